This design comes from an exercise in tuning for small area on the open sky130 flow, not from production work.
In this exercise RTL edits were held to simulation tests only and were not proved equivalent to the original.
Runs are listed by start time; runs that overlapped did not see each other's results, and the first one shown may already differ from the original design.
Not every run is shown, and edits may drop behaviour that the tests do not exercise.
No activity file was given, so power comes from the tool's default toggle rates.

==> flow/design.v <==
`timescale 1ns/100ps
package rs_pkg;
    typedef logic [31:0] word_t;
    typedef logic [5:0]  phys_reg_t;
    typedef logic [7:0]  rob_order_t;
    typedef logic [1:0]  instr_class_t;
    typedef logic [15:0] ctrl_word_t;
    localparam instr_class_t CLASS_ALU = 2'd0;
    localparam instr_class_t CLASS_MUL = 2'd1;
    localparam instr_class_t CLASS_MEM = 2'd2;
endpackage
`timescale 1ns/100ps
module rs_dispatch_router (
    input  logic                 dispatch_valid,
    input  rs_pkg::instr_class_t dispatch_class,
    input  logic                 rs1_used,
    input  logic                 rs1_rdy,
    input  rs_pkg::phys_reg_t    rs1_paddr,
    input  rs_pkg::word_t        rs1_data,
    input  logic                 rs2_used,
    input  logic                 rs2_rdy,
    input  rs_pkg::phys_reg_t    rs2_paddr,
    input  rs_pkg::word_t        rs2_data,
    input  logic                 wb_valid,
    input  rs_pkg::phys_reg_t    wb_paddr,
    input  rs_pkg::word_t        wb_data,
    input  logic                 alu_full,
    input  logic                 mul_full,
    input  logic                 mem_full,
    output logic                 alu_push,
    output logic                 mul_push,
    output logic                 mem_push,
    output logic                 push_w1,
    output rs_pkg::word_t        push_v1,
    output logic                 push_w2,
    output rs_pkg::word_t        push_v2,
    output logic                 stall
);
    logic target_full;
    logic wait1, wait2, hit1, hit2;
    assign wait1 = rs1_used && !rs1_rdy;
    assign wait2 = rs2_used && !rs2_rdy;
    assign hit1  = wait1 && wb_valid && (rs1_paddr == wb_paddr);
    assign hit2  = wait2 && wb_valid && (rs2_paddr == wb_paddr);
    assign push_w1 = wait1 && !hit1;
    assign push_w2 = wait2 && !hit2;
    assign push_v1[31:6] = hit1 ? wb_data[31:6] : rs1_data[31:6];
    assign push_v2[31:6] = hit2 ? wb_data[31:6] : rs2_data[31:6];
    assign push_v1[5:0]  = hit1 ? wb_data[5:0] : (wait1 ? rs1_paddr : rs1_data[5:0]);
    assign push_v2[5:0]  = hit2 ? wb_data[5:0] : (wait2 ? rs2_paddr : rs2_data[5:0]);
    always_comb begin
        case (dispatch_class)
            rs_pkg::CLASS_ALU: target_full = alu_full;
            rs_pkg::CLASS_MUL: target_full = mul_full;
            rs_pkg::CLASS_MEM: target_full = mem_full;
            default:           target_full = 1'b0;
        endcase
    end
    assign stall = dispatch_valid && target_full;
    assign alu_push = dispatch_valid && !alu_full && dispatch_class == rs_pkg::CLASS_ALU;
    assign mul_push = dispatch_valid && !mul_full && dispatch_class == rs_pkg::CLASS_MUL;
    assign mem_push = dispatch_valid && !mem_full && dispatch_class == rs_pkg::CLASS_MEM;
endmodule
`timescale 1ns/100ps
module rs_unordered_station #(
    parameter int NUM_ENTRIES = 8
) (
    input  logic               clk,
    input  logic               rst,
    input  logic               push,
    input  logic               push_w1,
    input  rs_pkg::word_t      push_v1,
    input  logic               push_w2,
    input  rs_pkg::word_t      push_v2,
    input  rs_pkg::rob_order_t push_order,
    input  rs_pkg::ctrl_word_t push_ctrl,
    input  logic               wb_valid,
    input  rs_pkg::phys_reg_t  wb_paddr,
    input  rs_pkg::word_t      wb_data,
    output logic               full,
    input  logic               issue_req,
    output logic               issue_valid,
    output rs_pkg::rob_order_t issue_order,
    output rs_pkg::word_t      issue_rs1_data,
    output rs_pkg::word_t      issue_rs2_data,
    output rs_pkg::ctrl_word_t issue_ctrl
);
    logic [NUM_ENTRIES-1:0]       valid;
    logic [NUM_ENTRIES-1:0]       w1, w2;
    logic [NUM_ENTRIES-1:0][31:0] v1;
    logic [NUM_ENTRIES-1:0][31:0] v2;
    logic [NUM_ENTRIES-1:0][7:0] order;
    logic [NUM_ENTRIES-1:0][15:0] ctrl;
    logic [NUM_ENTRIES-1:0]       rdy;
    logic [NUM_ENTRIES-1:0]       free_sel;
    logic [NUM_ENTRIES-1:0]       issue_sel;
    logic [NUM_ENTRIES-1:0]       wake1, wake2;
    assign full = &valid;
    for (genvar i = 0; i < NUM_ENTRIES; i++) begin : g_wake
        assign wake1[i] = wb_valid && w1[i] && (v1[i][5:0] == wb_paddr);
        assign wake2[i] = wb_valid && w2[i] && (v2[i][5:0] == wb_paddr);
    end
    always_comb begin
        for (int i = 0; i < NUM_ENTRIES; i++) begin
            rdy[i]   = valid[i] && !w1[i] && !w2[i];
        end
    end
    always_comb begin
        for (int i = 0; i < NUM_ENTRIES; i++) begin
            free_sel[i]  = !valid[i] && ((valid & ((1 << i) - 1)) == ((1 << i) - 1));
            issue_sel[i] = rdy[i] && ((rdy & ((1 << i) - 1)) == '0);
        end
    end
    assign issue_valid = issue_req && (|rdy);
    always_comb begin
        issue_order    = '0;
        issue_rs1_data = '0;
        issue_rs2_data = '0;
        issue_ctrl     = '0;
        for (int i = 0; i < NUM_ENTRIES; i++) begin
            issue_order    = issue_order    | ({8{issue_sel[i]}}  & order[i]);
            issue_rs1_data = issue_rs1_data | ({32{issue_sel[i]}} & v1[i]);
            issue_rs2_data = issue_rs2_data | ({32{issue_sel[i]}} & v2[i]);
            issue_ctrl     = issue_ctrl     | ({16{issue_sel[i]}} & ctrl[i]);
        end
    end
    always_ff @(posedge clk) begin
        if (rst) begin
            valid <= '0;
        end else begin
            valid <= (valid & ~(issue_sel & {NUM_ENTRIES{issue_req}}))
                   | (free_sel & {NUM_ENTRIES{push}});
        end
    end
    always_ff @(posedge clk) begin
        for (int i = 0; i < NUM_ENTRIES; i++) begin
            if (push && free_sel[i]) begin
                w1[i]    <= push_w1;
                v1[i]    <= push_v1;
                w2[i]    <= push_w2;
                v2[i]    <= push_v2;
                order[i] <= push_order;
                ctrl[i]  <= push_ctrl;
            end else begin
                if (wake1[i]) begin
                    w1[i] <= 1'b0;
                    v1[i] <= wb_data;
                end
                if (wake2[i]) begin
                    w2[i] <= 1'b0;
                    v2[i] <= wb_data;
                end
            end
        end
    end
endmodule
`timescale 1ns/100ps
module rs_mem_queue #(
    parameter int ENTRY_BITS = 4
) (
    input  logic               clk,
    input  logic               rst,
    input  logic               push,
    input  logic               push_w1,
    input  rs_pkg::word_t      push_v1,
    input  logic               push_w2,
    input  rs_pkg::word_t      push_v2,
    input  rs_pkg::rob_order_t push_order,
    input  rs_pkg::ctrl_word_t push_ctrl,
    input  logic               wb_valid,
    input  rs_pkg::phys_reg_t  wb_paddr,
    input  rs_pkg::word_t      wb_data,
    input  rs_pkg::rob_order_t rob_head_order,
    output logic               full,
    input  logic               issue_req,
    output logic               issue_valid,
    output rs_pkg::rob_order_t issue_order,
    output rs_pkg::word_t      issue_rs1_data,
    output rs_pkg::word_t      issue_rs2_data,
    output rs_pkg::ctrl_word_t issue_ctrl
);
    localparam int NUM_ENTRIES = 2 ** ENTRY_BITS;
    typedef logic [ENTRY_BITS:0]   ptr_t;
    typedef logic [ENTRY_BITS-1:0] slot_t;
    logic [NUM_ENTRIES-1:0]       w1, w2;
    logic [NUM_ENTRIES-1:0][31:0] v1;
    logic [NUM_ENTRIES-1:0][31:0] v2;
    logic [NUM_ENTRIES-1:0][7:0] order;
    logic [NUM_ENTRIES-1:0][15:0] ctrl;
    ptr_t                   head;
    ptr_t                   tail;
    slot_t                  head_idx;
    slot_t                  tail_idx;
    logic                   empty;
    logic [NUM_ENTRIES-1:0] head_sel;
    logic                   head_w1, head_w2;
    logic                   do_issue;
    logic [NUM_ENTRIES-1:0] wake1, wake2;
    assign head_idx = head[ENTRY_BITS-1:0];
    assign tail_idx = tail[ENTRY_BITS-1:0];
    assign full  = (head[ENTRY_BITS] != tail[ENTRY_BITS]) && (head_idx == tail_idx);
    assign empty = (head == tail);
    for (genvar i = 0; i < NUM_ENTRIES; i++) begin : g_wake
        assign wake1[i] = wb_valid && w1[i] && (v1[i][5:0] == wb_paddr);
        assign wake2[i] = wb_valid && w2[i] && (v2[i][5:0] == wb_paddr);
    end
    always_comb begin
        for (int i = 0; i < NUM_ENTRIES; i++) begin
            head_sel[i] = (head_idx == slot_t'(i));
        end
    end
    always_comb begin
        head_w1        = 1'b0;
        head_w2        = 1'b0;
        issue_order    = '0;
        issue_rs1_data = '0;
        issue_rs2_data = '0;
        issue_ctrl     = '0;
        for (int i = 0; i < NUM_ENTRIES; i++) begin
            head_w1        = head_w1        | (head_sel[i] & w1[i]);
            head_w2        = head_w2        | (head_sel[i] & w2[i]);
            issue_order    = issue_order    | ({8{head_sel[i]}}  & order[i]);
            issue_rs1_data = issue_rs1_data | ({32{head_sel[i]}} & v1[i]);
            issue_rs2_data = issue_rs2_data | ({32{head_sel[i]}} & v2[i]);
            issue_ctrl     = issue_ctrl     | ({16{head_sel[i]}} & ctrl[i]);
        end
    end
    assign do_issue = issue_req && !empty && !head_w1 && !head_w2
                      && (issue_order == rob_head_order);
    assign issue_valid = do_issue;
    always_ff @(posedge clk) begin
        if (rst) begin
            head <= '0;
            tail <= '0;
        end else begin
            if (push) begin
                tail <= tail + ptr_t'(1);
            end
            if (do_issue) begin
                head <= head + ptr_t'(1);
            end
        end
    end
    always_ff @(posedge clk) begin
        for (int i = 0; i < NUM_ENTRIES; i++) begin
            if (push && tail_idx == slot_t'(i)) begin
                w1[i]    <= push_w1;
                v1[i]    <= push_v1;
                w2[i]    <= push_w2;
                v2[i]    <= push_v2;
                order[i] <= push_order;
                ctrl[i]  <= push_ctrl;
            end else begin
                if (wake1[i]) begin
                    w1[i] <= 1'b0;
                    v1[i] <= wb_data;
                end
                if (wake2[i]) begin
                    w2[i] <= 1'b0;
                    v2[i] <= wb_data;
                end
            end
        end
    end
endmodule
`timescale 1ns/100ps
module rs_top #(
    parameter int ALU_ENTRIES    = 8,
    parameter int MUL_ENTRIES    = 4,
    parameter int MEM_ENTRY_BITS = 4
) (
    input  logic                 clk,
    input  logic                 rst,
    input  logic                 dispatch_valid,
    input  rs_pkg::instr_class_t dispatch_class,
    input  rs_pkg::rob_order_t   dispatch_order,
    input  logic                 dispatch_rs1_used,
    input  logic                 dispatch_rs1_rdy,
    input  rs_pkg::phys_reg_t    dispatch_rs1_paddr,
    input  rs_pkg::word_t        dispatch_rs1_data,
    input  logic                 dispatch_rs2_used,
    input  logic                 dispatch_rs2_rdy,
    input  rs_pkg::phys_reg_t    dispatch_rs2_paddr,
    input  rs_pkg::word_t        dispatch_rs2_data,
    input  rs_pkg::ctrl_word_t   dispatch_ctrl,
    output logic                 stall,
    input  logic                 wb_valid,
    input  rs_pkg::phys_reg_t    wb_paddr,
    input  rs_pkg::word_t        wb_data,
    input  rs_pkg::rob_order_t   rob_head_order,
    input  logic                 alu_issue_req,
    output logic                 alu_issue_valid,
    output rs_pkg::rob_order_t   alu_issue_order,
    output rs_pkg::word_t        alu_issue_rs1_data,
    output rs_pkg::word_t        alu_issue_rs2_data,
    output rs_pkg::ctrl_word_t   alu_issue_ctrl,
    input  logic                 mul_issue_req,
    output logic                 mul_issue_valid,
    output rs_pkg::rob_order_t   mul_issue_order,
    output rs_pkg::word_t        mul_issue_rs1_data,
    output rs_pkg::word_t        mul_issue_rs2_data,
    output rs_pkg::ctrl_word_t   mul_issue_ctrl,
    input  logic                 mem_issue_req,
    output logic                 mem_issue_valid,
    output rs_pkg::rob_order_t   mem_issue_order,
    output rs_pkg::word_t        mem_issue_rs1_data,
    output rs_pkg::word_t        mem_issue_rs2_data,
    output rs_pkg::ctrl_word_t   mem_issue_ctrl
);
    logic          alu_push, mul_push, mem_push;
    logic          alu_full, mul_full, mem_full;
    logic          push_w1, push_w2;
    rs_pkg::word_t push_v1, push_v2;
    rs_dispatch_router rs_dispatch_router_i (
        .dispatch_valid (dispatch_valid),
        .dispatch_class (dispatch_class),
        .rs1_used       (dispatch_rs1_used),
        .rs1_rdy        (dispatch_rs1_rdy),
        .rs1_paddr      (dispatch_rs1_paddr),
        .rs1_data       (dispatch_rs1_data),
        .rs2_used       (dispatch_rs2_used),
        .rs2_rdy        (dispatch_rs2_rdy),
        .rs2_paddr      (dispatch_rs2_paddr),
        .rs2_data       (dispatch_rs2_data),
        .wb_valid       (wb_valid),
        .wb_paddr       (wb_paddr),
        .wb_data        (wb_data),
        .alu_full       (alu_full),
        .mul_full       (mul_full),
        .mem_full       (mem_full),
        .alu_push       (alu_push),
        .mul_push       (mul_push),
        .mem_push       (mem_push),
        .push_w1        (push_w1),
        .push_v1        (push_v1),
        .push_w2        (push_w2),
        .push_v2        (push_v2),
        .stall          (stall)
    );
    rs_unordered_station #(.NUM_ENTRIES(ALU_ENTRIES)) alu_station_i (
        .clk            (clk),
        .rst            (rst),
        .push           (alu_push),
        .push_w1        (push_w1),
        .push_v1        (push_v1),
        .push_w2        (push_w2),
        .push_v2        (push_v2),
        .push_order     (dispatch_order),
        .push_ctrl      (dispatch_ctrl),
        .wb_valid       (wb_valid),
        .wb_paddr       (wb_paddr),
        .wb_data        (wb_data),
        .full           (alu_full),
        .issue_req      (alu_issue_req),
        .issue_valid    (alu_issue_valid),
        .issue_order    (alu_issue_order),
        .issue_rs1_data (alu_issue_rs1_data),
        .issue_rs2_data (alu_issue_rs2_data),
        .issue_ctrl     (alu_issue_ctrl)
    );
    rs_unordered_station #(.NUM_ENTRIES(MUL_ENTRIES)) mul_station_i (
        .clk            (clk),
        .rst            (rst),
        .push           (mul_push),
        .push_w1        (push_w1),
        .push_v1        (push_v1),
        .push_w2        (push_w2),
        .push_v2        (push_v2),
        .push_order     (dispatch_order),
        .push_ctrl      (dispatch_ctrl),
        .wb_valid       (wb_valid),
        .wb_paddr       (wb_paddr),
        .wb_data        (wb_data),
        .full           (mul_full),
        .issue_req      (mul_issue_req),
        .issue_valid    (mul_issue_valid),
        .issue_order    (mul_issue_order),
        .issue_rs1_data (mul_issue_rs1_data),
        .issue_rs2_data (mul_issue_rs2_data),
        .issue_ctrl     (mul_issue_ctrl)
    );
    rs_mem_queue #(.ENTRY_BITS(MEM_ENTRY_BITS)) mem_queue_i (
        .clk            (clk),
        .rst            (rst),
        .push           (mem_push),
        .push_w1        (push_w1),
        .push_v1        (push_v1),
        .push_w2        (push_w2),
        .push_v2        (push_v2),
        .push_order     (dispatch_order),
        .push_ctrl      (dispatch_ctrl),
        .wb_valid       (wb_valid),
        .wb_paddr       (wb_paddr),
        .wb_data        (wb_data),
        .rob_head_order (rob_head_order),
        .full           (mem_full),
        .issue_req      (mem_issue_req),
        .issue_valid    (mem_issue_valid),
        .issue_order    (mem_issue_order),
        .issue_rs1_data (mem_issue_rs1_data),
        .issue_rs2_data (mem_issue_rs2_data),
        .issue_ctrl     (mem_issue_ctrl)
    );
endmodule
==> flow/run.sh <==
#!/bin/bash
# synth_recipe.tcl (not shown) runs the flow's synth.tcl, then flattens the netlist and writes it again
# the make line also repeats each setting of config.mk as NAME=value (left out here)
make -C /OpenROAD-flow-scripts/flow DESIGN_CONFIG=/design/flow/config.mk WORK_HOME=/design/flow/orfs CLKGATE_MAP_FILE= SYNTH_SCRIPT=/design/flow/synth_recipe.tcl finish
==> flow/config.mk <==
export PLATFORM = sky130hd
export DESIGN_NAME = rs_top
export DESIGN_NICKNAME = rs_top
export VERILOG_FILES = /design/flow/design.v
export SDC_FILE = /design/flow/constraint.sdc
export NUM_CORES = 4
export LEC_CHECK = 0
export CAP_MARGIN = 20
export CORE_MARGIN = 2
export CORE_UTILIZATION = 40
export SLEW_MARGIN = 20
==> flow/constraint.sdc <==
create_clock -name core_clock -period 7.0 [get_ports {clk}]
set_input_delay 1.4000 -clock core_clock [delete_from_list [all_inputs] [get_ports {clk}]]
set_output_delay 1.4000 -clock core_clock [all_outputs]
set_load 0.01 [all_outputs]
==> flow_summary.toml, run 1 <==
[die]
coreArea_um2 = 277000
rows = 193
io_pins = 427
start_util = 0.402
fp.dieH_um = 531
die_area_um2 = 282000
dieWidth_um = 531

[sta]
slew_headroom = 0.168
finalCritPeriodShare = 0.936
drv_slew = 0
fmax_ghz = 0.153
finalHoldViolations = 0
period_minus_slack_ns = 6.55
rsz0062_at_grt = "false"
setup_viol = 0
fin_skew_ns = 0.0408
fin_setup_tns_ns = 0
worst_slew_pin_slew_ns = 1.24

[synth]
synthTopCellsByCount = "edfxtp_1, a21oi_1, nor2_1, clkbuf_1, o21ai_0"
synth_comb_area_leader = "compound AO/OA/AOI/OAI gates"
synth_top_area_share = 0.680
synth_ff_type = "edfxtp_1"
yosysWarnings = 4
yosys-top-cells-area = "edfxtp_1, a21oi_1, nor2_1"
synth-edff-count = 2520
synthMuxAreaShare = 0.00760
synthAdderAreaFrac = 0.000899
syn-cell-area_um2 = 111000
ys_seq_area_frac = 0.684
synthDistinctLibCells = 71
syn_inst = 8728
synthArstFlopShare = 0
synthSimpleGateAreaFrac = 0.0630
syn-mean-instance-area_um2 = 12.8
yosysTopAreaCell = "edfxtp_1"
yosys_register_bits = 2542
synth_xor_area_frac = 0.0284
syn_nets = 8895
synth_most_common_cell = "edfxtp_1"
synth-compound-area-share = 0.184

[clock_tree]
clock-root-buffer = "clkbuf_16"
cts-resized-gates = 0
h-tree-depth = 5
cts_setup_buffers = 0
clk_pin_slew_ns = 0.06
tritoncts.num_buffers = 281
clkSinkCount = 2542
clk_latency_ns = 0.95
cts_tree = "built"
clockBufferDepth = 4
postCtsHoldBufs = 0

[detailed_routing]
vias = 84000
drt_wl_total_um = 427000
first_pass_iters = 6
dr.first_iter.drc_count = 13800
routed_via_density = 6.58
drcViolationCount = 0
ant_nets = 0
wl_per_cell_um = 33.4

[placement]
hpwl_um = 253000
dpl_cell_area_um2 = 121000
gp_congestion = 0.930
port_buffers = 426

[layout]
nets = 9045
drive_gt1_frac = 0.0977
synthToLayoutAreaGrowth_pct = 16.7
post-route-cell-area_um2 = 130000
fillers = 24400

[worst_setup_path]
cp.arrival_ns = 5.15
crit_fanout = 16
start_kind = "flop"
cp_common_cell = "buf_4"
crit_chain = "ha_1 > buf_4 > a22o_1 > a211oi_1 > a2111oi_0 > buf_4 > o21ai_0 > a2111o_1 > nor3_1 > and4_1 > clkdlybuf4s50_1"
crit_slowest_cell = "ha_1"
path_class = "reg -> out"
slowest_delay_ns = 0.69
crit_family = "compound AO/OA/AOI/OAI gates"
critPathBufInv = 3
worstPathRequired_ns = 5.60
crit_path_end_kind = "output port"

[pwr]
irDropWorstVdd_v = 0.000196
powerDensity_nw_per_um2 = 252
p_leak_uw = 0.0420
finalPower_uw = 32800

[run_status]
status = "complete, no violations"

[global_routing]
grt_pass1_vias = 79000
track_usage = 0.292
grt_antenna_before_repair = 11
gr-total-overflow = 0
grt_pass1_wl_um = 594000
grt_max_degree = 181

[flow_run]
max_cap_viol_count = 0

[min_path]
hold_class = "reg -> reg"
[registers in the layout, indices dropped and copies added, names as in the netlist, 16 cells and up]
signal,cells
alu_station_i.order,64
mem_queue_i.w1,16
mem_queue_i.v2,512
alu_station_i.v2,256
mem_queue_i.ctrl,256
mem_queue_i.v1,512
alu_station_i.ctrl,128
mul_station_i.ctrl,64
mul_station_i.v2,128
mem_queue_i.w2,16
alu_station_i.v1,256
mem_queue_i.order,128
mul_station_i.v1,128
mul_station_i.order,32
[routing by layer]
layer | up-vias | wire length (µm) | global-route usage
met5 | - | 49 | 0
met2 | 6435 | 192000 | 0.451
met4 | 8 | 19100 | 0.112
met1 | 42300 | 160000 | 0.401
met3 | 1011 | 56200 | 0.0640
li1 | 34300 | - | -
[layout by cell type, fill, tap and decap left out, drive strengths merged, types with 91 or more instances in the layout]
master and n:
edfxtp 2520, nand4 139, xnor2 148, nor2 1044
a22o 326, clkdlybuf4s50 411, clkbuf 365, buf 340
o21ai 470, a221o 267, xor2 213, a22oi 113
a21oi 1478, a221oi 410, clkinv 91, nand2 317
[where the power goes]
| part | leakage (µW) | switching, µW | internal, µW |
|---|---|---|---|
| combinational | 0.0149 | 1240 | 552 |
| sequential | 0.0230 | 37.1 | 16800 |
| clock | 0.00411 | 6000 | 8110 |
| total | 0.0420 | 7280 | 25500 |
[kinds of logic (layout without fill, tap and decap cells)]
family / after synthesis / in the layout
AOI/OAI and AO/OA: 3150 / 3150
xor gates and xnor gates: 361 / 361
adders and majority gates: 8 / 8
buffers and inverters: 926 / 1269
DFF: 2542 / 2542
muxes: 72 / 72
other: 0 / 2
and+or+nand+nor: 1669 / 1669
[final timing paths]
check	slack, ns	startpoint	depth (start not counted)	endpoint
worst max-delay path	0.45	mem_queue_i.head[1]$_SDFFE_PP0P_	11	mem_issue_valid
worst min-delay path	0.52	alu_station_i.valid[4]$_SDFF_PP0_	2	alu_station_i.valid[4]$_SDFF_PP0_
worst max register to register	2.02	mem_queue_i.head[3]$_SDFFE_PP0P_	10	mem_queue_i.v2[83]$_DFFE_PP_
worst min register to register	0.52	alu_station_i.valid[4]$_SDFF_PP0_	2	alu_station_i.valid[4]$_SDFF_PP0_
[per-stage QoR]
stage | cells | hold slack, ns | setup slack (ns) | util
final | 12800 | 0.521 | 0.451 | 0.469
after floorplan | 8728 | 0.458 | 0.330 | -
after CTS | 12800 | 0.519 | 0.380 | 0.468
after detailed placement | 12300 | 0.504 | 1.39 | 0.437
after global placement | 12300 | 0.492 | 1.45 | 0.437
after global routing | 12800 | 0.551 | 0.188 | 0.469
[worst register-to-register path: stages, from the launching register on]
cell     delay, ns
dfxtp_2       0.77
buf_4         0.51
xor2_1        0.21
nor4_1        0.07
buf_4         0.23
a21oi_1       0.22
buf_4         0.38
nand3_1       0.69
inv_4         0.86
buf_4         0.57
a21oi_1       0.16
[cell type report]
type                       count  area (µm²)  area share
tap                         3705        4640      0.0357
antenna                        2        5.00   0.0000385
sequential                  2542       76100       0.586
clock buffer                 363        7570      0.0583
clock inverter               113         872     0.00672
inverter                      40         218     0.00168
multi-input combinational   5260       32800       0.253
timing repair buffer         753        7560      0.0582
==> run 2: changes to the inputs <==
--- a/flow/design.v
+++ b/flow/design.v
@@ -87,8 +87,8 @@
 );
     logic [NUM_ENTRIES-1:0]       valid;
     logic [NUM_ENTRIES-1:0]       w1, w2;
-    logic [NUM_ENTRIES-1:0][31:0] v1;
-    logic [NUM_ENTRIES-1:0][31:0] v2;
+    logic [NUM_ENTRIES-1:0][31:0] nv1;
+    logic [NUM_ENTRIES-1:0][31:0] nv2;
     logic [NUM_ENTRIES-1:0][7:0] order;
     logic [NUM_ENTRIES-1:0][15:0] ctrl;
     logic [NUM_ENTRIES-1:0]       rdy;
@@ -97,8 +97,8 @@
     logic [NUM_ENTRIES-1:0]       wake1, wake2;
     assign full = &valid;
     for (genvar i = 0; i < NUM_ENTRIES; i++) begin : g_wake
-        assign wake1[i] = wb_valid && w1[i] && (v1[i][5:0] == wb_paddr);
-        assign wake2[i] = wb_valid && w2[i] && (v2[i][5:0] == wb_paddr);
+        assign wake1[i] = wb_valid && w1[i] && (nv1[i][5:0] == ~wb_paddr);
+        assign wake2[i] = wb_valid && w2[i] && (nv2[i][5:0] == ~wb_paddr);
     end
     always_comb begin
         for (int i = 0; i < NUM_ENTRIES; i++) begin
@@ -119,8 +119,8 @@
         issue_ctrl     = '0;
         for (int i = 0; i < NUM_ENTRIES; i++) begin
             issue_order    = issue_order    | ({8{issue_sel[i]}}  & order[i]);
-            issue_rs1_data = issue_rs1_data | ({32{issue_sel[i]}} & v1[i]);
-            issue_rs2_data = issue_rs2_data | ({32{issue_sel[i]}} & v2[i]);
+            issue_rs1_data = issue_rs1_data | ({32{issue_sel[i]}} & ~nv1[i]);
+            issue_rs2_data = issue_rs2_data | ({32{issue_sel[i]}} & ~nv2[i]);
             issue_ctrl     = issue_ctrl     | ({16{issue_sel[i]}} & ctrl[i]);
         end
     end
@@ -132,24 +132,23 @@
                    | (free_sel & {NUM_ENTRIES{push}});
         end
     end
-    always_ff @(posedge clk) begin
-        for (int i = 0; i < NUM_ENTRIES; i++) begin
-            if (push && free_sel[i]) begin
-                w1[i]    <= push_w1;
-                v1[i]    <= push_v1;
-                w2[i]    <= push_w2;
-                v2[i]    <= push_v2;
+    for (genvar i = 0; i < NUM_ENTRIES; i++) begin : g_entry
+        logic sp, sw1, sw2;
+        assign sp  = push && (free_sel[i]);
+        assign sw1 = !sp && wake1[i];
+        assign sw2 = !sp && wake2[i];
+        always_ff @(posedge clk) begin
+            if (sp || sw1) begin
+                nv1[i] <= ~(({32{sp}} | wb_data) & ({32{sw1}} | push_v1));
+            end
+            if (sp || sw2) begin
+                nv2[i] <= ~(({32{sp}} | wb_data) & ({32{sw2}} | push_v2));
+            end
+            w1[i] <= sp ? push_w1 : (w1[i] && !wake1[i]);
+            w2[i] <= sp ? push_w2 : (w2[i] && !wake2[i]);
+            if (sp) begin
                 order[i] <= push_order;
                 ctrl[i]  <= push_ctrl;
-            end else begin
-                if (wake1[i]) begin
-                    w1[i] <= 1'b0;
-                    v1[i] <= wb_data;
-                end
-                if (wake2[i]) begin
-                    w2[i] <= 1'b0;
-                    v2[i] <= wb_data;
-                end
             end
         end
     end
@@ -183,8 +182,8 @@
     typedef logic [ENTRY_BITS:0]   ptr_t;
     typedef logic [ENTRY_BITS-1:0] slot_t;
     logic [NUM_ENTRIES-1:0]       w1, w2;
-    logic [NUM_ENTRIES-1:0][31:0] v1;
-    logic [NUM_ENTRIES-1:0][31:0] v2;
+    logic [NUM_ENTRIES-1:0][31:0] nv1;
+    logic [NUM_ENTRIES-1:0][31:0] nv2;
     logic [NUM_ENTRIES-1:0][7:0] order;
     logic [NUM_ENTRIES-1:0][15:0] ctrl;
     ptr_t                   head;
@@ -201,8 +200,8 @@
     assign full  = (head[ENTRY_BITS] != tail[ENTRY_BITS]) && (head_idx == tail_idx);
     assign empty = (head == tail);
     for (genvar i = 0; i < NUM_ENTRIES; i++) begin : g_wake
-        assign wake1[i] = wb_valid && w1[i] && (v1[i][5:0] == wb_paddr);
-        assign wake2[i] = wb_valid && w2[i] && (v2[i][5:0] == wb_paddr);
+        assign wake1[i] = wb_valid && w1[i] && (nv1[i][5:0] == ~wb_paddr);
+        assign wake2[i] = wb_valid && w2[i] && (nv2[i][5:0] == ~wb_paddr);
     end
     always_comb begin
         for (int i = 0; i < NUM_ENTRIES; i++) begin
@@ -220,8 +219,8 @@
             head_w1        = head_w1        | (head_sel[i] & w1[i]);
             head_w2        = head_w2        | (head_sel[i] & w2[i]);
             issue_order    = issue_order    | ({8{head_sel[i]}}  & order[i]);
-            issue_rs1_data = issue_rs1_data | ({32{head_sel[i]}} & v1[i]);
-            issue_rs2_data = issue_rs2_data | ({32{head_sel[i]}} & v2[i]);
+            issue_rs1_data = issue_rs1_data | ({32{head_sel[i]}} & ~nv1[i]);
+            issue_rs2_data = issue_rs2_data | ({32{head_sel[i]}} & ~nv2[i]);
             issue_ctrl     = issue_ctrl     | ({16{head_sel[i]}} & ctrl[i]);
         end
     end
@@ -241,24 +240,23 @@
             end
         end
     end
-    always_ff @(posedge clk) begin
-        for (int i = 0; i < NUM_ENTRIES; i++) begin
-            if (push && tail_idx == slot_t'(i)) begin
-                w1[i]    <= push_w1;
-                v1[i]    <= push_v1;
-                w2[i]    <= push_w2;
-                v2[i]    <= push_v2;
+    for (genvar i = 0; i < NUM_ENTRIES; i++) begin : g_entry
+        logic sp, sw1, sw2;
+        assign sp  = push && (tail_idx == slot_t'(i));
+        assign sw1 = !sp && wake1[i];
+        assign sw2 = !sp && wake2[i];
+        always_ff @(posedge clk) begin
+            if (sp || sw1) begin
+                nv1[i] <= ~(({32{sp}} | wb_data) & ({32{sw1}} | push_v1));
+            end
+            if (sp || sw2) begin
+                nv2[i] <= ~(({32{sp}} | wb_data) & ({32{sw2}} | push_v2));
+            end
+            w1[i] <= sp ? push_w1 : (w1[i] && !wake1[i]);
+            w2[i] <= sp ? push_w2 : (w2[i] && !wake2[i]);
+            if (sp) begin
                 order[i] <= push_order;
                 ctrl[i]  <= push_ctrl;
-            end else begin
-                if (wake1[i]) begin
-                    w1[i] <= 1'b0;
-                    v1[i] <= wb_data;
-                end
-                if (wake2[i]) begin
-                    w2[i] <= 1'b0;
-                    v2[i] <= wb_data;
-                end
             end
         end
     end
==> flow/flow/run.sh (new file) <==
#!/bin/bash
# Standard layout, with two changes: the port buffers are the smallest buffer
# (every port still gets one), and CTS inserts no dummy loads.
set -euo pipefail
cd "$(dirname "$0")/.."
{
  echo 'export BUFFER_PORTS_ARGS = -buffer_cell sky130_fd_sc_hd__buf_1'
  echo 'export CTS_ARGS = -sink_clustering_enable -repair_clock_nets -sink_clustering_size 22 -sink_clustering_max_diameter 60 -buf_list sky130_fd_sc_hd__clkbuf_16 -dont_use_dummy_load'
} >> config.mk
bash standard.sh > standard.log 2>&1
==> flow/standard.sh (new file) <==
#!/bin/bash
# synth_recipe.tcl (not shown) runs the flow's synth.tcl, then flattens the netlist and writes it again
# the make line also repeats each setting of config.mk as NAME=value (left out here)
make -C /OpenROAD-flow-scripts/flow DESIGN_CONFIG=/design/flow/config.mk WORK_HOME=/design/flow/orfs CLKGATE_MAP_FILE= SYNTH_SCRIPT=/design/flow/synth_recipe.tcl "${@:-finish}"
--- a/flow/config.mk
+++ b/flow/config.mk
@@ -7,5 +7,10 @@
 export LEC_CHECK = 0
 export CAP_MARGIN = 20
 export CORE_MARGIN = 2
-export CORE_UTILIZATION = 40
+export CORE_UTILIZATION = 50
+export CTS_BUF_LIST = sky130_fd_sc_hd__clkbuf_16
+export CTS_CLUSTER_DIAMETER = 60
+export CTS_CLUSTER_SIZE = 22
 export SLEW_MARGIN = 20
+export BUFFER_PORTS_ARGS = -buffer_cell sky130_fd_sc_hd__buf_1
+export CTS_ARGS = -sink_clustering_enable -repair_clock_nets -sink_clustering_size 22 -sink_clustering_max_diameter 60 -buf_list sky130_fd_sc_hd__clkbuf_16 -dont_use_dummy_load
removed: flow/run.sh
==> run 2 against run 1 <==
Still clean. Via count is 3.6% higher. Final area is 7.9% lower. Power decreased by 14%. Final cell count fell by 12%. Clock skew rose by 0.029 ns. Sequential share of layout area grew 4.6 points. Non-clock buffer count fell by 21. First-iteration DRC count grew 21%. Area after synthesis shrank 0.46%. Critical endpoint is now mem_issue_rs2_data[6]. Largest cell class unchanged. Highest routed layer unchanged.
==> flow_summary.toml, run 2 <==
[detailed_routing]
drt_wl_total_um = 457000
routed_via_density = 7.70
dr.first_iter.drc_count = 16600
drcViolationCount = 0
ant_nets = 0
first_pass_iters = 8
vias = 87100
wl_per_cell_um = 40.5

[min_path]
hold_class = "reg -> reg"

[clock_tree]
clk_pin_slew_ns = 0.09
clock-root-buffer = "clkbuf_16"
clkSinkCount = 2542
cts_setup_buffers = 0
cts_tree = "built"
cts-resized-gates = 0
tritoncts.num_buffers = 168
postCtsHoldBufs = 0
h-tree-depth = 4
clockBufferDepth = 3
clk_latency_ns = 0.87

[sta]
fmax_ghz = 0.162
finalCritPeriodShare = 0.881
slew_headroom = 0.108
drv_slew = 0
fin_setup_tns_ns = 0
worst_slew_pin_slew_ns = 1.34
setup_viol = 0
period_minus_slack_ns = 6.17
rsz0062_at_grt = "false"
fin_skew_ns = 0.0700
finalHoldViolations = 0

[global_routing]
grt_pass1_vias = 81600
grt_max_degree = 102
grt_antenna_before_repair = 20
gr-total-overflow = 0
grt_pass1_wl_um = 628000
track_usage = 0.394

[synth]
synth_ff_type = "edfxtp_1"
syn-cell-area_um2 = 111000
yosysTopAreaCell = "edfxtp_1"
ys_seq_area_frac = 0.682
syn_nets = 8657
synthTopCellsByCount = "edfxtp_1, o22ai_1, clkbuf_1, nor2_1, nand2_1"
syn_inst = 8490
synth_top_area_share = 0.668
synth_most_common_cell = "edfxtp_1"
yosysWarnings = 4
synthDistinctLibCells = 68
synth-edff-count = 2464
syn-mean-instance-area_um2 = 13.0
yosys_register_bits = 2542
synthArstFlopShare = 0
yosys-top-cells-area = "edfxtp_1, o22ai_1, clkbuf_1"

[die]
dieWidth_um = 475
die_area_um2 = 225000
coreArea_um2 = 220000
start_util = 0.504
rows = 172
fp.dieH_um = 475
io_pins = 427

[layout]
multi_input_area_um2 = 31600
fillers = 18500
reg.largest.list = "mem_queue_i.nv1: 512 flops, mem_queue_i.nv2: 512 flops"
final_common_cell = "edfxtp_1"
finalCoreUtilization = 0.543
synthToLayoutAreaGrowth_pct = 7.88
seqCellArea_um2 = 75600
drive_gt1_frac = 0.0933
fin_cells = 11300
post-route-cell-area_um2 = 120000
final_cell_mix = "edfxtp_1, o22ai_1, nor2_1"
nets = 8508

[placement]
hpwl_um = 269000
gp_congestion = 0.991
port_buffers = 426
dpl_cell_area_um2 = 115000
dp.cells = 11100

[worst_setup_path]
cp_common_cell = "buf_4"
crit_path_end_kind = "output port"
start_kind = "flop"
slowest_delay_ns = 0.82
critPathBufInv = 4
path_class = "reg -> out"
cp.arrival_ns = 4.77
crit_fanout = 44
crit_family = "simple AND/OR/NAND/NOR gates"
worstPathRequired_ns = 5.60
crit_slowest_cell = "nand2_4"
crit_chain = "inv_1 > ha_2 > buf_4 > nand2_4 > buf_4 > o22ai_1 > nor4_1 > nand2_1 > buf_1"
r2r_setup_slack_ns = 1.67

[pwr]
finalPower_uw = 28000
irDropWorstVdd_v = 0.000225
p_leak_uw = 0.0356
powerDensity_nw_per_um2 = 235

[run_status]
status = "complete, no violations"

[flow_run]
max_cap_viol_count = 0
==> run 2: cell count changes after synthesis, moves of 78 or more <==
cell | previous run | this run
o22ai_1 | 2 | 2449
a21oi_1 | 1478 | 86
nor2_1 | 1044 | 522
o21ai_0 | 458 | 102
a221oi_1 | 410 | 116
a22o_1 | 326 | 75
a221o_1 | 267 | 49
o221ai_1 | 1 | 192
buf_2 | 66 | 148
a22oi_1 | 112 | 34
==> run 2: layout make-up <==
cell class,count,share of cell area
antenna,8,0.000168
clock buffer,168,0.0352
inverter,53,0.00217
multi-input combinational,4844,0.264
sequential,2542,0.632
tap,2958,0.0310
timing repair buffer,732,0.0349
==> run 2: routing by layer <==
layer	wire, µm	track usage	up-vias	share of wire
li1	-	-	34100	-
met1	160000	0.523	43700	0.35
met2	194000	0.569	7792	0.42
met3	72000	0.132	1465	0.16
met4	31200	0.221	14	0.068
met5	89	0	-	0.00019
==> run 2: path summary, 6_finish.rpt <==
check | start | end | cells after the start
setup / recovery | mem_queue_i.head[0]$_SDFFE_PP0P_ | mem_issue_rs2_data[6] | 9
hold / removal | mul_station_i.w1[2]$_DFF_P_ | mul_station_i.w1[2]$_DFF_P_ | 2
setup reg to reg | mem_queue_i.head[3]$_SDFFE_PP0P_ | mem_queue_i.nv2[62]$_DFFE_PP_ | 10
hold reg to reg | mul_station_i.w1[2]$_DFF_P_ | mul_station_i.w1[2]$_DFF_P_ | 2
==> run 2: metrics by stage <==
step,setup WS [ns],hold WS (ns)
after global routing,0.777,0.510
after CTS,0.936,0.482
final,0.833,0.485
after floorplan,2.88,0.442
after global placement,1.43,0.459
after detailed placement,1.71,0.472
==> run 2: cells by family after synthesis <==
group | Yosys count | share of synthesized area
and+or+nand+nor | 1251 | 0.0541
muxes | 73 | 0.00723
DFF | 2542 | 0.682
AOI/OAI and AO/OA | 3151 | 0.188
buffers and inverters | 1104 | 0.0395
adders and majority gates | 8 | 0.000904
xor gates and xnor gates | 361 | 0.0285
==> run 2: tightest hold or removal path: stages (launching register included) <==
cell	delay (ns)
dfxtp_1	0.31
inv_1	0.07
o22ai_1	0.06
==> run 2: report_power, final <==
| part | internal [µW] | leakage, µW | switching, µW |
|---|---|---|---|
| Clock | 4240 | 0.00207 | 5030 |
| Sequential | 16800 | 0.0227 | 42.5 |
| Combinational | 532 | 0.0108 | 1410 |
| Total | 21500 | 0.0356 | 6480 |
==> run 3: changes to the inputs <==
==> flow/flow/run.sh (replaced) <==
#!/bin/bash
# Standard layout, with two changes: the port buffers are the smallest buffer
# (every port still gets one), and CTS inserts no dummy loads.
set -euo pipefail
cd "$(dirname "$0")/.."
{
  echo 'export BUFFER_PORTS_ARGS = -buffer_cell sky130_fd_sc_hd__buf_1'
  echo 'export CTS_ARGS = -sink_clustering_enable -repair_clock_nets -sink_clustering_size 14 -sink_clustering_max_diameter 50 -buf_list sky130_fd_sc_hd__clkbuf_8 -dont_use_dummy_load'
} >> config.mk
bash standard.sh > standard.log 2>&1
==> flow/config.mk (replaced) <==
export PLATFORM = sky130hd
export DESIGN_NAME = rs_top
export DESIGN_NICKNAME = rs_top
export VERILOG_FILES = /design/flow/design.v
export SDC_FILE = /design/flow/constraint.sdc
export NUM_CORES = 4
export LEC_CHECK = 0
export CAP_MARGIN = 20
export CORE_MARGIN = 2
export CORE_UTILIZATION = 55
export CTS_BUF_LIST = sky130_fd_sc_hd__clkbuf_8
export CTS_CLUSTER_DIAMETER = 50
export CTS_CLUSTER_SIZE = 14
export SLEW_MARGIN = 20
export BUFFER_PORTS_ARGS = -buffer_cell sky130_fd_sc_hd__buf_1
export CTS_ARGS = -sink_clustering_enable -repair_clock_nets -sink_clustering_size 14 -sink_clustering_max_diameter 50 -buf_list sky130_fd_sc_hd__clkbuf_8 -dont_use_dummy_load
==> run 3 against run 2 <==
Combinational power fell by 3%. Worst hold slack worse by 0.0073 ns. Final area shrank 0.49%. Area after synthesis is the same. Via count increased by 2.2%. Fmax fell by 3.0%. Register-to-register slack improved by 0.13 ns. Non-clock buffer count increased by 20. Global-route usage up 5.4 points. Final cell count fell by 1.5%. Power shrank 2.4%. Critical path type unchanged. Largest cell class unchanged. Largest power group unchanged. Highest routed layer unchanged.
==> flow_summary.toml, run 3 <==
[run_status]
status = "complete, no violations"

[synth]
synth_top_area_share = 0.668
yosysWarnings = 4
synth-edff-count = 2464
syn-mean-instance-area_um2 = 13.0
synth_most_common_cell = "edfxtp_1"
synthArstFlopShare = 0
yosys_register_bits = 2542
yosys-top-cells-area = "edfxtp_1, o22ai_1, clkbuf_1"
synthDistinctLibCells = 68
synth_ff_type = "edfxtp_1"
syn_nets = 8657
synthTopCellsByCount = "edfxtp_1, o22ai_1, clkbuf_1, nor2_1, nand2_1"
yosysTopAreaCell = "edfxtp_1"
syn-cell-area_um2 = 111000
ys_seq_area_frac = 0.682
syn_inst = 8490

[placement]
dp.cells = 10800
dpl_cell_area_um2 = 115000
pre_cts_ws_ns = 1.82
port_buffers = 426
gp_congestion = 0.933
hpwl_um = 268000

[detailed_routing]
vias = 88900
routed_via_density = 7.98
drcViolationCount = 0
ant_nets = 0
drt_wl_total_um = 472000
dr.first_iter.drc_count = 16300
first_pass_iters = 7
wl_per_cell_um = 42.3

[clock_tree]
postCtsHoldBufs = 0
cts_setup_buffers = 0
h-tree-depth = 5
clockBufferDepth = 4
clk_latency_ns = 1.14
clk_pin_slew_ns = 0.06
tritoncts.num_buffers = 274
cts_tree = "built"
cts-resized-gates = 0
clkSinkCount = 2542
clock-root-buffer = "clkbuf_8"

[sta]
finalWorstSetupSlack_ns = 0.639
setup_viol = 0
rsz0062_at_grt = "false"
fin_skew_ns = 0.0937
period_minus_slack_ns = 6.36
drv_slew = 0
finalCritPeriodShare = 0.909
slew_headroom = 0.159
fin_setup_tns_ns = 0
finalHoldViolations = 0
fmax_ghz = 0.157
worst_slew_pin_slew_ns = 1.26

[pwr]
irDropWorstVdd_v = 0.000184
powerDensity_nw_per_um2 = 230
finalPower_uw = 27400
p_leak_uw = 0.0357

[die]
io_pins = 427
rows = 164
fp.dieH_um = 453
dieWidth_um = 453
coreArea_um2 = 200000
start_util = 0.554
die_area_um2 = 205000

[global_routing]
track_usage = 0.448
grt_max_degree = 89
grt_antenna_before_repair = 27
grt_pass1_wl_um = 647000
gr-total-overflow = 0
grt_pass1_vias = 84100

[flow_run]
max_cap_viol_count = 0

[layout]
fillers = 16300
reg.largest.list = "mem_queue_i.nv1: 512 flops, mem_queue_i.nv2: 512 flops"
post-route-cell-area_um2 = 119000
nets = 8634
drive_gt1_frac = 0.108
final_common_cell = "edfxtp_1"
synthToLayoutAreaGrowth_pct = 7.35
fin_cells = 11100
final_cell_mix = "edfxtp_1, o22ai_1, nor2_1"

[min_path]
min_from = "mul_station_i.w1[3]$_DFF_P_"
hold_class = "reg -> reg"

[worst_setup_path]
worstPathRequired_ns = 5.60
critPathLaunch = "mem_queue_i.head[1]$_SDFFE_PP0P_"
critPathBufInv = 3
crit_fanout = 50
path_class = "reg -> out"
crit_chain = "inv_1 > ha_1 > nand2_4 > buf_4 > o22ai_1 > nor2_1 > nand4_1 > buf_1"
start_kind = "flop"
cp.arrival_ns = 4.96
crit_path_end_kind = "output port"
crit_slowest_cell = "ha_1"
slowest_delay_ns = 0.89
crit_family = "simple AND/OR/NAND/NOR gates"
r2r-start = "mem_queue_i.head[3]$_SDFFE_PP0P_"
-- run 3: area by class of cell --
class / count / area (µm²) / area share
sequential: 2542 / 75600 / 0.635
multi-input combinational: 4844 / 31500 / 0.265
timing repair buffer: 752 / 4410 / 0.0371
clock buffer: 274 / 3770 / 0.0317
tap: 2656 / 3320 / 0.0279
inverter: 53 / 265 / 0.00223
antenna: 20 / 50.0 / 0.000421
-- run 3: power breakdown --
group | total [µW] | switching (µW) | internal [µW]
Combinational | 1890 | 1370 | 526
Clock | 8650 | 5140 | 3500
Sequential | 16800 | 40.2 | 16800
Total | 27400 | 6550 | 20800
-- run 3: cell families (layout without fill, tap and decap cells) --
logic type,Yosys count,after routing,synth area share
buffers and inverters,1104,1079,0.0395
other,0,20,0
AOI/OAI and AO/OA,3151,3151,0.188
muxes,73,73,0.00723
xor gates and xnor gates,361,361,0.0285
DFF,2542,2542,0.682
and+or+nand+nor,1251,1251,0.0541
adders and majority gates,8,8,0.000904
-- run 3: per-layer routing --
layer	GRT usage	vias to the layer above	wire length, µm
met3	0.145	1979	71200
met5	0.000933	-	667
met1	0.577	44300	160000
li1	-	34300	-
met2	0.660	8239	204000
met4	0.275	35	36500
-- run 3: worst min-delay path: stages (launching register included) --
cell and delay, ns:
dfxtp_1 0.30, inv_1 0.06, o22ai_1 0.06
-- run 3: path summary, 6_finish.rpt --
path	depth (start not counted)	endpoint	slack, ns
setup reg to reg	11	mem_queue_i.nv1[212]$_DFFE_PP_	1.80
setup / recovery	8	mem_issue_rs1_data[27]	0.64
hold / removal	2	mul_station_i.w1[3]$_DFF_P_	0.48
hold reg to reg	2	mul_station_i.w1[3]$_DFF_P_	0.48
-- run 3: per-stage QoR --
step | hold WS (ns) | util
2_1_floorplan | 0.442 | -
3_3_place_gp | 0.459 | 0.574
3_5_place_dp | 0.470 | 0.574
4_1_cts | 0.478 | 0.593
5_1_grt | 0.508 | 0.594
6_report | 0.478 | 0.594
==> run 4: changes to the inputs <==
--- a/flow/design.v
+++ b/flow/design.v
@@ -31,8 +31,10 @@
     output logic                 mul_push,
     output logic                 mem_push,
     output logic                 push_w1,
+    output logic                 push_hit1,
     output rs_pkg::word_t        push_v1,
     output logic                 push_w2,
+    output logic                 push_hit2,
     output rs_pkg::word_t        push_v2,
     output logic                 stall
 );
@@ -42,12 +44,12 @@
     assign wait2 = rs2_used && !rs2_rdy;
     assign hit1  = wait1 && wb_valid && (rs1_paddr == wb_paddr);
     assign hit2  = wait2 && wb_valid && (rs2_paddr == wb_paddr);
-    assign push_w1 = wait1 && !hit1;
-    assign push_w2 = wait2 && !hit2;
-    assign push_v1[31:6] = hit1 ? wb_data[31:6] : rs1_data[31:6];
-    assign push_v2[31:6] = hit2 ? wb_data[31:6] : rs2_data[31:6];
-    assign push_v1[5:0]  = hit1 ? wb_data[5:0] : (wait1 ? rs1_paddr : rs1_data[5:0]);
-    assign push_v2[5:0]  = hit2 ? wb_data[5:0] : (wait2 ? rs2_paddr : rs2_data[5:0]);
+    assign push_w1   = wait1 && !hit1;
+    assign push_w2   = wait2 && !hit2;
+    assign push_hit1 = hit1;
+    assign push_hit2 = hit2;
+    assign push_v1   = {rs1_data[31:6], wait1 ? rs1_paddr : rs1_data[5:0]};
+    assign push_v2   = {rs2_data[31:6], wait2 ? rs2_paddr : rs2_data[5:0]};
     always_comb begin
         case (dispatch_class)
             rs_pkg::CLASS_ALU: target_full = alu_full;
@@ -69,8 +71,10 @@
     input  logic               rst,
     input  logic               push,
     input  logic               push_w1,
+    input  logic               push_hit1,
     input  rs_pkg::word_t      push_v1,
     input  logic               push_w2,
+    input  logic               push_hit2,
     input  rs_pkg::word_t      push_v2,
     input  rs_pkg::rob_order_t push_order,
     input  rs_pkg::ctrl_word_t push_ctrl,
@@ -133,16 +137,18 @@
         end
     end
     for (genvar i = 0; i < NUM_ENTRIES; i++) begin : g_entry
-        logic sp, sw1, sw2;
+        logic sp, sp1, sp2, sw1, sw2;
         assign sp  = push && (free_sel[i]);
-        assign sw1 = !sp && wake1[i];
-        assign sw2 = !sp && wake2[i];
+        assign sw1 = sp ? push_hit1 : wake1[i];
+        assign sw2 = sp ? push_hit2 : wake2[i];
+        assign sp1 = sp && !push_hit1;
+        assign sp2 = sp && !push_hit2;
         always_ff @(posedge clk) begin
-            if (sp || sw1) begin
-                nv1[i] <= ~(({32{sp}} | wb_data) & ({32{sw1}} | push_v1));
+            if (sp || wake1[i]) begin
+                nv1[i] <= ~(({32{sp1}} | wb_data) & ({32{sw1}} | push_v1));
             end
-            if (sp || sw2) begin
-                nv2[i] <= ~(({32{sp}} | wb_data) & ({32{sw2}} | push_v2));
+            if (sp || wake2[i]) begin
+                nv2[i] <= ~(({32{sp2}} | wb_data) & ({32{sw2}} | push_v2));
             end
             w1[i] <= sp ? push_w1 : (w1[i] && !wake1[i]);
             w2[i] <= sp ? push_w2 : (w2[i] && !wake2[i]);
@@ -161,8 +167,10 @@
     input  logic               rst,
     input  logic               push,
     input  logic               push_w1,
+    input  logic               push_hit1,
     input  rs_pkg::word_t      push_v1,
     input  logic               push_w2,
+    input  logic               push_hit2,
     input  rs_pkg::word_t      push_v2,
     input  rs_pkg::rob_order_t push_order,
     input  rs_pkg::ctrl_word_t push_ctrl,
@@ -241,16 +249,18 @@
         end
     end
     for (genvar i = 0; i < NUM_ENTRIES; i++) begin : g_entry
-        logic sp, sw1, sw2;
+        logic sp, sp1, sp2, sw1, sw2;
         assign sp  = push && (tail_idx == slot_t'(i));
-        assign sw1 = !sp && wake1[i];
-        assign sw2 = !sp && wake2[i];
+        assign sw1 = sp ? push_hit1 : wake1[i];
+        assign sw2 = sp ? push_hit2 : wake2[i];
+        assign sp1 = sp && !push_hit1;
+        assign sp2 = sp && !push_hit2;
         always_ff @(posedge clk) begin
-            if (sp || sw1) begin
-                nv1[i] <= ~(({32{sp}} | wb_data) & ({32{sw1}} | push_v1));
+            if (sp || wake1[i]) begin
+                nv1[i] <= ~(({32{sp1}} | wb_data) & ({32{sw1}} | push_v1));
             end
-            if (sp || sw2) begin
-                nv2[i] <= ~(({32{sp}} | wb_data) & ({32{sw2}} | push_v2));
+            if (sp || wake2[i]) begin
+                nv2[i] <= ~(({32{sp2}} | wb_data) & ({32{sw2}} | push_v2));
             end
             w1[i] <= sp ? push_w1 : (w1[i] && !wake1[i]);
             w2[i] <= sp ? push_w2 : (w2[i] && !wake2[i]);
@@ -307,7 +317,7 @@
 );
     logic          alu_push, mul_push, mem_push;
     logic          alu_full, mul_full, mem_full;
-    logic          push_w1, push_w2;
+    logic          push_w1, push_w2, push_hit1, push_hit2;
     rs_pkg::word_t push_v1, push_v2;
     rs_dispatch_router rs_dispatch_router_i (
         .dispatch_valid (dispatch_valid),
@@ -330,8 +340,10 @@
         .mul_push       (mul_push),
         .mem_push       (mem_push),
         .push_w1        (push_w1),
+        .push_hit1      (push_hit1),
         .push_v1        (push_v1),
         .push_w2        (push_w2),
+        .push_hit2      (push_hit2),
         .push_v2        (push_v2),
         .stall          (stall)
     );
@@ -340,8 +352,10 @@
         .rst            (rst),
         .push           (alu_push),
         .push_w1        (push_w1),
+        .push_hit1      (push_hit1),
         .push_v1        (push_v1),
         .push_w2        (push_w2),
+        .push_hit2      (push_hit2),
         .push_v2        (push_v2),
         .push_order     (dispatch_order),
         .push_ctrl      (dispatch_ctrl),
@@ -361,8 +375,10 @@
         .rst            (rst),
         .push           (mul_push),
         .push_w1        (push_w1),
+        .push_hit1      (push_hit1),
         .push_v1        (push_v1),
         .push_w2        (push_w2),
+        .push_hit2      (push_hit2),
         .push_v2        (push_v2),
         .push_order     (dispatch_order),
         .push_ctrl      (dispatch_ctrl),
@@ -382,8 +398,10 @@
         .rst            (rst),
         .push           (mem_push),
         .push_w1        (push_w1),
+        .push_hit1      (push_hit1),
         .push_v1        (push_v1),
         .push_w2        (push_w2),
+        .push_hit2      (push_hit2),
         .push_v2        (push_v2),
         .push_order     (dispatch_order),
         .push_ctrl      (dispatch_ctrl),
==> flow/flow/run.sh (replaced) <==
#!/bin/bash
# Standard layout, with two changes: the port buffers are the smallest buffer
# (every port still gets one), and CTS inserts no dummy loads.
set -euo pipefail
cd "$(dirname "$0")/.."
{
  echo 'export BUFFER_PORTS_ARGS = -buffer_cell sky130_fd_sc_hd__buf_1'
  echo 'export CTS_ARGS = -sink_clustering_enable -repair_clock_nets -sink_clustering_size 22 -sink_clustering_max_diameter 60 -buf_list sky130_fd_sc_hd__clkbuf_16 -dont_use_dummy_load'
} >> config.mk
bash standard.sh > standard.log 2>&1
==> flow/config.mk (replaced) <==
export PLATFORM = sky130hd
export DESIGN_NAME = rs_top
export DESIGN_NICKNAME = rs_top
export VERILOG_FILES = /design/flow/design.v
export SDC_FILE = /design/flow/constraint.sdc
export NUM_CORES = 4
export LEC_CHECK = 0
export CAP_MARGIN = 20
export CORE_MARGIN = 2
export CORE_UTILIZATION = 50
export CTS_BUF_LIST = sky130_fd_sc_hd__clkbuf_16
export CTS_CLUSTER_DIAMETER = 60
export CTS_CLUSTER_SIZE = 22
export SLEW_MARGIN = 20
export BUFFER_PORTS_ARGS = -buffer_cell sky130_fd_sc_hd__buf_1
export CTS_ARGS = -sink_clustering_enable -repair_clock_nets -sink_clustering_size 22 -sink_clustering_max_diameter 60 -buf_list sky130_fd_sc_hd__clkbuf_16 -dont_use_dummy_load
==> run 4 against run 3 <==
Still clean. Core utilization decreased by 4.8 points. Clock skew increased by 0.0075 ns. Sequential share of layout area decreased by 0.39 points. Routed wire length decreased by 8.3%. Setup slack improved by 0.081 ns. Non-clock buffer count increased by 16. Register-to-register slack improved by 0.06 ns. First-iteration DRC count decreased by 5.4%. Clock power increased by 9.1%. Largest power group unchanged.
==> flow_summary.toml, run 4 <==
[run_status]
status = "complete, no violations"

[sta]
period_minus_slack_ns = 6.28
finalHoldViolations = 0
finalCritPeriodShare = 0.897
slew_headroom = 0.177
rsz0062_at_grt = "false"
fin_setup_tns_ns = 0
setup_viol = 0
worst_slew_pin_slew_ns = 1.23
fin_skew_ns = 0.101
drv_slew = 0
fmax_ghz = 0.159

[synth]
synthAdderAreaFrac = 0.000910
synth-edff-count = 2464
syn_nets = 8652
synth-compound-area-share = 0.190
synth_xor_area_frac = 0.0291
synth_ff_type = "edfxtp_1"
synth_top_area_share = 0.673
synth_comb_area_leader = "compound AO/OA/AOI/OAI gates"
synthDistinctLibCells = 61
synthArstFlopShare = 0
synth_most_common_cell = "edfxtp_1"
ys_seq_area_frac = 0.687
synthMuxAreaShare = 0.00238
synthTopCellsByCount = "edfxtp_1, o22ai_1, clkbuf_1, nor2_1, nand2_1"
syn-cell-area_um2 = 110000
yosysWarnings = 4
syn_inst = 8485
syn-mean-instance-area_um2 = 13.0
yosysTopAreaCell = "edfxtp_1"
yosys_register_bits = 2542
yosys-top-cells-area = "edfxtp_1, o22ai_1, clkbuf_1"
synthSimpleGateAreaFrac = 0.0509

[clock_tree]
postCtsHoldBufs = 0
clock-root-buffer = "clkbuf_16"
cts_tree = "built"
clkSinkCount = 2542
clockBufferDepth = 3
cts-resized-gates = 0
h-tree-depth = 4
cts_setup_buffers = 0
tritoncts.num_buffers = 175
clk_latency_ns = 0.87
clk_pin_slew_ns = 0.09

[global_routing]
gr-total-overflow = 0
grt_pass1_vias = 80700
grt_antenna_before_repair = 18
grt_max_degree = 83
grt_pass1_wl_um = 604000
track_usage = 0.375

[worst_setup_path]
crit_slowest_cell = "dfxtp_1"
r2r_cells = 12
crit_path_end_kind = "output port"
path_class = "reg -> out"
crit_family = "simple AND/OR/NAND/NOR gates"
crit_fanout = 21
worstPathRequired_ns = 5.60
crit_chain = "nor2b_1 > nand2_4 > o22ai_1 > nor4_1 > nand4_1 > or3_1 > nor4b_1 > buf_1"
cp.arrival_ns = 4.88
crit_cells = 8
critPathBufInv = 1
slowest_delay_ns = 0.85
start_kind = "flop"

[die]
start_util = 0.502
coreArea_um2 = 219000
dieWidth_um = 473
rows = 172
fp.dieH_um = 473
io_pins = 427
die_area_um2 = 224000

[detailed_routing]
ant_nets = 0
met1Wirelength_um = 156000
drt_wl_total_um = 433000
dr.first_iter.drc_count = 15400
highest_layer = "met5"
vias = 85900
first_pass_iters = 6
wl_met3_um = 65700
wl_met2_um = 185000
routed_via_density = 7.66
wl_per_cell_um = 38.6
drcViolationCount = 0

[pwr]
finalPower_uw = 28000
p_leak_uw = 0.0358
powerDensity_nw_per_um2 = 234
irDropWorstVdd_v = 0.000242

[layout]
synthToLayoutAreaGrowth_pct = 8.80
seqCellArea_um2 = 75600
fin_cells = 11200
final_cell_mix = "edfxtp_1, o22ai_1, nor2_1"
reg.largest.list = "mem_queue_i.nv1: 512 flops, mem_queue_i.nv2: 512 flops"
multi_input_area_um2 = 31200
nets = 8504
final_common_cell = "edfxtp_1"
fillers = 18300
drive_gt1_frac = 0.0985

[placement]
port_buffers = 426
dp.cells = 11000
gp_congestion = 0.906
hpwl_um = 251000

[flow_run]
max_cap_viol_count = 0

[min_path]
hold_class = "reg -> reg"
min_delay_path_depth = 2
run 4: final timing paths:
check,start,end,slack [ns]
worst max register to register,mem_queue_i.head[2]$_SDFFE_PP0P_,mem_queue_i.nv1[485]$_DFFE_PP_,1.86
worst min register to register,mul_station_i.valid[3]$_SDFF_PP0_,mul_station_i.valid[3]$_SDFF_PP0_,0.50
worst max-delay path,mem_queue_i.head[2]$_SDFFE_PP0P_,mem_issue_valid,0.72
worst min-delay path,mul_station_i.valid[3]$_SDFF_PP0_,mul_station_i.valid[3]$_SDFF_PP0_,0.50
run 4: where the power goes:
part / total (µW) / internal, µW / switching (µW) / leakage (µW)
Sequential: 16800 / 16800 / 38.6 / 0.0226
Combinational: 1750 / 493 / 1260 / 0.0110
Clock: 9440 / 4410 / 5040 / 0.00216
run 4: layout make-up:
class	count	share of cell area
inverter	34	0.00107
tap	2871	0.0300
timing repair buffer	768	0.0397
multi-input combinational	4816	0.261
clock buffer	175	0.0366
sequential	2542	0.631
antenna	8	0.000167
run 4: cells by family (layout without fill, tap and decap cells):
kind of cell	count (synthesis)	count (layout)
AO/OA/AOI/OAI	3192	3192
XOR/XNOR	365	365
adder cells (fa/ha/maj)	8	8
buffers and inverters	1127	977
flip-flops	2542	2542
multiplexers	24	24
other	0	8
AND/OR/NAND/NOR	1227	1227
run 4: through the flow:
stage	util	setup slack, ns	area, µm²	hold slack [ns]
global route	0.546	0.645	120000	0.526
detailed placement	0.525	1.68	115000	0.487
CTS	0.545	0.843	119000	0.501
global placement	0.523	1.53	115000	0.477
floorplan	-	2.69	110000	0.453
finish	0.546	0.720	120000	0.501
run 4: routing by layer:
metal  track usage  up-vias
met2         0.544     7802
met3        0.0981     1272
met1         0.523    42900
met4         0.187       20
met5             0        -
li1              -    34000
run 4: tightest hold or removal path, delay by kind of cell (launching register included):
kind             cells  cell delay [ns]
AO/OA/AOI/OAI        1             0.05
flip-flops           1             0.34
AND/OR/NAND/NOR      1             0.06
==> run 5: changes to the inputs <==
==> flow/flow/run.sh (replaced) <==
#!/bin/bash
# Standard layout, with two changes: the port buffers are the smallest buffer
# (every port still gets one), and CTS inserts no dummy loads.
set -euo pipefail
cd "$(dirname "$0")/.."
{
  echo 'export BUFFER_PORTS_ARGS = -buffer_cell sky130_fd_sc_hd__buf_1'
  echo 'export CTS_ARGS = -sink_clustering_enable -repair_clock_nets -sink_clustering_size 14 -sink_clustering_max_diameter 50 -buf_list sky130_fd_sc_hd__clkbuf_8 -dont_use_dummy_load'
} >> config.mk
bash standard.sh > standard.log 2>&1
==> flow/config.mk (replaced) <==
export PLATFORM = sky130hd
export DESIGN_NAME = rs_top
export DESIGN_NICKNAME = rs_top
export VERILOG_FILES = /design/flow/design.v
export SDC_FILE = /design/flow/constraint.sdc
export NUM_CORES = 4
export LEC_CHECK = 0
export CAP_MARGIN = 10
export CORE_MARGIN = 2
export CORE_UTILIZATION = 50
export CTS_BUF_LIST = sky130_fd_sc_hd__clkbuf_8
export CTS_CLUSTER_DIAMETER = 50
export CTS_CLUSTER_SIZE = 14
export SLEW_MARGIN = 10
export BUFFER_PORTS_ARGS = -buffer_cell sky130_fd_sc_hd__buf_1
export CTS_ARGS = -sink_clustering_enable -repair_clock_nets -sink_clustering_size 14 -sink_clustering_max_diameter 50 -buf_list sky130_fd_sc_hd__clkbuf_8 -dont_use_dummy_load
==> run 5 against run 4 <==
Still clean on timing, DRC and antenna. Critical path depth unchanged. Worst hold slack worse by 0.00061 ns. Final area decreased by 0.84%. Die area unchanged. Largest cell class unchanged. Highest routed layer unchanged.
==> flow_summary.toml, run 5 <==
[clock_tree]
clkSinkCount = 2542
cts_tree = "built"
postCtsHoldBufs = 0
clk_latency_ns = 1.08
clock-root-buffer = "clkbuf_8"
cts-resized-gates = 0
clockBufferDepth = 4
cts_setup_buffers = 0
clk_pin_slew_ns = 0.09
h-tree-depth = 5
tritoncts.num_buffers = 279

[worst_setup_path]
regToRegEndpoint = "mem_queue_i.nv1[509]$_DFFE_PP_"
worstPathRequired_ns = 5.60
crit_path_end_kind = "output port"
cp.arrival_ns = 5.15
start_kind = "flop"
path_class = "reg -> out"
r2r-start = "mem_queue_i.head[2]$_SDFFE_PP0P_"
crit_fanout = 20
crit_chain = "nor2b_1 > and2_1 > o2bb2ai_1 > a211oi_1 > nand4_1 > or3_1 > nor4b_1 > buf_1"
r2r_setup_slack_ns = 1.47
slowest_delay_ns = 0.87
crit_slowest_cell = "dfxtp_1"
r2r_cells = 11

[pwr]
p_leak_uw = 0.0355
powerDensity_nw_per_um2 = 229
finalPower_uw = 27200
irDropWorstVdd_v = 0.000237

[detailed_routing]
vias = 86400
routed_via_density = 7.64
dr.first_iter.drc_count = 15300
first_pass_iters = 7
ant_nets = 0
drt_wl_total_um = 436000
wl_per_cell_um = 38.5
drcViolationCount = 0

[die]
rows = 172
coreArea_um2 = 219000
die_area_um2 = 224000
fp.dieH_um = 473
start_util = 0.502
io_pins = 427
dieWidth_um = 473

[sta]
finalWorstSetupSlack_ns = 0.452
rsz0062_at_grt = "false"
hold_ws_ns = 0.500
fin_setup_tns_ns = 0
fmax_ghz = 0.153
slew_headroom = 0.0711
finalCritPeriodShare = 0.935
finalHoldViolations = 0
fin_skew_ns = 0.116
drv_slew = 0
setup_viol = 0
period_minus_slack_ns = 6.55
worst_slew_pin_slew_ns = 1.39

[placement]
pre_cts_ws_ns = 1.68
port_buffers = 426
hpwl_um = 249000
gp_congestion = 0.906

[layout]
seqCellArea_um2 = 75600
final_cell_mix = "edfxtp_1, o22ai_1, nor2_1"
fillers = 18400
final_common_cell = "edfxtp_1"
reg.largest.list = "mem_queue_i.nv1: 512 flops, mem_queue_i.nv2: 512 flops"
multi_input_area_um2 = 31200
drive_gt1_frac = 0.107
nets = 8591
synthToLayoutAreaGrowth_pct = 7.89

[run_status]
status = "complete, no violations"

[min_path]
min_delay_path_depth = 2
holdPathEnd = "mul_station_i.valid[3]$_SDFF_PP0_"
min_from = "mul_station_i.valid[3]$_SDFF_PP0_"
hold_class = "reg -> reg"

[global_routing]
grt_pass1_wl_um = 606000
gr-total-overflow = 0
track_usage = 0.377
grt_max_degree = 83
grt_pass1_vias = 81700
grt_antenna_before_repair = 10

[synth]
syn-cell-area_um2 = 110000
yosysWarnings = 4
syn-mean-instance-area_um2 = 13.0
synthArstFlopShare = 0
synthTopCellsByCount = "edfxtp_1, o22ai_1, clkbuf_1, nor2_1, nand2_1"
synth_top_area_share = 0.673
synth-edff-count = 2464
ys_seq_area_frac = 0.687
synth_most_common_cell = "edfxtp_1"
syn_nets = 8652
synth_ff_type = "edfxtp_1"
synthDistinctLibCells = 61
syn_inst = 8485
yosys-top-cells-area = "edfxtp_1, o22ai_1, clkbuf_1"
yosysTopAreaCell = "edfxtp_1"
yosys_register_bits = 2542

[flow_run]
max_cap_viol_count = 0
==> run 5: cell types whose count changed in the layout (fill, tap and decap cells not counted), moves of 3 or more <==
cell / previous run / this run
buf_16: 14 / 1
buf_8: 3 / 0
clkbuf_16: 175 / 0
clkbuf_8: 0 / 279
nand2_2: 33 / 40
nand2_4: 24 / 17
==> run 5: report_power, final <==
group	leakage, µW	total, µW	internal, µW	switching, µW
Clock	0.00201	8670	3560	5110
Sequential	0.0226	16800	16800	38.6
Combinational	0.0108	1750	486	1260
==> run 5: kinds of logic after synthesis <==
family,Yosys count,share of synthesized area
xor+xnor,365,0.0291
compound gates,3192,0.190
buf+inv,1127,0.0399
flops,2542,0.687
mux,24,0.00238
simple gates,1227,0.0509
fa+ha+maj,8,0.000910
==> run 5: layout make-up <==
class                      instances  area share
antenna                            6    0.000127
clock buffer                     279      0.0324
inverter                          34     0.00108
multi-input combinational       4816       0.263
sequential                      2542       0.637
tap                             2871      0.0303
timing repair buffer             751      0.0366
==> run 5: worst max-delay path by stage <==
| stage | end | slack (ns) | depth (start not counted) | startpoint |
|---|---|---|---|---|
| finish | mem_issue_valid | 0.45 | 8 | mem_queue_i.head[2]$_SDFFE_PP0P_ |
| global route | mem_issue_valid | 0.44 | 8 | mem_queue_i.head[2]$_SDFFE_PP0P_ |
| CTS | mem_issue_valid | 0.57 | 8 | mem_queue_i.head[2]$_SDFFE_PP0P_ |
| detailed placement | mem_queue_i.nv1[115]$_DFFE_PP_ | 1.68 | 8 | wb_paddr[5] |
| global placement | mem_queue_i.nv1[212]$_DFFE_PP_ | 1.53 | 8 | wb_paddr[5] |
| floorplan | mem_issue_valid | 2.69 | 12 | mem_queue_i.head[0]$_SDFFE_PP0P_ |
==> run 5: layer usage <==
| metal | GRT usage | routed length (µm) | up-vias |
|---|---|---|---|
| met4 | 0.198 | 26800 | 10 |
| met2 | 0.540 | 184000 | 7872 |
| met1 | 0.520 | 157000 | 43100 |
| li1 | - | - | 34100 |
| met5 | 0 | 61 | - |
| met3 | 0.108 | 67100 | 1341 |
==> run 5: metrics by stage <==
stage / util / area [µm²] / std cells
after detailed placement: 0.524 / 115000 / 11000
final: 0.542 / 119000 / 11300
after floorplan: - / 110000 / 8485
after CTS: 0.541 / 119000 / 11300
after global placement: 0.523 / 115000 / 11000
after global routing: 0.542 / 119000 / 11300
==> run 5: worst max-delay path: cells and delay by family, from the launching register on <==
family / cells / cell delay (ns)
buf+inv: 1 / 0.23
compound gates: 2 / 0.53
flops: 1 / 0.87
simple gates: 5 / 2.47
==> run 6: changes to the inputs <==
==> flow/flow/run.sh (replaced) <==
#!/bin/bash
# Standard layout, with two changes: the port buffers are the smallest buffer
# (every port still gets one), and CTS inserts no dummy loads.
set -euo pipefail
cd "$(dirname "$0")/.."
{
  echo 'export BUFFER_PORTS_ARGS = -buffer_cell sky130_fd_sc_hd__buf_1'
  echo 'export CTS_ARGS = -sink_clustering_enable -repair_clock_nets -sink_clustering_size 15 -sink_clustering_max_diameter 60 -buf_list sky130_fd_sc_hd__clkbuf_8 -dont_use_dummy_load'
} >> config.mk
bash standard.sh > standard.log 2>&1
==> flow/config.mk (replaced) <==
export PLATFORM = sky130hd
export DESIGN_NAME = rs_top
export DESIGN_NICKNAME = rs_top
export VERILOG_FILES = /design/flow/design.v
export SDC_FILE = /design/flow/constraint.sdc
export NUM_CORES = 4
export LEC_CHECK = 0
export CAP_MARGIN = 10
export CORE_MARGIN = 2
export CORE_UTILIZATION = 50
export CTS_BUF_LIST = sky130_fd_sc_hd__clkbuf_8
export CTS_CLUSTER_DIAMETER = 60
export CTS_CLUSTER_SIZE = 15
export SLEW_MARGIN = 10
export BUFFER_PORTS_ARGS = -buffer_cell sky130_fd_sc_hd__buf_1
export CTS_ARGS = -sink_clustering_enable -repair_clock_nets -sink_clustering_size 15 -sink_clustering_max_diameter 60 -buf_list sky130_fd_sc_hd__clkbuf_8 -dont_use_dummy_load
==> run 6 against run 5 <==
Still clean on timing, DRC and antenna. Sequential share of layout area rose by 0.57 points. Sequential power is essentially flat. Register-to-register slack gained 0.07 ns. Die area did not move. Combinational power about the same. Largest power group unchanged. Highest routed layer unchanged.
==> flow_summary.toml, run 6 <==
[layout]
seqCellArea_um2 = 75600
synthToLayoutAreaGrowth_pct = 6.94
fin_cells = 11200
reg.largest.list = "mem_queue_i.nv1: 512 flops, mem_queue_i.nv2: 512 flops"
final_cell_mix = "edfxtp_1, o22ai_1, nor2_1"
final_common_cell = "edfxtp_1"
nets = 8515
multi_input_area_um2 = 31200
drive_gt1_frac = 0.0993
fillers = 18500

[worst_setup_path]
crit_path_end_kind = "output port"
regToRegEndpoint = "mem_queue_i.nv1[501]$_DFFE_PP_"
crit_fanout = 21
slowest_delay_ns = 0.85
start_kind = "flop"
crit_family = "simple AND/OR/NAND/NOR gates"
r2r_cells = 11
cp.arrival_ns = 5.07
critPathLaunch = "mem_queue_i.head[2]$_SDFFE_PP0P_"
path_class = "reg -> out"
worstPathRequired_ns = 5.60
critPathBufInv = 1
crit_cells = 8
crit_chain = "nor2b_1 > nand2_4 > o22ai_1 > nor4_1 > nand4_1 > or3_1 > nor4b_1 > buf_1"
r2r-start = "mem_queue_i.head[2]$_SDFFE_PP0P_"
r2r_setup_slack_ns = 1.54
worstSetupEndpoint = "mem_issue_valid"
crit_slowest_cell = "dfxtp_1"

[synth]
syn_nets = 8652
syn_inst = 8485
synthTopCellsByCount = "edfxtp_1, o22ai_1, clkbuf_1, nor2_1, nand2_1"
synth_ff_type = "edfxtp_1"
syn-mean-instance-area_um2 = 13.0
synthDistinctLibCells = 61
synthArstFlopShare = 0
synth_most_common_cell = "edfxtp_1"
yosysWarnings = 4
synth_top_area_share = 0.673
ys_seq_area_frac = 0.687
yosys_register_bits = 2542
yosysTopAreaCell = "edfxtp_1"
yosys-top-cells-area = "edfxtp_1, o22ai_1, clkbuf_1"
synth-edff-count = 2464
syn-cell-area_um2 = 110000

[clock_tree]
cts_tree = "built"
clk_latency_ns = 1.05
cts_setup_buffers = 0
postCtsHoldBufs = 0
clockBufferDepth = 3
tritoncts.num_buffers = 203
clock-root-buffer = "clkbuf_8"
cts-resized-gates = 0
clkSinkCount = 2542
clk_pin_slew_ns = 0.09
h-tree-depth = 4

[sta]
hold_ws_ns = 0.502
fin_skew_ns = 0.164
fin_setup_tns_ns = 0
fmax_ghz = 0.154
finalHoldViolations = 0
setup_viol = 0
period_minus_slack_ns = 6.47
drv_slew = 0
finalCritPeriodShare = 0.925
finalWorstSetupSlack_ns = 0.526
rsz0062_at_grt = "false"
slew_headroom = 0.0843
worst_slew_pin_slew_ns = 1.37

[die]
rows = 172
die_area_um2 = 224000
fp.dieH_um = 473
start_util = 0.502
coreArea_um2 = 219000
dieWidth_um = 473
io_pins = 427

[global_routing]
grt_antenna_before_repair = 13
gr-total-overflow = 0
grt_pass1_wl_um = 605000
grt_max_degree = 83
track_usage = 0.376
grt_pass1_vias = 81000

[min_path]
hold_class = "reg -> reg"

[detailed_routing]
wl_per_cell_um = 38.6
first_pass_iters = 6
ant_nets = 0
vias = 86100
drt_wl_total_um = 434000
drcViolationCount = 0
routed_via_density = 7.67
dr.first_iter.drc_count = 15600

[placement]
dp.cells = 11000
pre_cts_ws_ns = 1.68
hpwl_um = 249000
gp_congestion = 0.906
port_buffers = 426

[pwr]
irDropWorstVdd_v = 0.000232
p_leak_uw = 0.0349
powerDensity_nw_per_um2 = 221

[run_status]
status = "complete, no violations"

[flow_run]
max_cap_viol_count = 0
## run 6: worst min-delay path by stage
stage,startpoint,endpoint,cells past startpoint
4_1_cts,alu_station_i.valid[5]$_SDFF_PP0_,alu_station_i.valid[5]$_SDFF_PP0_,2
3_3_place_gp,alu_station_i.valid[5]$_SDFF_PP0_,alu_station_i.valid[5]$_SDFF_PP0_,2
3_5_place_dp,alu_station_i.valid[5]$_SDFF_PP0_,alu_station_i.valid[5]$_SDFF_PP0_,2
5_1_grt,mul_station_i.valid[3]$_SDFF_PP0_,mul_station_i.valid[3]$_SDFF_PP0_,2
2_1_floorplan,alu_station_i.valid[5]$_SDFF_PP0_,alu_station_i.valid[5]$_SDFF_PP0_,2
6_report,alu_station_i.valid[5]$_SDFF_PP0_,alu_station_i.valid[5]$_SDFF_PP0_,2
## run 6: through the flow
stage          cell area (µm²)  utilization  total power [µW]
4_1_cts                 118000        0.537             25800
6_report                118000        0.537             26000
2_1_floorplan           110000            -             18100
3_5_place_dp            115000        0.524             18800
3_3_place_gp            115000        0.523             18800
5_1_grt                 118000        0.537             26500
## run 6: cells by family (layout without fill, tap and decap cells)
logic type                 after synthesis  in the layout  share of synthesized area
AOI/OAI and AO/OA                     3192           3192                      0.190
DFF                                   2542           2542                      0.687
and+or+nand+nor                       1227           1227                     0.0509
buffers and inverters                 1127            988                     0.0399
xor gates and xnor gates               365            365                     0.0291
muxes                                   24             24                    0.00238
adders and majority gates                8              8                   0.000910
other                                    0              6                          0
## run 6: per-layer routing
layer  up-vias  share of wire  global-route usage
li1      33900              -                   -
met1     43000           0.36               0.524
met2      7868           0.42               0.540
met3      1306           0.15               0.100
met4        12          0.061               0.195
met5         -        0.00017                   0
## run 6: layout make-up
class | instances | area share
inverters | 34 | 0.00109
diodes | 6 | 0.000128
clock buffers | 203 | 0.0238
well taps | 2871 | 0.0305
repair buffers | 751 | 0.0369
multi-input cells | 4816 | 0.265
flip-flops and latches | 2542 | 0.642
## run 6: where the power goes
part	total [µW]	internal (µW)	switching, µW
sequential	16800	16800	38.5
combinational	1750	486	1260
clock	7420	2580	4840
total	26000	19800	6140
## run 6: tightest hold or removal path: stages, from the launching register on
cell,delay [ns]
dfxtp_1,0.34
nand2_1,0.06
a21oi_1,0.06
==> run 7: changes to the inputs <==
==> flow/config.mk (replaced) <==
export PLATFORM = sky130hd
export DESIGN_NAME = rs_top
export DESIGN_NICKNAME = rs_top
export VERILOG_FILES = /design/flow/design.v
export SDC_FILE = /design/flow/constraint.sdc
export NUM_CORES = 4
export LEC_CHECK = 0
export CAP_MARGIN = 3
export CORE_MARGIN = 2
export CORE_UTILIZATION = 55
export CTS_BUF_LIST = sky130_fd_sc_hd__clkbuf_8
export CTS_CLUSTER_DIAMETER = 60
export CTS_CLUSTER_SIZE = 15
export SLEW_MARGIN = 3
export BUFFER_PORTS_ARGS = -buffer_cell sky130_fd_sc_hd__buf_1
export CTS_ARGS = -sink_clustering_enable -repair_clock_nets -sink_clustering_size 15 -sink_clustering_max_diameter 60 -buf_list sky130_fd_sc_hd__clkbuf_8 -dont_use_dummy_load
==> run 7 against run 6 <==
Sequential power barely moved. Largest power group unchanged. Die area fell by 9.0%. Worst hold slack improved by 0.00050 ns. Setup slack improved by 0.094 ns. Routed wire length fell by 2.7%. Via count fell by 0.72%. Now fails the layout checks on capacitance limit, slew limit. Fmax rose by 1.5%. Synthesized cell count did not move. Largest cell class unchanged. First-iteration DRC count fell by 6.6%. Clock skew fell by 0.075 ns. Sequential share of layout area rose by 0.20 points. Sequential cell count did not move.
==> flow_summary.toml, run 7 <==
[layout]
synthToLayoutAreaGrowth_pct = 6.61
reg.largest.list = "mem_queue_i.nv1: 512 flops, mem_queue_i.nv2: 512 flops"
nets = 8499
fillers = 16100
final_common_cell = "edfxtp_1"
final_cell_mix = "edfxtp_1, o22ai_1, nor2_1"
fin_cells = 11000
drive_gt1_frac = 0.0958

[clock_tree]
clkSinkCount = 2542
clockBufferDepth = 3
clk_pin_slew_ns = 0.09
tritoncts.num_buffers = 201
cts-resized-gates = 0
h-tree-depth = 4
clk_latency_ns = 1.06
postCtsHoldBufs = 0
cts_tree = "built"
cts_setup_buffers = 0
clock-root-buffer = "clkbuf_8"

[die]
die_area_um2 = 204000
io_pins = 427
fp.dieH_um = 451
coreArea_um2 = 199000
rows = 164
start_util = 0.552
dieWidth_um = 451

[synth]
syn_nets = 8652
yosys-top-cells-area = "edfxtp_1, o22ai_1, clkbuf_1"
synth-compound-area-share = 0.190
synthSimpleGateAreaFrac = 0.0509
synth-edff-count = 2464
ys_seq_area_frac = 0.687
yosysWarnings = 4
yosys_register_bits = 2542
synthAdderAreaFrac = 0.000910
yosysTopAreaCell = "edfxtp_1"
synth_top_area_share = 0.673
synthTopCellsByCount = "edfxtp_1, o22ai_1, clkbuf_1, nor2_1, nand2_1"
synth_most_common_cell = "edfxtp_1"
synth_ff_type = "edfxtp_1"
synthArstFlopShare = 0
synthDistinctLibCells = 61
synthMuxAreaShare = 0.00238
syn-mean-instance-area_um2 = 13.0
synth_comb_area_leader = "compound AO/OA/AOI/OAI gates"
synth_xor_area_frac = 0.0291
syn-cell-area_um2 = 110000
syn_inst = 8485

[sta]
finalHoldViolations = 0
drv_slew = 33
rsz0062_at_grt = "false"
fin_skew_ns = 0.0885
setup_viol = 0
finalCritPeriodShare = 0.911
hold_ws_ns = 0.502
period_minus_slack_ns = 6.38
worst_slew_pin_slew_ns = 1.55
fmax_ghz = 0.157
slew_headroom = -0.0304
fin_setup_tns_ns = 0

[worst_setup_path]
r2r-start = "mem_queue_i.head[2]$_SDFFE_PP0P_"
crit_path_end_kind = "output port"
crit_slowest_cell = "and3_1"
crit_fanout = 31
crit_chain = "inv_1 > ha_2 > and3_1 > a21oi_1 > nand3_1 > xor2_1 > or4_1 > nor4b_1 > buf_1"
path_class = "reg -> out"
cp.arrival_ns = 4.98
worstPathRequired_ns = 5.60
start_kind = "flop"
slowest_delay_ns = 0.89
critPathLaunch = "mem_queue_i.head[0]$_SDFFE_PP0P_"

[placement]
dp.cells = 10800
gp_congestion = 0.918
hpwl_um = 247000
port_buffers = 426

[detailed_routing]
ant_nets = 0
dr.first_iter.drc_count = 14600
routed_via_density = 7.77
drcViolationCount = 0
drt_wl_total_um = 422000
met1Wirelength_um = 150000
wl_met3_um = 58100
wl_met2_um = 188000
wl_per_cell_um = 38.4
highest_layer = "met5"
first_pass_iters = 9
vias = 85400

[global_routing]
track_usage = 0.402
grt_pass1_wl_um = 592000
grt_antenna_before_repair = 15
gr-total-overflow = 0
grt_max_degree = 155
grt_pass1_vias = 80400

[pwr]
p_leak_uw = 0.0348
irDropWorstVdd_v = 0.000155
powerDensity_nw_per_um2 = 221

[min_path]
hold_class = "reg -> reg"
min_from = "mul_station_i.valid[3]$_SDFF_PP0_"

[flow_run]
max_cap_viol_count = 1

[run_status]
violations = "capacitance limit, slew limit"
status = "failed layout checks"
## run 7: cell counts after synthesis
No cell type changed its count.
## run 7: power breakdown
part / total (µW) / switching (µW) / internal (µW)
combinational: 1710 / 1220 / 490
clock: 7390 / 4840 / 2550
sequential: 16800 / 40.9 / 16700
total: 25900 / 6100 / 19800
## run 7: through the flow
| stage | setup slack, ns | instance area, µm² | power (µW) | utilization |
|---|---|---|---|---|
| after floorplan | 2.69 | 110000 | 18100 | - |
| after global placement | 1.72 | 114000 | 18700 | 0.574 |
| after detailed placement | 1.58 | 114000 | 18800 | 0.574 |
| after CTS | 0.584 | 117000 | 25800 | 0.588 |
| after global routing | 0.436 | 117000 | 26400 | 0.588 |
| final | 0.620 | 117000 | 25900 | 0.588 |
## run 7: cell families (layout without fill, tap and decap cells)
kind of cell             count (synthesis)  after routing
buffers and inverters                 1127            972
XOR/XNOR                               365            365
other                                    0              9
flip-flops                            2542           2542
multiplexers                            24             24
AO/OA/AOI/OAI                         3192           3192
AND/OR/NAND/NOR                       1227           1227
adder cells (fa/ha/maj)                  8              8
## run 7: worst paths after layout
check | endpoint | slack, ns | cells past startpoint
max | mem_issue_valid | 0.62 | 9
min reg2reg | mul_station_i.valid[3]$_SDFF_PP0_ | 0.50 | 2
min | mul_station_i.valid[3]$_SDFF_PP0_ | 0.50 | 2
max reg2reg | mem_queue_i.nv1[451]$_DFFE_PP_ | 1.85 | 8
## run 7: critical path, delay by kind of cell, from the launching register on
family	cells	cell delay, ns
and+or+nand+nor	4	2.17
adders and majority gates	1	0.76
xor gates and xnor gates	1	0.12
AOI/OAI and AO/OA	1	0.19
buffers and inverters	2	0.34
DFF	1	0.38
## run 7: routing by layer
layer	vias to the layer above	GRT usage
met1	42800	0.550
met4	12	0.208
met3	1339	0.0930
met5	-	0
li1	33900	-
met2	7392	0.605
## run 7: cell type report
type | count | area, µm² | area share
Clock buffer | 201 | 2770 | 0.0236
Inverter | 34 | 128 | 0.00109
Multi-Input combinational cell | 4816 | 31200 | 0.266
Tap cell | 2656 | 3320 | 0.0283
Antenna cell | 9 | 22.5 | 0.000192
Timing Repair Buffer | 737 | 4280 | 0.0365
Sequential cell | 2542 | 75600 | 0.644

-- port drivers added, routing unchanged --
How much do the figures lean on ideal ports? The routed layouts below were timed once more, with nothing changed but the port constraints.
Step 1 (the two cells are an assumption about what drives the block):
set clk [get_ports {clk}]
set_driving_cell -lib_cell sky130_fd_sc_hd__clkbuf_16 $clk
set_driving_cell -lib_cell sky130_fd_sc_hd__buf_2 [delete_from_list [all_inputs] $clk]
Step 2, shift: input delay + t, output delay - t, t = (earliest + latest rising clock arrival at the registers) / 2. This alone moves slack from input paths to output paths.
Slacks: no drivers / after step 1 / after step 2; pairs: no drivers / after step 1.
run	t (ns)	setup slack, ns	worst hold slack (ns)	slew at the worst register clock pin (ns)	worst slew at a driven data input, ns
run 1	1.024	0.451 / 0.354 / 1.379	0.521 / 0.521 / 0.521	0.07 / 0.07	0.20
run 2	0.932	0.833 / 0.735 / 1.548	0.485 / 0.485 / 0.485	0.10 / 0.10	0.20
run 3	1.200	0.639 / 0.532 / 1.625	0.478 / 0.478 / 0.478	0.11 / 0.11	0.20
run 4	0.931	0.720 / 0.625 / 1.424	0.501 / 0.501 / 0.501	0.10 / 0.10	0.17
run 5	1.123	0.452 / 0.363 / 1.441	0.500 / 0.500 / 0.500	0.10 / 0.10	0.20
run 6	1.072	0.526 / 0.438 / 1.454	0.502 / 0.502 / 0.502	0.11 / 0.11	0.17
run 7	1.106	0.620 / 0.532 / 1.333	0.502 / 0.502 / 0.502	0.11 / 0.11	0.16
